From an optimization exercise on the open Yosys and OpenROAD flow, aimed at small area, a short achievable clock period and few clock cycles; shortcuts taken in it are not production practice. The RTL was checked by simulation tests, not by an equivalence proof against the original design. Runs are listed by start time; runs that overlapped did not see each other's results, and the first one shown may already differ from the original design. The series may have gaps, and a smaller design here may also do less where the tests do not look. Power is estimated from default activity; no workload was simulated.

File: constraint.sdc
create_clock -name core_clock -period 6.0 [get_ports {clk_i}]
set_input_delay 1.2000 -clock core_clock [delete_from_list [all_inputs] [get_ports {clk_i}]]
set_output_delay 1.2000 -clock core_clock [all_outputs]
set_load 0.01 [all_outputs]
File: run.sh
#!/bin/bash
# synth_recipe.tcl (not shown) runs the flow's synth.tcl, then flattens the netlist and writes it again
# the make line also repeats each setting of config.mk as NAME=value (left out here)
make -C /OpenROAD-flow-scripts/flow DESIGN_CONFIG=/design/flow/config.mk WORK_HOME=/design/flow/orfs CLKGATE_MAP_FILE= SYNTH_SCRIPT=/design/flow/synth_recipe.tcl finish
File: config.mk
export PLATFORM = sky130hd
export DESIGN_NAME = roulette_wheel_selector
export DESIGN_NICKNAME = roulette_wheel_selector
export VERILOG_FILES = /design/flow/design.v
export SDC_FILE = /design/flow/constraint.sdc
export NUM_CORES = 4
export LEC_CHECK = 0
export CAP_MARGIN = 20
export CORE_MARGIN = 2
export CORE_UTILIZATION = 40
export SLEW_MARGIN = 20
File: design.v
`timescale 1ns / 1ps
package rws_pkg;
  localparam int unsigned OP_W               = 2;
  localparam int unsigned WEIGHT_W           = 16;
  localparam int unsigned RND_W              = 31;
  localparam int unsigned INDEX_W            = 6;
  localparam int unsigned DEFAULT_MAX_MEMBERS = 64;
  localparam int unsigned DIV_CNT_W          = $clog2(RND_W);
  localparam logic [OP_W-1:0] OP_CLEAR  = 2'd0;
  localparam logic [OP_W-1:0] OP_APPEND = 2'd1;
  localparam logic [OP_W-1:0] OP_SELECT = 2'd2;
  typedef enum logic [2:0] {
    ST_IDLE,
    ST_DIV_INIT,
    ST_DIV_STEP,
    ST_WALK_INIT,
    ST_WALK_STEP,
    ST_EMIT
  } step_e;
  typedef enum logic [2:0] {
    ACT_NONE,
    ACT_ACCEPT,
    ACT_DIV_INIT,
    ACT_DIV_STEP,
    ACT_WALK_INIT,
    ACT_WALK_STEP,
    ACT_EMIT
  } act_e;
  typedef enum logic [2:0] {
    C_ALWAYS,
    C_SELECT,
    C_EMPTY,
    C_DIV_MORE,
    C_WALK_MORE,
    C_OUT_FREE
  } cond_e;
  typedef struct packed {
    logic  in_rdy;
    act_e  act;
    cond_e cond;
    step_e tgt_t;
    step_e tgt_f;
  } ctrl_t;
endpackage
`timescale 1ns / 1ps
module rws_ram #(
  parameter int unsigned WIDTH = 16,
  parameter int unsigned DEPTH = 64
) (
  input  logic                     clk_i,
  input  logic                     we_i,
  input  logic [$clog2(DEPTH)-1:0] waddr_i,
  input  logic [WIDTH-1:0]         wdata_i,
  input  logic [$clog2(DEPTH)-1:0] raddr_i,
  output logic [WIDTH-1:0]         rdata_o
);
  logic [WIDTH-1:0] mem_q [DEPTH];
  logic [WIDTH-1:0] rdata_q;
  always_ff @(posedge clk_i) begin
    if (we_i) begin
      mem_q[waddr_i] <= wdata_i;
    end
    rdata_q <= mem_q[raddr_i];
  end
  assign rdata_o = rdata_q;
endmodule
`timescale 1ns / 1ps
import rws_pkg::*;
module roulette_wheel_selector #(
  parameter int unsigned MAX_MEMBERS = rws_pkg::DEFAULT_MAX_MEMBERS
) (
  input  logic                clk_i,
  input  logic                rst_ni,
  input  logic                in_valid_i,
  output logic                in_ready_o,
  input  logic [rws_pkg::OP_W-1:0]     in_op_i,
  input  logic [rws_pkg::WEIGHT_W-1:0] in_weight_i,
  input  logic [rws_pkg::RND_W-1:0]    in_random_word_i,
  output logic                out_valid_o,
  input  logic                out_ready_i,
  output logic [rws_pkg::INDEX_W-1:0]  out_index_o,
  output logic                out_status_o
);
  localparam int unsigned AW      = $clog2(MAX_MEMBERS);
  localparam int unsigned CW      = $clog2(MAX_MEMBERS + 1);
  localparam int unsigned TOTAL_W = WEIGHT_W + AW;
  logic [2:0]          upc_q, upc_d;
  logic [12:0]         cw;
  logic                cw_in_rdy;
  logic [2:0]          cw_act;
  logic [2:0]          cw_cond;
  logic [2:0]          cw_tgt_t;
  logic [2:0]          cw_tgt_f;
  logic                cond;
  logic [CW-1:0]       cnt_q, cnt_d;
  logic [TOTAL_W-1:0]  total_q, total_d;
  logic [TOTAL_W-1:0]  rem_q, rem_d;
  logic [RND_W-1:0]    shift_q, shift_d;
  logic [DIV_CNT_W-1:0] bitcnt_q, bitcnt_d;
  logic [AW-1:0]       pos_q, pos_d;
  logic [TOTAL_W-1:0]  cum_q, cum_d;
  logic                out_valid_q, out_valid_d;
  logic [INDEX_W-1:0]  out_index_q, out_index_d;
  logic                out_status_q, out_status_d;
  logic                accept;
  logic                full;
  logic                empty;
  logic [TOTAL_W:0]    divisor;
  logic [TOTAL_W:0]    rem_sh;
  logic [TOTAL_W-1:0]  cum_next;
  logic                walk_more;
  logic                out_free;
  logic                ram_we;
  logic [AW-1:0]       ram_raddr;
  logic [WEIGHT_W-1:0] ram_rdata;
  rws_ram #(
    .WIDTH (WEIGHT_W),
    .DEPTH (MAX_MEMBERS)
  ) u_store (
    .clk_i   (clk_i),
    .we_i    (ram_we),
    .waddr_i (cnt_q[AW-1:0]),
    .wdata_i (in_weight_i),
    .raddr_i (ram_raddr),
    .rdata_o (ram_rdata)
  );
  always_comb begin
    unique case (upc_q)
      ST_IDLE:      cw = {1'b1, ACT_ACCEPT,    C_SELECT,    ST_DIV_INIT,  ST_IDLE};
      ST_DIV_INIT:  cw = {1'b0, ACT_DIV_INIT,  C_EMPTY,     ST_EMIT,      ST_DIV_STEP};
      ST_DIV_STEP:  cw = {1'b0, ACT_DIV_STEP,  C_DIV_MORE,  ST_DIV_STEP,  ST_WALK_INIT};
      ST_WALK_INIT: cw = {1'b0, ACT_WALK_INIT, C_ALWAYS,    ST_WALK_STEP, ST_WALK_STEP};
      ST_WALK_STEP: cw = {1'b0, ACT_WALK_STEP, C_WALK_MORE, ST_WALK_STEP, ST_EMIT};
      ST_EMIT:      cw = {1'b0, ACT_EMIT,      C_OUT_FREE,  ST_IDLE,      ST_EMIT};
      default:      cw = {1'b0, ACT_NONE,      C_ALWAYS,    ST_IDLE,      ST_IDLE};
    endcase
  end
  assign cw_in_rdy = cw[12];
  assign cw_act    = cw[11:9];
  assign cw_cond   = cw[8:6];
  assign cw_tgt_t  = cw[5:3];
  assign cw_tgt_f  = cw[2:0];
  assign accept   = cw_in_rdy && in_valid_i;
  assign full     = (cnt_q == CW'(MAX_MEMBERS));
  assign empty    = (cnt_q == '0);
  assign divisor  = {1'b0, total_q} + (TOTAL_W+1)'(1);
  assign rem_sh   = {rem_q, shift_q[RND_W-1]};
  assign cum_next = cum_q + TOTAL_W'(ram_rdata);
  assign walk_more = (rem_q > cum_next) && ((CW'(pos_q) + CW'(1)) < cnt_q);
  assign out_free = !out_valid_q || out_ready_i;
  assign ram_we    = accept && (in_op_i == OP_APPEND) && !full;
  assign ram_raddr = (cw_act == ACT_WALK_STEP) ? AW'(pos_q + AW'(1)) : '0;
  always_comb begin
    unique case (cw_cond)
      C_ALWAYS:    cond = 1'b1;
      C_SELECT:    cond = accept && (in_op_i == OP_SELECT);
      C_EMPTY:     cond = empty;
      C_DIV_MORE:  cond = (bitcnt_q != DIV_CNT_W'(RND_W - 1));
      C_WALK_MORE: cond = walk_more;
      C_OUT_FREE:  cond = out_free;
      default:     cond = 1'b0;
    endcase
  end
  always_comb begin
    upc_d = cond ? cw_tgt_t : cw_tgt_f;
  end
  always_comb begin
    cnt_d        = cnt_q;
    total_d      = total_q;
    rem_d        = rem_q;
    shift_d      = shift_q;
    bitcnt_d     = bitcnt_q;
    pos_d        = pos_q;
    cum_d        = cum_q;
    out_valid_d  = out_valid_q && !out_ready_i;
    out_index_d  = out_index_q;
    out_status_d = out_status_q;
    unique case (cw_act)
      ACT_ACCEPT: begin
        if (accept) begin
          if (in_op_i == OP_CLEAR) begin
            cnt_d   = '0;
            total_d = '0;
          end else if (ram_we) begin
            cnt_d   = cnt_q + CW'(1);
            total_d = total_q + TOTAL_W'(in_weight_i);
          end else if (in_op_i == OP_SELECT) begin
            shift_d = in_random_word_i;
            pos_d   = '0;
          end
        end
      end
      ACT_DIV_INIT: begin
        rem_d    = '0;
        bitcnt_d = '0;
      end
      ACT_DIV_STEP: begin
        if (rem_sh >= divisor) begin
          rem_d = TOTAL_W'(rem_sh - divisor);
        end else begin
          rem_d = TOTAL_W'(rem_sh);
        end
        shift_d  = {shift_q[RND_W-2:0], 1'b0};
        bitcnt_d = bitcnt_q + DIV_CNT_W'(1);
      end
      ACT_WALK_INIT: begin
        pos_d = '0;
        cum_d = '0;
      end
      ACT_WALK_STEP: begin
        if (walk_more) begin
          pos_d = pos_q + AW'(1);
          cum_d = cum_next;
        end
      end
      ACT_EMIT: begin
        if (out_free) begin
          out_valid_d  = 1'b1;
          out_index_d  = empty ? '0 : INDEX_W'(pos_q);
          out_status_d = empty;
        end
      end
      default: begin
      end
    endcase
  end
  always_ff @(posedge clk_i or negedge rst_ni) begin
    if (!rst_ni) begin
      upc_q       <= ST_IDLE;
      cnt_q       <= '0;
      total_q     <= '0;
      bitcnt_q    <= '0;
      out_valid_q <= 1'b0;
    end else begin
      upc_q       <= upc_d;
      cnt_q       <= cnt_d;
      total_q     <= total_d;
      bitcnt_q    <= bitcnt_d;
      out_valid_q <= out_valid_d;
    end
  end
  always_ff @(posedge clk_i) begin
    rem_q        <= rem_d;
    shift_q      <= shift_d;
    pos_q        <= pos_d;
    cum_q        <= cum_d;
    out_index_q  <= out_index_d;
    out_status_q <= out_status_d;
  end
  assign in_ready_o   = cw_in_rdy;
  assign out_valid_o  = out_valid_q;
  assign out_index_o  = out_index_q;
  assign out_status_o = out_status_q;
endmodule
==> impl_results.md, run 1 <==
- Vias in the first global route: 29.4k
- Register area: 34,700 um^2
- Worst path buffer plus inverter count: 1
- Initial Utilization: 0.404
- Critical path class: flip-flop to flip-flop
- Setup TNS: 0 ps
- Detailed placement HPWL: 82,700 um
- Least-Margin Pin Slew: 1120 ps
- Global-route wire length before repair: 201,000 um
- DRT Pass-1 Iters: 5
- Area of the multi-input gates: 14,300 um^2
- Hold Buf Count CTS: 0
- Critical path, cell by cell: ha_1, a211o_1, a21oi_1, o21ai_0, a21o_1, a2111oi_0, nor2_1, xnor2_1, ha_1, o21ai_0, a21oi_1, o21a_1, o21ai_0, a31oi_1, a22o_1, buf_4
- Synthesized net count: 3,625
- Ports: 62
- Top FF cell, synth: edfxtp_1
- Fin. Hold Viols: 0
- Stages on worst setup path: 16
- Synth Instances: 3,480
- Die height: 358 um
- Largest net degree at the start of global routing: 156
- CTS buffer count: 119
- Register area share after synthesis: 0.692
- Outcome: no timing/DRC/antenna violations
- Ant diodes: 0
- CTS resizes: 0
- Fin nets: 3,722
- Gr usage total: 0.213
- Synth unique cells: 71
- Most frequent standard cell in the layout excluding fill and tap cells: edfxtp_1
- Slowest stage delay, CP: 890 ps
- Total grt overflow: 0
- Initial DRC count: 3,379
- Family with the most delay on the worst path: compound AO/OA/AOI/OAI gates
- # rows: 129
- Die width: 358 um
- Setup crit end kind: flip-flop
- Reg2Reg Depth: 16
- Tmin final: 4740 ps
- Clock buffer depth: 3
- FFs w/ async S/R, synth: 0.0326
- Most frequent cells in the layout: edfxtp_1 (1,112), a21oi_1 (281), nand2_1 (276)
- Sink Count: 1,166
- Final setup fails: 0
- CP required: 6360 ps
- Fillers: 10.9k
- PwrDens: 410 nW/um^2
- Seq cells post-synth: 1,166
- Total wire length: 138,000 um
- Wire per inst: 26.0 um
- CP max stage cell: a2111oi_0
- ANT nets after route: 0
- Initial antenna violation count: 3
- Layout area overhead: 13.0%
- VDD IR max: 0.305 mV
- Worst skew pair latency: 750 ps
- CTS Root Cell: clkbuf_16
- Total power draw: 23.2 mW
- Slew headroom: 0.250
- Setup Skew: 83.9 ps
- Max FO, Critical Path: 22
- Number of flops mapped to enable cells by yosys: 1,112
- Max Transition Viols Final: 0
- # port buffers: 61
- Core Region: 124,000 um^2
- Setup crit start kind: flip-flop
- Hold Crit Class: flip-flop to flip-flop
- Die area: 128,000 um^2
- P_leak: 18.5 nW
- Placer's final routability congestion estimate: 0.886
- Clock-pin slew on the worst setup and hold paths: 60 ps
- Hold Path Stages: 2
- Routed vias: 31.0k
- Mapped Area: 50,100 um^2
- Period utilisation layout: 0.790
- Yosys warns: 2
- H-tree depth: 3
- Max_cap viols: 0
- WP data arrival: 5100 ps
- DR vias/cell: 5.83
- Maximum clock rate: 211 MHz
- CTS tree: built
- DR DRC count: 0
- Share of layout cells above drive strength 1: 0.136
- Syn_area_per_cell: 14.4 um^2
- RSZ-0062 raised after global routing: no
- Most frequent CP cell: o21ai_0
- Postcts setup bufs: 0
[report_power, final]
| part | leakage [nW] | internal, mW | switching, mW |
|---|---|---|---|
| Sequential | 10.7 | 9.32 | 0.323 |
| Combinational | 6.04 | 2.26 | 4.14 |
| Clock | 1.83 | 4.04 | 3.10 |
[final cells by class]
class,count,share of cell area
clock buffer,160,0.0572
sequential,1166,0.613
tap,1637,0.0362
multi-input combinational,2056,0.254
inverter,41,0.00292
clock inverter,60,0.00905
timing repair buffer,193,0.0284
[flip-flops by register name (all words and copies together), names as in the netlist]
signal	count
u_store.mem_q	1024
shift_q	31
cum_q	22
rem_q	22
total_q	22
u_store.rdata_q	16
cnt_q	7
out_index_q	6
pos_q	6
bitcnt_q	5
upc_q	3
out_status_q	1
out_valid_q	1
[through the flow]
stage / setup slack [ps] / cell area, um^2 / hold slack, ps / utilization / cells
floorplan: 1800 / 50100 / 450 / - / 3480
detailed placement: 1320 / 52800 / 501 / 0.426 / 5093
global route: 938 / 56600 / 533 / 0.456 / 5313
CTS: 1260 / 56600 / 515 / 0.456 / 5313
finish: 1260 / 56600 / 512 / 0.456 / 5313
global placement: 1320 / 52800 / 483 / 0.426 / 5093
[worst reg2reg max path: cells and delay by family (launching register included)]
kind	cells	cell delay (ps)
AOI/OAI and AO/OA	11	2700
DFF	1	390
adders and majority gates	2	620
buffers and inverters	1	320
xor gates and xnor gates	1	180
and+or+nand+nor	1	150
[kinds of logic (layout without fill, tap and decap cells)]
family                   count (synthesis)  in the layout  synth area share
AO/OA/AOI/OAI                          847            847             0.109
XOR/XNOR                                75             75            0.0131
adder cells (fa/ha/maj)                 92             92            0.0234
multiplexers                           302            302            0.0744
AND/OR/NAND/NOR                        740            740            0.0650
buffers and inverters                  258            454            0.0229
flip-flops                            1166           1166             0.692
[synthesized netlist by cell type (44+ instances only)]
library cell | n | area share
nand2_1 | 280 | 0.021
o221ai_1 | 133 | 0.023
mux4_2 | 44 | 0.020
o21ai_0 | 171 | 0.017
nor2_1 | 209 | 0.016
clkbuf_1 | 138 | 0.010
ha_1 | 89 | 0.022
edfxtp_1 | 1112 | 0.67
nand3_1 | 123 | 0.012
a21oi_1 | 281 | 0.028
mux2i_1 | 138 | 0.028
mux2_2 | 118 | 0.027
a211oi_1 | 50 | 0.0075
[worst paths after layout]
path | start | end | slack (ps)
min in group asynchronous | rst_ni | cnt_q[5] | 550
hold reg to reg | shift_q[15] | shift_q[16] | 510
hold / removal | shift_q[15] | shift_q[16] | 510
setup reg to reg | cum_q[1] | cum_q[17] | 1260
setup / recovery | cum_q[1] | cum_q[17] | 1260
max in group asynchronous | rst_ni | out_valid_q | 4970
[per-layer routing]
layer  track usage  share of wire  vias to the layer above
met3        0.0378          0.077                      217
li1              -              -                    13800
met4        0.0677          0.032                        2
met5             0       0.000087                        -
met2         0.321           0.45                     1209
met1         0.312           0.44                    15800
Testbench counts, summed over its fixed seeds: cycles 83,360.
==> run 2: changes to the inputs <==
==> design.v (replaced) <==
`timescale 1ns / 1ps
package rws_pkg;
  localparam int unsigned OP_W               = 2;
  localparam int unsigned WEIGHT_W           = 16;
  localparam int unsigned RND_W              = 31;
  localparam int unsigned INDEX_W            = 6;
  localparam int unsigned DEFAULT_MAX_MEMBERS = 64;
  localparam logic [OP_W-1:0] OP_CLEAR  = 2'd0;
  localparam logic [OP_W-1:0] OP_APPEND = 2'd1;
  localparam logic [OP_W-1:0] OP_SELECT = 2'd2;
  localparam int unsigned DIV_NS = (RND_W - 1) / 2;
  localparam logic [DIV_NS-1:0] DIV_ENT =
    DIV_NS'((1 << 3) | (1 << 5) | (1 << 7) | (1 << 8) | (1 << 9));
  localparam int unsigned CMP_NCH = 3;
endpackage
`timescale 1ns / 1ps
module rws_ram #(
  parameter int unsigned WIDTH = 22,
  parameter int unsigned DEPTH = 64,
  parameter int unsigned NCH   = 3
) (
  input  logic             clk_i,
  input  logic             clr_i,      
  input  logic             we_i,       
  input  logic [WIDTH-1:0] wdata_i,    
  output logic             free_o,     
  output logic             free_n_o,   
  input  logic [WIDTH-1:0] tgt_i,      
  output logic [DEPTH-1:0] le_o        
);
  localparam int unsigned CHW = (WIDTH + NCH - 1) / NCH;
  logic [WIDTH-1:0] nsum_q [DEPTH];    
  logic [DEPTH-1:0] val_q;
  always_ff @(posedge clk_i) begin
    nsum_q[0] <= we_i ? ~wdata_i : nsum_q[DEPTH-1];
    for (int i = 1; i < DEPTH; i++) nsum_q[i] <= nsum_q[i-1];
  end
  always_ff @(posedge clk_i) begin
    val_q[0] <= we_i | (val_q[DEPTH-1] & ~clr_i);
    for (int i = 1; i < DEPTH; i++) val_q[i] <= val_q[i-1] & ~clr_i;
  end
  assign free_o   = ~val_q[DEPTH-1];
  assign free_n_o = ~val_q[DEPTH-2];
  logic [WIDTH-1:0] tgt   [NCH];
  logic [DEPTH-1:0] cin   [NCH];
  logic [DEPTH-1:0] cout  [NCH];
  assign tgt[0] = tgt_i;
  assign cin[0] = '1;
  for (genvar c = 0; c < NCH; c++) begin : g_ch
    localparam int unsigned LO = c * CHW;
    localparam int unsigned HI = ((c + 1) * CHW < WIDTH) ? (c + 1) * CHW : WIDTH;
    always_comb begin
      logic cy;
      for (int j = 0; j < DEPTH; j++) begin
        cy = cin[c][j];
        for (int b = LO; b < HI; b++) begin
          cy = (tgt[c][b] & nsum_q[j][b]) | (tgt[c][b] & cy) | (nsum_q[j][b] & cy);
        end
        cout[c][j] = cy;
      end
    end
    if (c + 1 < NCH) begin : g_reg
      logic [DEPTH-1:0] cy_q;
      logic [WIDTH-1:0] t_q;
      always_ff @(posedge clk_i) begin
        cy_q <= {cout[c][DEPTH-2:0], cout[c][DEPTH-1]};
        t_q  <= tgt[c];
      end
      assign cin[c+1] = cy_q;
      assign tgt[c+1] = t_q;
    end
  end
  assign le_o = val_q & cout[NCH-1];
endmodule
`timescale 1ns / 1ps
import rws_pkg::*;
module roulette_wheel_selector #(
  parameter int unsigned MAX_MEMBERS = rws_pkg::DEFAULT_MAX_MEMBERS
) (
  input  logic                clk_i,
  input  logic                rst_ni,
  input  logic                in_valid_i,
  output logic                in_ready_o,
  input  logic [rws_pkg::OP_W-1:0]     in_op_i,
  input  logic [rws_pkg::WEIGHT_W-1:0] in_weight_i,
  input  logic [rws_pkg::RND_W-1:0]    in_random_word_i,
  output logic                out_valid_o,
  input  logic                out_ready_i,
  output logic [rws_pkg::INDEX_W-1:0]  out_index_o,
  output logic                out_status_o
);
  localparam int unsigned AW    = $clog2(MAX_MEMBERS);
  localparam int unsigned CW    = $clog2(MAX_MEMBERS + 1);
  localparam int unsigned SW    = WEIGHT_W + AW;           
  localparam int unsigned XW    = SW + 2;                  
  localparam int unsigned NROWS = RND_W;                   
  localparam int unsigned NS    = DIV_NS;                  
  localparam int unsigned NC    = CMP_NCH;                 
  localparam int unsigned NB    = NS + NC - 1;             
  localparam int unsigned FD    = NB + 5;                  
  localparam int unsigned FAW   = $clog2(FD);
  localparam int unsigned CAP   = FD + 1;                  
  localparam int unsigned KW    = $clog2(CAP + 1);
  logic              rdy_q, rdy_d;
  logic              iv_q, iv_d;
  logic [OP_W-1:0]   iop_q;
  logic [WEIGHT_W-1:0] iw_q;
  logic [RND_W-1:0]  ir_q;
  logic              init_q;
  logic [SW-1:0]     d_q;           
  logic [CW-1:0]     n_q;           
  logic              full;
  logic              slot_free;
  logic              slot_free_n;
  logic [MAX_MEMBERS-1:0] le;
  logic [NB-1:0]     dv_q;
  logic [SW-1:0]     rem_q [NS];
  logic [RND_W-1:0]  rb_q  [NS];
  logic [KW-1:0]     cred_q;
  logic busy, busy_n;
  logic go, go_clr, go_app, go_sel;
  logic do_clr, do_app, do_sel;
  logic out_take;
  assign full      = (n_q == CW'(MAX_MEMBERS));
  assign busy      = |dv_q;
  assign go_clr    = !busy;
  assign go_app    = !busy && (full || slot_free);
  assign go_sel    = (cred_q < KW'(CAP));
  always_comb begin
    unique case (iop_q)
      OP_CLEAR:  go = go_clr;
      OP_APPEND: go = go_app;
      OP_SELECT: go = go_sel;
      default:   go = 1'b1;
    endcase
  end
  assign do_clr = iv_q && go && (iop_q == OP_CLEAR);
  assign do_app = iv_q && go && (iop_q == OP_APPEND) && !full;
  assign do_sel = iv_q && go && (iop_q == OP_SELECT);
  logic              iv_n;
  logic [OP_W-1:0]   op_n;
  logic              go_n;
  logic              full_n, free_n;
  logic [KW-1:0]     cred_n;
  assign iv_n   = rdy_q ? in_valid_i : (iv_q && !go);
  assign op_n   = rdy_q ? in_op_i : iop_q;
  assign busy_n = do_sel || (|dv_q[NB-2:0]);
  assign full_n = do_clr ? 1'b0 : (do_app ? (n_q == CW'(MAX_MEMBERS - 1)) : full);
  assign free_n = do_clr || init_q || slot_free_n;
  assign cred_n = cred_q + KW'(do_sel);
  always_comb begin
    unique case (op_n)
      OP_CLEAR:  go_n = !busy_n;
      OP_APPEND: go_n = !busy_n && (full_n || free_n);
      OP_SELECT: go_n = (cred_n < KW'(CAP));
      default:   go_n = 1'b1;
    endcase
  end
  assign rdy_d = !iv_n || go_n;
  assign iv_d  = iv_n;
  always_ff @(posedge clk_i or negedge rst_ni) begin
    if (!rst_ni) begin
      rdy_q  <= 1'b1;
      iv_q   <= 1'b0;
      init_q <= 1'b1;
    end else begin
      rdy_q  <= rdy_d;
      iv_q   <= iv_d;
      init_q <= 1'b0;
    end
  end
  always_ff @(posedge clk_i) begin
    if (rdy_q) begin
      iop_q <= in_op_i;
      iw_q  <= in_weight_i;
      ir_q  <= in_random_word_i;
    end
  end
  logic [SW-1:0] d_app, d_d;
  logic [XW-1:0] d3_q, d3_d;      
  assign d_app = d_q + SW'(iw_q);
  assign d_d   = do_clr ? SW'(1) : (do_app ? d_app : d_q);
  assign d3_d  = do_clr ? XW'(3) :
                 (do_app ? d3_q + XW'({iw_q, 1'b0}) + XW'(iw_q) : d3_q);
  localparam int unsigned NCP = 4;
  logic [SW-1:0] nd_q;
  logic [XW-1:0] nd3_q;
  logic [SW-1:0] dc_q  [NCP];     
  logic [XW-1:0] d3c_q [NCP];
  always_ff @(posedge clk_i) begin
    nd_q     <= ~d_d;
    nd3_q    <= ~d3_d;
    dc_q[0]  <= d_q;
    d3c_q[0] <= d3_q;
    dc_q[1]  <= nd_q;
    d3c_q[1] <= nd3_q;
    dc_q[2]  <= ~nd_q;
    d3c_q[2] <= ~nd3_q;
    dc_q[3]  <= ~d_q;
    d3c_q[3] <= ~d3_q;
  end
  always_ff @(posedge clk_i or negedge rst_ni) begin
    if (!rst_ni) begin
      d_q  <= SW'(1);
      d3_q <= XW'(3);
      n_q  <= '0;
    end else begin
      d_q  <= d_d;
      d3_q <= d3_d;
      if (do_clr)      n_q <= '0;
      else if (do_app) n_q <= n_q + CW'(1);
    end
  end
  rws_ram #(
    .WIDTH (SW),
    .DEPTH (MAX_MEMBERS),
    .NCH   (NC)
  ) u_store (
    .clk_i   (clk_i),
    .clr_i   (do_clr || init_q),
    .we_i    (do_app),
    .wdata_i (d_app),
    .free_o  (slot_free),
    .free_n_o(slot_free_n),
    .tgt_i   (rem_q[NS-1]),
    .le_o    (le)
  );
  function automatic integer bank_khi(input integer s);
    bank_khi = 3 + 2 * s;
  endfunction
  logic [XW:0] dz_q, d3z_q;
  always_ff @(posedge clk_i) begin
    for (int w = 0; w <= XW; w++) begin
      dz_q[w]  <= ((d_d >> w) == '0);
      d3z_q[w] <= ((d3_d >> w) == '0);
    end
  end
  logic [NS-1:0] ent;       
  logic          ent_any;
  always_comb begin
    ent = '0;
    for (int b = 0; b < NS; b++) begin
      if (DIV_ENT[b] && !dz_q[bank_khi(b)]) ent = NS'(1) << b;
    end
  end
  assign ent_any = |ent;
  always_ff @(posedge clk_i or negedge rst_ni) begin
    if (!rst_ni) begin
      dv_q <= '0;
    end else begin
      dv_q <= {dv_q[NB-2:0], do_sel && !ent_any};
      for (int b = 1; b < NS; b++) begin
        if (ent[b]) dv_q[b] <= do_sel;
      end
    end
  end
  for (genvar s = 0; s < NS; s++) begin : g_div
    localparam int unsigned KLO = (s == 0) ? 0 : bank_khi(s - 1);
    localparam int unsigned KHI = bank_khi(s);
    localparam int unsigned CP = (s == 0) ? 0 : ((s - 1) * NCP) / (NS - 1);
    logic [SW-1:0]    rem_in;
    logic [RND_W-1:0] rb_in;
    logic [SW-1:0]    rem_out;
    logic [SW-1:0]    dd;
    logic [XW-1:0]    dd3;
    if (s == 0) begin : g_d0
      assign dd  = d_q;
      assign dd3 = d3_q;
    end else begin : g_dc
      assign dd  = CP[0] ? ~dc_q[CP] : dc_q[CP];
      assign dd3 = CP[0] ? ~d3c_q[CP] : d3c_q[CP];
    end
    if (s == 0) begin : g_first
      assign rem_in = '0;
      assign rb_in  = ir_q;
    end else begin : g_next
      assign rem_in = rem_q[s-1];
      assign rb_in  = rb_q[s-1];
    end
    always_comb begin
      logic [SW-1:0] r;
      logic [XW-1:0] x, m;
      logic [XW:0]   s1, s2, s3;
      logic          ge1, ge2, ge3;
      int            k, w;
      r = rem_in;
      k = KLO;
      if (s == 0) begin
        x  = XW'(rb_in[NROWS-1]);
        s1 = {1'b0, x} - (XW+1)'(dd & SW'(1));
        r  = (!s1[1] && dz_q[1]) ? SW'(s1[0]) : SW'(x);
        k  = 1;
      end
      w  = (k + 2 < XW) ? k + 2 : XW;
      m  = (w < XW) ? ((XW'(1) << w) - XW'(1)) : '1;
      x  = {r, rb_in[NROWS-1-k], rb_in[NROWS-2-k]} & m;
      s1 = {1'b0, x} - {1'b0, XW'(dd) & m};
      s2 = {1'b0, x} - {1'b0, XW'({dd, 1'b0}) & m};
      s3 = {1'b0, x} - {1'b0, dd3 & m};
      if (w < XW) begin
        ge1 = !s1[XW] && dz_q[w];
        ge2 = !s2[XW] && dz_q[w-1];
        ge3 = !s3[XW] && d3z_q[w];
      end else begin
        ge1 = !s1[XW];
        ge2 = !s2[XW];
        ge3 = !s3[XW];
      end
      if (ge3)      r = SW'(s3);
      else if (ge2) r = SW'(s2);
      else if (ge1) r = SW'(s1);
      else          r = SW'(x);
      if (w < SW) r = r & ((SW'(1) << w) - SW'(1));
      rem_out = r;
    end
    if (DIV_ENT[s]) begin : g_ent
      always_ff @(posedge clk_i) begin
        if (ent[s]) begin
          rem_q[s] <= SW'(ir_q >> (NROWS - KHI));
          rb_q[s]  <= ir_q;
        end else begin
          rem_q[s] <= rem_out;
          rb_q[s]  <= rb_in;
        end
      end
    end else begin : g_pass
      always_ff @(posedge clk_i) begin
        rem_q[s] <= rem_out;
        rb_q[s]  <= rb_in;
      end
    end
  end
  logic                   cv_q, qv_q, pv_q;
  logic                   cst_q, qst_q, pst_q;
  logic [MAX_MEMBERS-1:0] c_q;
  logic [4:0]             q_q [4];
  logic [INDEX_W-1:0]     pidx_q;
  always_ff @(posedge clk_i or negedge rst_ni) begin
    if (!rst_ni) begin
      cv_q <= 1'b0;
      qv_q <= 1'b0;
      pv_q <= 1'b0;
    end else begin
      cv_q <= dv_q[NB-1];
      qv_q <= cv_q;
      pv_q <= qv_q;
    end
  end
  logic [4:0] grp [4];
  always_comb begin
    for (int g = 0; g < 4; g++) begin
      grp[g] = '0;
      for (int i = 0; i < 16; i++) grp[g] = grp[g] + 5'(c_q[16*g+i]);
    end
  end
  always_ff @(posedge clk_i) begin
    c_q   <= le;
    cst_q <= (n_q == '0);
    for (int g = 0; g < 4; g++) q_q[g] <= grp[g];
    qst_q  <= cst_q;
    pidx_q <= INDEX_W'((7'(q_q[0]) + 7'(q_q[1])) + (7'(q_q[2]) + 7'(q_q[3])));
    pst_q  <= qst_q;
  end
  logic [INDEX_W:0]   fmem_q [FD];
  logic [FAW-1:0]     wp_q, rp_q;
  logic [FAW:0]       fcnt_q;
  logic               ov_q;
  logic [INDEX_W:0]   od_q;
  logic               fpush, fpop, oload;
  assign out_take = ov_q && out_ready_i;
  assign oload    = !ov_q || out_ready_i;
  assign fpop     = oload && (fcnt_q != '0);
  assign fpush    = pv_q && !(oload && (fcnt_q == '0));
  always_ff @(posedge clk_i or negedge rst_ni) begin
    if (!rst_ni) begin
      wp_q   <= '0;
      rp_q   <= '0;
      fcnt_q <= '0;
      ov_q   <= 1'b0;
      cred_q <= '0;
    end else begin
      if (fpush) wp_q <= (wp_q == FAW'(FD - 1)) ? '0 : wp_q + FAW'(1);
      if (fpop)  rp_q <= (rp_q == FAW'(FD - 1)) ? '0 : rp_q + FAW'(1);
      fcnt_q <= fcnt_q + (FAW+1)'(fpush) - (FAW+1)'(fpop);
      if (oload) ov_q <= (fcnt_q != '0) || pv_q;
      cred_q <= cred_q + KW'(do_sel) - KW'(out_take);
    end
  end
  always_ff @(posedge clk_i) begin
    if (fpush) fmem_q[wp_q] <= {pst_q, pidx_q};
    if (oload) od_q <= (fcnt_q != '0) ? fmem_q[rp_q] : {pst_q, pidx_q};
  end
  assign in_ready_o   = rdy_q;
  assign out_valid_o  = ov_q;
  assign out_index_o  = od_q[INDEX_W-1:0];
  assign out_status_o = od_q[INDEX_W];
endmodule
--- a/config.mk
+++ b/config.mk
@@ -7,5 +7,6 @@
 export LEC_CHECK = 0
 export CAP_MARGIN = 20
 export CORE_MARGIN = 2
-export CORE_UTILIZATION = 40
+export CORE_UTILIZATION = 50
+export SETUP_SLACK_MARGIN = 2.5
 export SLEW_MARGIN = 20
==> impl_results.md, run 2 <==
- Tmin final: 3920 ps
- Syn_area_per_cell: 10.6 um^2
- DRT Pass-1 Iters: 6
- Total wire length: 318,000 um
- Sink Count: 2,685
- Ports: 62
- Largest net degree at the start of global routing: 129
- Setup Skew: 107 ps
- WHS Endpoint: u_store.nsum_q[50][18]
- Fillers: 19.9k
- Total grt overflow: 0
- Register area: 56,400 um^2
- Most frequent cell after synthesis: dfxtp_1
- Die area: 240,000 um^2
- Area of the multi-input gates: 60,800 um^2
- Most frequent cells in the layout: dfxtp_1 (2,316), nand2_1 (815), ha_1 (742)
- Top cells by count, synth: dfxtp_1 (2,379), nand2_1 (822), ha_1 (769), maj3_1 (730), a21oi_1 (611)
- Global-route wire length before repair: 485,000 um
- Post-synth top area cell: dfxtp_1
- Hold Path Stages: 0
- Max Transition Viols Final: 0
- Setup crit end kind: flip-flop
- CP required: 6830 ps
- Setup crit start kind: flip-flop
- CTS tree: built
- Final setup fails: 0
- Synth Instances: 11.2k
- Worst skew pair latency: 950 ps
- Placer's final routability congestion estimate: 0.929
- WP data arrival: 4750 ps
- FFs w/ async S/R, synth: 0.0365
- Die width: 490 um
- Fin. Hold Viols: 0
- Synthesized net count: 12.1k
- Layout area overhead: 15.9%
- Least-Margin Pin Slew: 1070 ps
- Max_cap viols: 0
- Share of layout cells above drive strength 1: 0.148
- # rows: 178
- Yosys warns: 26
- Fin nets: 12.4k
- Reg2reg setup slack: 2080 ps
- Core Region: 235,000 um^2
- Vias in the first global route: 81.4k
- RR Startpoint: d3_q[1]
- Top FF cell, synth: dfxtp_1
- Period utilisation layout: 0.653
- Seq cells post-synth: 2,685
- CTS buffer count: 298
- Critical path class: flip-flop to flip-flop
- Wire per inst: 21.4 um
- Most frequent standard cell in the layout excluding fill and tap cells: dfxtp_1
- Hold Crit Class: flip-flop to flip-flop
- Clock buffer depth: 4
- Initial Utilization: 0.503
- Utilization after layout: 0.582
- DR vias/cell: 5.57
- Largest reg by FF count: u_store.nsum_q
- Hold WS: 297 ps
- Clock-pin slew on the worst setup and hold paths: 60 ps
- Max FO, Critical Path: 7
- Initial antenna violation count: 22
- Top-area cell type share of the netlist area: 0.403
- Register area share after synthesis: 0.477
- ANT nets after route: 0
- Gr usage total: 0.256
- Reg-to-Reg End: d3z_q[7]
- Number of flops mapped to enable cells by yosys: 208
- Mapped Area: 118,000 um^2
- HP Start: u_store.nsum_q[49][18]
- RSZ-0062 raised after global routing: yes
- Setup TNS: 0 ps
- H-tree depth: 5
- Synth top area cells: dfxtp_1 (40%), ha_1 (8.1%), maj3_1 (6.2%), edfxtp_1 (5.3%), maj3_2 (2.8%)
- DR DRC count: 0
- Die height: 490 um
- Detailed placement HPWL: 229,000 um
- CTS Root Cell: clkbuf_16
- Maximum clock rate: 255 MHz
- Synth unique cells: 126
- # port buffers: 61
- Outcome: no timing/DRC/antenna violations
- Initial DRC count: 6,170
- Max reg flops: 1,408
- Slew headroom: 0.286
- Routed vias: 82.8k
- Reg2Reg Depth: 15
## run 2: worst max-delay path by stage
stage | slack [ps] | to | depth (start not counted) | start
2_1_floorplan | 2510 | d3z_q[5] | 13 | d3_q[1]
3_3_place_gp | 1550 | rem_q[13][1] | 11 | dc_q[3][1]
3_5_place_dp | 1560 | rem_q[13][1] | 11 | dc_q[3][1]
4_1_cts | 2030 | d3z_q[13] | 14 | d3_q[1]
5_1_grt | 1940 | d3z_q[3] | 15 | iw_q[1]
6_report | 2080 | d3z_q[7] | 15 | d3_q[1]
## run 2: logic make-up after synthesis
kind of cell	synth area share
xor gates and xnor gates	0.0406
adders and majority gates	0.190
buffers and inverters	0.0290
other	0.0000317
muxes	0.0342
AOI/OAI and AO/OA	0.138
DFF	0.477
and+or+nand+nor	0.0908
## run 2: repair_timing
item	4_1_cts	5_1_grt
cloned	16	11
setup buffers	143	77
setup endpoints to repair	260	280
hold buffers	0	0
endpoints found under the hold margin	0	0
pin swaps	105	172
resized for setup	316	357
## run 2: metrics by stage
stage                     std cells  setup slack, ps  instance area, um^2
after floorplan               11200             2510               118000
after global routing          14900             1940               137000
final                         14900             2080               137000
after global placement        14100             1550               122000
after detailed placement      14100             1560               122000
after CTS                     14800             2030               135000
## run 2: per-layer routing
metal | GRT usage | vias up | share of wire
li1 | - | 40600 | -
met1 | 0.386 | 39700 | 0.50
met5 | 0 | - | 0.000085
met3 | 0.0419 | 527 | 0.062
met2 | 0.369 | 2067 | 0.41
met4 | 0.0820 | 4 | 0.032
## run 2: cell type report
type / count / area share
sequential: 2685 / 0.412
multi-input combinational: 7625 / 0.444
inverter: 503 / 0.0142
clock buffer: 410 / 0.0623
antenna: 11 / 0.000201
tap: 3150 / 0.0288
timing repair buffer: 390 / 0.0297
clock inverter: 101 / 0.00868
## run 2: critical path: stages (launching register included)
cell	delay (ps)
dfstp_2	550
fa_1	420
ha_2	210
fa_2	350
a21o_1	180
a21oi_2	160
o21bai_2	90
a2111o_1	460
nand4_1	250
and2_4	210
nor3_4	50
o311ai_4	330
nand4b_4	150
buf_12	170
buf_4	140
nor2_4	100
Testbench counts for the RTL of run 2, summed over its fixed seeds: cycles 2,863.
Power of run 2 is not shown: the default activity estimate is doubtful for this run.
==> run 3: changes to the inputs <==
--- a/design.v
+++ b/design.v
@@ -231,8 +231,8 @@
   logic [XW:0] dz_q, d3z_q;
   always_ff @(posedge clk_i) begin
     for (int w = 0; w <= XW; w++) begin
-      dz_q[w]  <= ((d_d >> w) == '0);
-      d3z_q[w] <= ((d3_d >> w) == '0);
+      dz_q[w]  <= ((d_q >> w) == '0);
+      d3z_q[w] <= ((d3_q >> w) == '0);
     end
   end
   logic [NS-1:0] ent;       
@@ -240,7 +240,7 @@
   always_comb begin
     ent = '0;
     for (int b = 0; b < NS; b++) begin
-      if (DIV_ENT[b] && !dz_q[bank_khi(b)]) ent = NS'(1) << b;
+      if (DIV_ENT[b] && ((d_q >> bank_khi(b)) != '0)) ent = NS'(1) << b;
     end
   end
   assign ent_any = |ent;
@@ -282,13 +282,23 @@
       logic [XW-1:0] x, m;
       logic [XW:0]   s1, s2, s3;
       logic          ge1, ge2, ge3;
+      logic [XW:0]   fz, f3z;
       int            k, w;
       r = rem_in;
       k = KLO;
       if (s == 0) begin
+        for (int i = 0; i <= XW; i++) begin
+          fz[i]  = ((d_q >> i) == '0);
+          f3z[i] = ((d3_q >> i) == '0);
+        end
+      end else begin
+        fz  = dz_q;
+        f3z = d3z_q;
+      end
+      if (s == 0) begin
         x  = XW'(rb_in[NROWS-1]);
         s1 = {1'b0, x} - (XW+1)'(dd & SW'(1));
-        r  = (!s1[1] && dz_q[1]) ? SW'(s1[0]) : SW'(x);
+        r  = (!s1[1] && fz[1]) ? SW'(s1[0]) : SW'(x);
         k  = 1;
       end
       w  = (k + 2 < XW) ? k + 2 : XW;
@@ -298,9 +308,9 @@
       s2 = {1'b0, x} - {1'b0, XW'({dd, 1'b0}) & m};
       s3 = {1'b0, x} - {1'b0, dd3 & m};
       if (w < XW) begin
-        ge1 = !s1[XW] && dz_q[w];
-        ge2 = !s2[XW] && dz_q[w-1];
-        ge3 = !s3[XW] && d3z_q[w];
+        ge1 = !s1[XW] && fz[w];
+        ge2 = !s2[XW] && fz[w-1];
+        ge3 = !s3[XW] && f3z[w];
       end else begin
         ge1 = !s1[XW];
         ge2 = !s2[XW];
--- a/config.mk
+++ b/config.mk
@@ -7,6 +7,7 @@
 export LEC_CHECK = 0
 export CAP_MARGIN = 20
 export CORE_MARGIN = 2
-export CORE_UTILIZATION = 50
-export SETUP_SLACK_MARGIN = 2.5
+export CORE_UTILIZATION = 55
+export SETUP_SLACK_MARGIN = 2.7
 export SLEW_MARGIN = 20
+export TNS_END_PERCENT = 10
==> impl_results.md, run 3 <==
- Period utilisation layout: 0.616
- Setup TNS: 0 ps
- Worst path buffer plus inverter count: 3
- Die area: 216,000 um^2
- Initial antenna violation count: 15
- Most frequent standard cell in the layout excluding fill and tap cells: dfxtp_1
- Fillers: 17.1k
- Multiplexer share of the synthesized area: 0.0305
- Initial Utilization: 0.552
- Largest net degree at the start of global routing: 87
- Total grt overflow: 0
- Hold WS: 296 ps
- Seq cells post-synth: 2,681
- Detailed placement HPWL: 230,000 um
- Synthesized-area fraction occupied by xor and xnor cells: 0.0405
- Area share of and/or/nand/nor cells after synthesis: 0.0914
- Dpl cell area: 120,000 um^2
- Core Region: 212,000 um^2
- Routed met1 length: 151,000 um
- DR vias/cell: 5.75
- Number of flops mapped to enable cells by yosys: 208
- CTS tree: built
- Max Transition Viols Final: 0
- Final Instance Area: 136,000 um^2
- DRT Pass-1 Iters: 6
- Top FF cell, synth: dfxtp_1
- Vias in the first global route: 81.0k
- Die width: 465 um
- # port buffers: 61
- CP max stage cell: mux2i_4
- Synth Instances: 11.1k
- Fin nets: 12.4k
- Max reg flops: 1,408
- WP data arrival: 4430 ps
- Hold Buf Count CTS: 0
- Reg2reg setup slack: 2300 ps
- Largest family of logic cells by synthesized area: adder cells
- Yosys warns: 18
- Total wire length: 319,000 um
- Clock-pin slew on the worst setup and hold paths: 60 ps
- Syn_area_per_cell: 10.5 um^2
- DR DRC count: 0
- Fin. Hold Viols: 0
- Max FO, Critical Path: 21
- Compound-Gate Fraction of Synth Area: 0.138
- Gr usage total: 0.284
- Least-Margin Pin Slew: 1090 ps
- Critical path, cell by cell: clkinvlp_4, buf_6, ha_1, o21a_1, o31ai_4, a31oi_4, o2111ai_4, a32oi_4, a41oi_2, a22o_4, buf_12, mux2_4, mux2i_4
- Top-area cell type share of the netlist area: 0.407
- Most frequent cells in the layout: dfxtp_1 (2,306), maj3_1 (965), nand2_1 (834)
- Top cells by count, synth: dfxtp_1 (2,375), maj3_1 (965), nand2_1 (841), ha_1 (769), nor2_1 (616)
- Setup Skew: 76.5 ps
- RSZ-0062 raised after global routing: yes
- FFs w/ async S/R, synth: 0.0366
- Sink Count: 2,681
- CTS Root Cell: clkbuf_16
- H-tree depth: 5
- Tmin final: 3700 ps
- Adder-cell area share of the yosys netlist: 0.190
- Initial DRC count: 6,199
- Synth top area cells: dfxtp_1 (41%), maj3_1 (8.3%), ha_1 (8.2%), edfxtp_1 (5.3%), nand2_1 (2.7%)
- Top layer in use: met5
- Placer's final routability congestion estimate: 0.954
- CTS buffer count: 295
- Setup crit start kind: flip-flop
- # rows: 169
- Synth unique cells: 99
- Met3 wire length: 20,000 um
- Maximum clock rate: 270 MHz
- Hold Crit Class: input pin to async pin
- Ports: 62
- Setup crit end kind: flip-flop
- Largest reg by FF count: u_store.nsum_q
- ANT nets after route: 0
- DP Cell Count: 13.7k
- Outcome: no timing/DRC/antenna violations
- Mapped Area: 117,000 um^2
- Wire per inst: 22.0 um
- Max_cap viols: 0
- Family with the most delay on the worst path: compound AO/OA/AOI/OAI gates
- Clock buffer depth: 4
- Layout area overhead: 15.9%
- Share of layout cells above drive strength 1: 0.131
- Critical path class: flip-flop to flip-flop
- Routed vias: 83.3k
- Post-synth top area cell: dfxtp_1
- CP required: 6740 ps
- Slew headroom: 0.266
- Most frequent cell after synthesis: dfxtp_1
- Slowest stage delay, CP: 410 ps
- WL met2: 137,000 um
- Cell Count, Final, Fillers Out: 14.5k
- Final setup fails: 0
- Worst skew pair latency: 930 ps
- Register area share after synthesis: 0.481
- Synthesized net count: 12.1k
- Die height: 465 um
- Global-route wire length before repair: 481,000 um
==> run 3: cell types whose count changed after synthesis, sizes merged, moves of 15 or more <==
cell	previous run	this run
a31oi	128	151
nor2	589	617
nand4	44	29
xor2	204	224
o21bai	57	38
and3	40	67
nand2	823	841
o221ai	8	28
a21oi	617	569
mux2i	214	164
xnor2	344	317
o211ai	76	96
buf	68	45
clkbuf	303	320
==> run 3: final timing paths <==
kind,from,endpoint,depth (start not counted)
hold / removal,rst_ni,rp_q[3],1
min in group core_clock,u_store.nsum_q[45][8],u_store.nsum_q[46][8],0
max in group asynchronous,rst_ni,d_q[19],2
hold reg to reg,u_store.nsum_q[45][8],u_store.nsum_q[46][8],0
setup reg to reg,dc_q[2][2],rem_q[11][2],13
setup / recovery,dc_q[2][2],rem_q[11][2],13
==> run 3: final cells by class <==
type	count	area (um^2)	share of cell area
diodes	2	5.00	0.0000369
well taps	2821	3530	0.0260
clock inverters	111	1380	0.0102
inverters	503	1980	0.0146
flip-flops and latches	2681	56400	0.416
clock buffers	405	8470	0.0625
repair buffers	406	3950	0.0292
multi-input cells	7577	59800	0.441
==> run 3: cell families after synthesis <==
logic type	count (synthesis)
compound gates	2513
xor+xnor	541
fa+ha+maj	1904
buf+inv	868
flops	2681
mux	293
other cells	1
simple gates	2318
==> run 3: per-stage QoR <==
| stage | util | worst slack [ps] |
|---|---|---|
| final | 0.640 | 2300 |
| after global routing | 0.640 | 2250 |
| after floorplan | - | 2470 |
| after global placement | 0.569 | 1030 |
| after CTS | 0.627 | 2360 |
| after detailed placement | 0.569 | 1220 |
==> run 3: what timing repair did <==
action / 4_1_cts / 5_1_grt
gates resized for setup: 300 / 396
setup buffers: 110 / 129
endpoints found under the setup margin: 457 / 507
pin swaps: 76 / 134
gates cloned: 11 / 17
==> run 3: routing by layer <==
layer,vias up,GRT usage
met5,-,0
met4,10,0.0973
met3,625,0.0483
met2,2247,0.435
met1,40000,0.406
li1,40400,-
Testbench counts for the RTL of run 3, summed over its fixed seeds: cycles 2,863.
Power of run 3 is not shown: the default activity estimate is doubtful for this run.
==> run 4: changes to the inputs <==
--- a/design.v
+++ b/design.v
@@ -39,8 +39,8 @@
     val_q[0] <= we_i | (val_q[DEPTH-1] & ~clr_i);
     for (int i = 1; i < DEPTH; i++) val_q[i] <= val_q[i-1] & ~clr_i;
   end
-  assign free_o   = ~val_q[DEPTH-1];
-  assign free_n_o = ~val_q[DEPTH-2];
+  assign free_o   = ~val_q[DEPTH-2];
+  assign free_n_o = ~val_q[DEPTH-3];
   logic [WIDTH-1:0] tgt   [NCH];
   logic [DEPTH-1:0] cin   [NCH];
   logic [DEPTH-1:0] cout  [NCH];
@@ -106,6 +106,7 @@
   logic [OP_W-1:0]   iop_q;
   logic [WEIGHT_W-1:0] iw_q;
   logic [RND_W-1:0]  ir_q;
+  logic [WEIGHT_W+1:0] iw3_q;       
   logic              init_q;
   logic [SW-1:0]     d_q;           
   logic [CW-1:0]     n_q;           
@@ -173,6 +174,7 @@
     if (rdy_q) begin
       iop_q <= in_op_i;
       iw_q  <= in_weight_i;
+      iw3_q <= (WEIGHT_W+2)'(in_weight_i) + (WEIGHT_W+2)'({in_weight_i, 1'b0});
       ir_q  <= in_random_word_i;
     end
   end
@@ -181,7 +183,7 @@
   assign d_app = d_q + SW'(iw_q);
   assign d_d   = do_clr ? SW'(1) : (do_app ? d_app : d_q);
   assign d3_d  = do_clr ? XW'(3) :
-                 (do_app ? d3_q + XW'({iw_q, 1'b0}) + XW'(iw_q) : d3_q);
+                 (do_app ? d3_q + XW'(iw3_q) : d3_q);
   localparam int unsigned NCP = 4;
   logic [SW-1:0] nd_q;
   logic [XW-1:0] nd3_q;
@@ -211,6 +213,11 @@
       else if (do_app) n_q <= n_q + CW'(1);
     end
   end
+  logic app_q;
+  always_ff @(posedge clk_i or negedge rst_ni) begin
+    if (!rst_ni) app_q <= 1'b0;
+    else         app_q <= do_app;
+  end
   rws_ram #(
     .WIDTH (SW),
     .DEPTH (MAX_MEMBERS),
@@ -218,8 +225,8 @@
   ) u_store (
     .clk_i   (clk_i),
     .clr_i   (do_clr || init_q),
-    .we_i    (do_app),
-    .wdata_i (d_app),
+    .we_i    (app_q && !do_clr),
+    .wdata_i (d_q),
     .free_o  (slot_free),
     .free_n_o(slot_free_n),
     .tgt_i   (rem_q[NS-1]),
@@ -228,6 +235,24 @@
   function automatic integer bank_khi(input integer s);
     bank_khi = 3 + 2 * s;
   endfunction
+  function automatic logic [XW:0] sub_nb(input logic [XW-1:0] a, input logic [XW-1:0] m);
+    logic [XW-1:0] g, p, ng, np;
+    g = ~a & m;
+    p = ~(a ^ m);
+    for (int l = 0; (1 << l) < XW; l++) begin
+      ng = g;
+      np = p;
+      for (int i = 0; i < XW; i++) begin
+        if (((i >> l) & 1) == 1) begin
+          ng[i] = g[i] | (p[i] & g[((i >> l) << l) - 1]);
+          np[i] = p[i] & p[((i >> l) << l) - 1];
+        end
+      end
+      g = ng;
+      p = np;
+    end
+    sub_nb = {~g[XW-1], a ^ m ^ {g[XW-2:0], 1'b0}};
+  endfunction
   logic [XW:0] dz_q, d3z_q;
   always_ff @(posedge clk_i) begin
     for (int w = 0; w <= XW; w++) begin
@@ -304,17 +329,17 @@
       w  = (k + 2 < XW) ? k + 2 : XW;
       m  = (w < XW) ? ((XW'(1) << w) - XW'(1)) : '1;
       x  = {r, rb_in[NROWS-1-k], rb_in[NROWS-2-k]} & m;
-      s1 = {1'b0, x} - {1'b0, XW'(dd) & m};
-      s2 = {1'b0, x} - {1'b0, XW'({dd, 1'b0}) & m};
-      s3 = {1'b0, x} - {1'b0, dd3 & m};
+      s1 = sub_nb(x, XW'(dd) & m);
+      s2 = sub_nb(x, XW'({dd, 1'b0}) & m);
+      s3 = sub_nb(x, dd3 & m);
       if (w < XW) begin
-        ge1 = !s1[XW] && fz[w];
-        ge2 = !s2[XW] && fz[w-1];
-        ge3 = !s3[XW] && f3z[w];
+        ge1 = s1[XW] && fz[w];
+        ge2 = s2[XW] && fz[w-1];
+        ge3 = s3[XW] && f3z[w];
       end else begin
-        ge1 = !s1[XW];
-        ge2 = !s2[XW];
-        ge3 = !s3[XW];
+        ge1 = s1[XW];
+        ge2 = s2[XW];
+        ge3 = s3[XW];
       end
       if (ge3)      r = SW'(s3);
       else if (ge2) r = SW'(s2);
==> impl_results.md, run 4 <==
- Synth unique cells: 109
- Dpl cell area: 117,000 um^2
- Max Transition Viols Final: 0
- Outcome: no timing/DRC/antenna violations
- Gr usage total: 0.271
- Wire per inst: 21.2 um
- Initial antenna violation count: 14
- ANT nets after route: 0
- VDD IR max: 0.556 mV
- Fin nets: 11.9k
- Least-Margin Pin Slew: 1040 ps
- Post-synth top area cell: dfxtp_1
- Number of flops mapped to enable cells by yosys: 225
- Max FO, Critical Path: 7
- Synth top area cells: dfxtp_1 (42%), ha_1 (8.2%), maj3_1 (6.7%), edfxtp_1 (5.9%), fa_1 (4.1%)
- Ports: 62
- Syn_area_per_cell: 10.7 um^2
- Slowest stage delay, CP: 730 ps
- Family with the most delay on the worst path: compound AO/OA/AOI/OAI gates
- Synthesized net count: 11.7k
- Setup crit end kind: flip-flop
- # rows: 167
- Die area: 211,000 um^2
- CP required: 6750 ps
- PwrDens: 582 nW/um^2
- Largest reg by FF count: u_store.nsum_q
- Mapped Area: 114,000 um^2
- CTS buffer count: 293
- Worst path buffer plus inverter count: 0
- CTS Root Cell: clkbuf_16
- Initial DRC count: 5,256
- Most frequent standard cell in the layout excluding fill and tap cells: dfxtp_1
- P_leak: 55.2 nW
- Die width: 459 um
- Global-route wire length before repair: 450,000 um
- Max reg flops: 1,408
- Total power draw: 76.0 mW
- FFs w/ async S/R, synth: 0.0367
- Worst skew pair latency: 920 ps
- Fin. Hold Viols: 0
- Most frequent cell after synthesis: dfxtp_1
- Setup ws final: 2160 ps
- Layout area overhead: 14.4%
- Yosys warns: 18
- Register area share after synthesis: 0.498
- CTS tree: built
- Seq cells post-synth: 2,699
- Total grt overflow: 0
- RSZ-0062 raised after global routing: yes
- Critical path class: flip-flop to flip-flop
- Period utilisation layout: 0.639
- DRT Pass-1 Iters: 5
- Total wire length: 292,000 um
- Max_cap viols: 0
- Final setup fails: 0
- Most frequent cells in the layout: dfxtp_1 (2,300), nand2_1 (778), maj3_1 (766)
- Setup TNS: 0 ps
- Vias in the first global route: 76.9k
- # port buffers: 61
- Synth Instances: 10.6k
- Share of layout cells above drive strength 1: 0.112
- Dpl ws: 1330 ps
- Setup crit start kind: flip-flop
- Setup Skew: 72.7 ps
- Die height: 459 um
- Final Instance Area: 130,000 um^2
- DR vias/cell: 5.67
- Critical path, cell by cell: ha_1, a21o_1, a21oi_1, o21bai_1, o311ai_1, o21ai_0, o2111ai_1, a31o_2, a21boi_0, xnor2_1, and2_1
- Clock buffer depth: 4
- Top FF cell, synth: dfxtp_1
- WP data arrival: 4580 ps
- DR DRC count: 0
- Hold Buf Count CTS: 0
- Tmin final: 3840 ps
- Top-area cell type share of the netlist area: 0.417
- Initial Utilization: 0.552
- Core Region: 206,000 um^2
- CP max stage cell: dfrtp_1
- Hold Crit Class: flip-flop to flip-flop
- Maximum clock rate: 261 MHz
- Sink Count: 2,699
- Routed vias: 78.2k
- Placer's final routability congestion estimate: 0.899
- H-tree depth: 5
- Largest net degree at the start of global routing: 97
- Detailed placement HPWL: 210,000 um
- Slew headroom: 0.303
- Clock-pin slew on the worst setup and hold paths: 60 ps
- Top cells by count, synth: dfxtp_1 (2,375), nand2_1 (788), maj3_1 (766), ha_1 (744), inv_1 (702)
==> run 4: changes by cell type after synthesis, sizes merged, moves of 46 or more <==
cell,previous run,this run
o22ai,77,209
a21oi,569,523
a221oi,8,78
inv,502,704
xnor2,317,245
maj3,1022,766
nor2b,119,58
nand2,841,790
a211oi,73,119
fa,113,231
mux2i,164,99
nor2,617,554
o21a,130,72
==> run 4: cell families after synthesis <==
logic type,after synthesis,share of synthesized area
xor gates and xnor gates,450,0.0346
and+or+nand+nor,1975,0.0784
adders and majority gates,1741,0.190
muxes,203,0.0232
other,1,0.0000329
buffers and inverters,1102,0.0368
AOI/OAI and AO/OA,2470,0.139
DFF,2699,0.498
==> run 4: repair_timing <==
item,CTS,global route
setup buffers,73,96
gates resized for setup,225,229
pin swaps,63,83
endpoints found under the setup margin,276,314
gates cloned,11,9
==> run 4: path summary, 6_finish.rpt <==
kind | from | end | slack, ps | cells after the start
max | d_q[1] | d_q[19] | 2160 | 11
min | u_store.g_ch[0].g_reg.t_q[18] | u_store.g_ch[1].g_reg.t_q[18] | 300 | 0
max reg2reg | d_q[1] | d_q[19] | 2160 | 11
min reg2reg | u_store.g_ch[0].g_reg.t_q[18] | u_store.g_ch[1].g_reg.t_q[18] | 300 | 0
max in group asynchronous | rst_ni | d3_q[8] | 4360 | 2
min in group asynchronous | rst_ni | cred_q[4] | 380 | 1
==> run 4: metrics by stage <==
step	hold slack, ps	instances	utilization
final	299	13800	0.632
after global routing	306	13800	0.632
after CTS	300	13700	0.623
after detailed placement	312	13100	0.569
after global placement	310	13100	0.569
after floorplan	310	10600	-
==> run 4: area by class of cell <==
| class | instances | area, um^2 |
|---|---|---|
| multi-input combinational | 6854 | 54900 |
| fill | 16800 | 76000 |
| inverter | 705 | 2680 |
| sequential | 2699 | 57000 |
| timing repair buffer | 322 | 2970 |
| clock inverter | 95 | 1050 |
| tap | 2704 | 3380 |
| antenna | 13 | 32.5 |
| clock buffer | 403 | 8470 |
==> run 4: power breakdown <==
part,internal [mW],leakage (nW),switching (mW),total (mW)
Sequential,22.1,22.8,4.21,26.3
Combinational,13.7,27.7,18.1,31.8
Clock,10.7,4.69,7.13,17.8
==> run 4: worst register-to-register path: stages (launching register included) <==
cell and delay, ps:
dfrtp_1 730, ha_1 350, a21o_1 150, a21oi_1 240, o21bai_1 130, o311ai_1 520, o21ai_0 440, o2111ai_1 340
a31o_2 330, a21boi_0 150, xnor2_1 190, and2_1 160
==> run 4: per-layer routing <==
metal,track usage,vias to the layer above,part of all wire
met4,0.0754,8,0.027
met3,0.0358,458,0.048
met1,0.410,38000,0.50
met2,0.404,1687,0.42
met5,0,-,0.00018
li1,-,38100,-
Testbench counts for the RTL of run 4, summed over its fixed seeds: cycles 2,863.
==> run 5: changes to the inputs <==
--- a/config.mk
+++ b/config.mk
@@ -7,7 +7,8 @@
 export LEC_CHECK = 0
 export CAP_MARGIN = 20
 export CORE_MARGIN = 2
-export CORE_UTILIZATION = 55
-export SETUP_SLACK_MARGIN = 2.7
+export CORE_UTILIZATION = 60
+export CTS_BUF_LIST = sky130_fd_sc_hd__clkbuf_8
+export SETUP_SLACK_MARGIN = 3.0
 export SLEW_MARGIN = 20
 export TNS_END_PERCENT = 10
==> impl_results.md, run 5 <==
- Outcome: no timing/DRC/antenna violations
- Initial Utilization: 0.606
- Max_cap viols: 0
- Synth unique cells: 109
- Placer's final routability congestion estimate: 0.928
- Most frequent standard cell in the layout excluding fill and tap cells: dfxtp_1
- Top cells by count, synth: dfxtp_1 (2,375), nand2_1 (788), maj3_1 (766), ha_1 (744), inv_1 (702)
- Vias in the first global route: 79.2k
- Die area: 193,000 um^2
- Post-synth top area cell: dfxtp_1
- ANT nets after route: 0
- PwrDens: 574 nW/um^2
- P_leak: 56.0 nW
- Mapped Area: 114,000 um^2
- Ports: 62
- Max FO, Critical Path: 8
- RSZ-0062 raised after global routing: yes
- Worst skew pair latency: 1090 ps
- Total wire length: 293,000 um
- Max Transition Viols Final: 0
- RR Startpoint: dc_q[1][0]
- Most frequent cell after synthesis: dfxtp_1
- Clock buffer depth: 4
- Initial antenna violation count: 14
- Top-area cell type share of the netlist area: 0.417
- Gr usage total: 0.295
- Largest reg by FF count: u_store.nsum_q
- Number of flops mapped to enable cells by yosys: 225
- FFs w/ async S/R, synth: 0.0367
- Synthesized net count: 11.7k
- DR DRC count: 0
- Maximum clock rate: 256 MHz
- Die height: 440 um
- Largest net degree at the start of global routing: 99
- Fin nets: 12.1k
- Layout area overhead: 14.8%
- Sink Count: 2,699
- Most frequent cells in the layout: dfxtp_1 (2,284), inv_1 (784), nand2_1 (771)
- Slew headroom: 0.303
- DRT Pass-1 Iters: 6
- Synth Instances: 10.6k
- Fillers: 14.2k
- CP required: 6870 ps
- Period utilisation layout: 0.651
- Core Region: 188,000 um^2
- CTS buffer count: 427
- CTS Root Cell: clkbuf_8
- Critical path class: flip-flop to flip-flop
- Setup crit start kind: flip-flop
- Setup crit end kind: flip-flop
- H-tree depth: 5
- Final setup fails: 0
- # rows: 159
- Yosys warns: 18
- Synth top area cells: dfxtp_1 (42%), ha_1 (8.2%), maj3_1 (6.7%), edfxtp_1 (5.9%), fa_1 (4.1%)
- Routed vias: 80.6k
- DR vias/cell: 5.80
- Setup Skew: 79.2 ps
- CTS tree: built
- Top FF cell, synth: dfxtp_1
- Hold WS: 271 ps
- Critical Path Start: dc_q[1][0]
- Total grt overflow: 0
- Wire per inst: 21.1 um
- Syn_area_per_cell: 10.7 um^2
- Register area share after synthesis: 0.498
- Share of layout cells above drive strength 1: 0.141
- Tmin final: 3910 ps
- Setup TNS: 0 ps
- # port buffers: 61
- Global-route wire length before repair: 451,000 um
- Least-Margin Pin Slew: 1040 ps
- Clock-pin slew on the worst setup and hold paths: 70 ps
- VDD IR max: 0.429 mV
- Die width: 440 um
- Max reg flops: 1,408
- Hold Crit Class: input pin to async pin
- WP data arrival: 4770 ps
- Seq cells post-synth: 2,699
- Detailed placement HPWL: 206,000 um
- Initial DRC count: 5,793
- Fin. Hold Viols: 0
[run 5: cell types whose count changed in the layout (fill, tap and decap cells not counted), moves of 15 or more]
| cell | change |
|---|---|
| clkbuf_1 | -48 |
| clkbuf_16 | -301 |
| inv_1 | +110 |
| buf_6 | +20 |
| dfxtp_2 | +15 |
| dfxtp_1 | -16 |
| clkinv_2 | +21 |
| o21ai_0 | -18 |
| clkbuf_8 | +476 |
| buf_4 | +32 |
[run 5: critical path: stages (launching register included)]
cell	delay, ps
dfxtp_2	340
clkinv_4	80
ha_4	170
fa_2	370
a21o_1	190
a21o_1	190
a2111o_1	450
a211oi_4	290
o41ai_4	110
nand2_1	130
nand2b_1	80
a21oi_2	160
fa_2	280
buf_12	140
nand2_8	90
nor2_4	190
nand2_2	80
o32a_1	160
o211ai_1	120
a22oi_2	100
[run 5: worst paths after layout]
path	endpoint	slack, ps	cells past startpoint
max	g_div[8].rem_in[14]	2090	19
min	dv_q[4]	270	1
max reg2reg	g_div[8].rem_in[14]	2090	19
min reg2reg	g_div[13].rb_in[1]	280	0
max in group asynchronous	d_q[1]	4520	2
min in group core_clock	g_div[13].rb_in[1]	280	0
[run 5: report_power, final]
| part | internal, mW | switching [mW] | leakage [nW] |
|---|---|---|---|
| sequential | 22.1 | 3.75 | 22.8 |
| clock | 8.92 | 7.05 | 5.05 |
| combinational | 14.2 | 19.0 | 28.1 |
[run 5: what timing repair did]
item                       4_1_cts  5_1_grt
setup endpoints to repair      370      533
setup buffers                   68      161
pin swaps                       71      154
hold buffers                     0        0
cloned                          16       13
resized for setup              225      382
[run 5: layout make-up]
type / instances / area (um^2) / area share
multi-input combinational: 6858 / 55600 / 0.425
clock buffer: 526 / 7240 / 0.0553
sequential: 2699 / 57000 / 0.435
inverter: 705 / 2690 / 0.0205
timing repair buffer: 386 / 3640 / 0.0278
clock inverter: 226 / 1620 / 0.0124
tap: 2495 / 3120 / 0.0239
antenna: 5 / 12.5 / 0.0000956
[run 5: per-stage QoR]
step | worst slack [ps] | total power, mW | cells | area (um^2) | utilization
after floorplan | 2490 | 47.6 | 10600 | 114000 | -
after global placement | 1380 | 54.9 | 12900 | 117000 | 0.623
after detailed placement | 1250 | 55.8 | 12900 | 117000 | 0.623
after CTS | 2180 | 72.8 | 13700 | 128000 | 0.679
after global routing | 1970 | 80.1 | 13900 | 131000 | 0.695
final | 2090 | 75.1 | 13900 | 131000 | 0.695
[run 5: kinds of logic after synthesis]
group           share of synthesized area
xor+xnor                           0.0346
mux                                0.0232
flops                               0.498
other cells                     0.0000329
buf+inv                            0.0368
simple gates                       0.0784
compound gates                      0.139
fa+ha+maj                           0.190
[run 5: per-layer routing]
metal | routed length [um] | vias up | track usage
met2 | 123000 | 2322 | 0.432
met5 | 13 | - | 0
met1 | 140000 | 39100 | 0.433
met4 | 10400 | 2 | 0.108
met3 | 20000 | 574 | 0.0561
li1 | - | 38600 | -
==> run 6: changes to the inputs <==
--- a/design.v
+++ b/design.v
@@ -97,11 +97,12 @@
   localparam int unsigned NS    = DIV_NS;                  
   localparam int unsigned NC    = CMP_NCH;                 
   localparam int unsigned NB    = NS + NC - 1;             
-  localparam int unsigned FD    = NB + 5;                  
+  localparam int unsigned FD    = NB + 2;                  
   localparam int unsigned FAW   = $clog2(FD);
   localparam int unsigned CAP   = FD + 1;                  
   localparam int unsigned KW    = $clog2(CAP + 1);
   logic              rdy_q, rdy_d;
+  logic              nrdy_q;        
   logic              iv_q, iv_d;
   logic [OP_W-1:0]   iop_q;
   logic [WEIGHT_W-1:0] iw_q;
@@ -162,10 +163,12 @@
   always_ff @(posedge clk_i or negedge rst_ni) begin
     if (!rst_ni) begin
       rdy_q  <= 1'b1;
+      nrdy_q <= 1'b0;
       iv_q   <= 1'b0;
       init_q <= 1'b1;
     end else begin
       rdy_q  <= rdy_d;
+      nrdy_q <= !rdy_d;
       iv_q   <= iv_d;
       init_q <= 1'b0;
     end
@@ -178,12 +181,49 @@
       ir_q  <= in_random_word_i;
     end
   end
+  function automatic logic [XW:0] sub_nb(input logic [XW-1:0] a, input logic [XW-1:0] m);
+    logic [XW-1:0] g, p, ng, np;
+    g = ~a & m;
+    p = ~(a ^ m);
+    for (int l = 0; (1 << l) < XW; l++) begin
+      ng = g;
+      np = p;
+      for (int i = 0; i < XW; i++) begin
+        if (((i >> l) & 1) == 1) begin
+          ng[i] = g[i] | (p[i] & g[((i >> l) << l) - 1]);
+          np[i] = p[i] & p[((i >> l) << l) - 1];
+        end
+      end
+      g = ng;
+      p = np;
+    end
+    sub_nb = {~g[XW-1], a ^ m ^ {g[XW-2:0], 1'b0}};
+  endfunction
+  function automatic logic [XW-1:0] add_sk(input logic [XW-1:0] a, input logic [XW-1:0] b);
+    logic [XW-1:0] g, p, ng, np, h;
+    g = a & b;
+    p = a ^ b;
+    h = p;
+    for (int l = 0; (1 << l) < XW; l++) begin
+      ng = g;
+      np = p;
+      for (int i = 0; i < XW; i++) begin
+        if (((i >> l) & 1) == 1) begin
+          ng[i] = g[i] | (p[i] & g[((i >> l) << l) - 1]);
+          np[i] = p[i] & p[((i >> l) << l) - 1];
+        end
+      end
+      g = ng;
+      p = np;
+    end
+    add_sk = h ^ {g[XW-2:0], 1'b0};
+  endfunction
   logic [SW-1:0] d_app, d_d;
   logic [XW-1:0] d3_q, d3_d;      
-  assign d_app = d_q + SW'(iw_q);
+  assign d_app = SW'(add_sk(XW'(d_q), XW'(iw_q)));
   assign d_d   = do_clr ? SW'(1) : (do_app ? d_app : d_q);
   assign d3_d  = do_clr ? XW'(3) :
-                 (do_app ? d3_q + XW'(iw3_q) : d3_q);
+                 (do_app ? add_sk(d3_q, XW'(iw3_q)) : d3_q);
   localparam int unsigned NCP = 4;
   logic [SW-1:0] nd_q;
   logic [XW-1:0] nd3_q;
@@ -235,24 +275,6 @@
   function automatic integer bank_khi(input integer s);
     bank_khi = 3 + 2 * s;
   endfunction
-  function automatic logic [XW:0] sub_nb(input logic [XW-1:0] a, input logic [XW-1:0] m);
-    logic [XW-1:0] g, p, ng, np;
-    g = ~a & m;
-    p = ~(a ^ m);
-    for (int l = 0; (1 << l) < XW; l++) begin
-      ng = g;
-      np = p;
-      for (int i = 0; i < XW; i++) begin
-        if (((i >> l) & 1) == 1) begin
-          ng[i] = g[i] | (p[i] & g[((i >> l) << l) - 1]);
-          np[i] = p[i] & p[((i >> l) << l) - 1];
-        end
-      end
-      g = ng;
-      p = np;
-    end
-    sub_nb = {~g[XW-1], a ^ m ^ {g[XW-2:0], 1'b0}};
-  endfunction
   logic [XW:0] dz_q, d3z_q;
   always_ff @(posedge clk_i) begin
     for (int w = 0; w <= XW; w++) begin
@@ -368,7 +390,7 @@
   logic                   cv_q, qv_q, pv_q;
   logic                   cst_q, qst_q, pst_q;
   logic [MAX_MEMBERS-1:0] c_q;
-  logic [4:0]             q_q [4];
+  logic [3:0]             q_q [8];
   logic [INDEX_W-1:0]     pidx_q;
   always_ff @(posedge clk_i or negedge rst_ni) begin
     if (!rst_ni) begin
@@ -381,19 +403,20 @@
       pv_q <= qv_q;
     end
   end
-  logic [4:0] grp [4];
+  logic [3:0] grp [8];
   always_comb begin
-    for (int g = 0; g < 4; g++) begin
+    for (int g = 0; g < 8; g++) begin
       grp[g] = '0;
-      for (int i = 0; i < 16; i++) grp[g] = grp[g] + 5'(c_q[16*g+i]);
+      for (int i = 0; i < 8; i++) grp[g] = grp[g] + 4'(c_q[8*g+i]);
     end
   end
   always_ff @(posedge clk_i) begin
     c_q   <= le;
     cst_q <= (n_q == '0);
-    for (int g = 0; g < 4; g++) q_q[g] <= grp[g];
+    for (int g = 0; g < 8; g++) q_q[g] <= grp[g];
     qst_q  <= cst_q;
-    pidx_q <= INDEX_W'((7'(q_q[0]) + 7'(q_q[1])) + (7'(q_q[2]) + 7'(q_q[3])));
+    pidx_q <= INDEX_W'(((7'(q_q[0]) + 7'(q_q[1])) + (7'(q_q[2]) + 7'(q_q[3]))) +
+                       ((7'(q_q[4]) + 7'(q_q[5])) + (7'(q_q[6]) + 7'(q_q[7]))));
     pst_q  <= qst_q;
   end
   logic [INDEX_W:0]   fmem_q [FD];
@@ -425,7 +448,7 @@
     if (fpush) fmem_q[wp_q] <= {pst_q, pidx_q};
     if (oload) od_q <= (fcnt_q != '0) ? fmem_q[rp_q] : {pst_q, pidx_q};
   end
-  assign in_ready_o   = rdy_q;
+  assign in_ready_o   = !nrdy_q;
   assign out_valid_o  = ov_q;
   assign out_index_o  = od_q[INDEX_W-1:0];
   assign out_status_o = od_q[INDEX_W];
--- a/config.mk
+++ b/config.mk
@@ -7,8 +7,7 @@
 export LEC_CHECK = 0
 export CAP_MARGIN = 20
 export CORE_MARGIN = 2
-export CORE_UTILIZATION = 60
-export CTS_BUF_LIST = sky130_fd_sc_hd__clkbuf_8
-export SETUP_SLACK_MARGIN = 3.0
+export CORE_UTILIZATION = 55
+export SETUP_SLACK_MARGIN = 2.7
 export SLEW_MARGIN = 20
 export TNS_END_PERCENT = 10
==> impl_results.md, run 6 <==
- Register area share after synthesis: 0.494
- Seq cells post-synth: 2,691
- Synth top area cells: dfxtp_1 (42%), ha_1 (8.2%), edfxtp_1 (5.4%), fa_1 (4.3%), maj3_1 (3.4%)
- Outcome: no timing/DRC/antenna violations
- Total wire length: 299,000 um
- Initial Utilization: 0.552
- Sink Count: 2,691
- DR vias/cell: 5.79
- Max_cap viols: 0
- Fin nets: 11.9k
- ANT nets after route: 0
- Clock-pin slew on the worst setup and hold paths: 60 ps
- Clock buffer depth: 4
- Setup crit end kind: flip-flop
- CP required: 6810 ps
- Syn_area_per_cell: 10.6 um^2
- Synthesized net count: 11.8k
- Reg-to-Reg End: g_div[1].rem_in[0]
- Most frequent cell after synthesis: dfxtp_1
- DRT Pass-1 Iters: 6
- Most frequent standard cell in the layout excluding fill and tap cells: dfxtp_1
- CTS tree: built
- Fin. Hold Viols: 0
- Period utilisation layout: 0.608
- Family with the most delay on the worst path: simple AND/OR/NAND/NOR gates
- Worst skew pair latency: 930 ps
- Slew headroom: 0.369
- CTS Root Cell: clkbuf_16
- Setup crit start kind: flip-flop
- Final setup fails: 0
- Initial DRC count: 6,793
- Initial antenna violation count: 25
- Gr usage total: 0.278
- Critical path class: flip-flop to flip-flop
- Vias in the first global route: 78.0k
- Hold Crit Class: flip-flop to flip-flop
- Least-Margin Pin Slew: 933 ps
- Max reg flops: 1,408
- Synth Instances: 10.7k
- Tmin final: 3650 ps
- FFs w/ async S/R, synth: 0.0372
- Stages on worst setup path: 12
- Ports: 62
- Most frequent cells in the layout: dfxtp_1 (2,325), ha_1 (745), inv_1 (733)
- Setup TNS: 0 ps
- Fillers: 16.9k
- WHS Endpoint: g_div[7].rb_in[12]
- Post-synth top area cell: dfxtp_1
- Critical path, cell by cell: or4_4, nand3b_4, nor4b_4, nand3_2, nor3_4, mux2i_4, inv_1, fa_2, nor3b_4, or2_1, mux2_4, mux2i_1
- Die height: 460 um
- Number of flops mapped to enable cells by yosys: 204
- Slowest stage delay, CP: 560 ps
- Worst path buffer plus inverter count: 1
- Die area: 211,000 um^2
- Reg2Reg Depth: 12
- Core Region: 207,000 um^2
- Setup Skew: 48.6 ps
- Die width: 460 um
- Wire per inst: 21.7 um
- # rows: 167
- CTS buffer count: 295
- H-tree depth: 5
- Total grt overflow: 0
- RSZ-0062 raised after global routing: yes
- DR DRC count: 0
- Largest reg by FF count: u_store.nsum_q
- Global-route wire length before repair: 460,000 um
- Yosys warns: 18
- Top-area cell type share of the netlist area: 0.419
- Max FO, Critical Path: 6
- Largest net degree at the start of global routing: 92
- Synth unique cells: 119
- Layout area overhead: 13.1%
- Hold Path Stages: 0
- Max Transition Viols Final: 0
- Mapped Area: 114,000 um^2
- Top FF cell, synth: dfxtp_1
- Routed vias: 79.8k
- WP data arrival: 4460 ps
- Reg2reg setup slack: 2350 ps
- Top cells by count, synth: dfxtp_1 (2,387), inv_1 (752), ha_1 (748), nand2_1 (679), nor2_1 (625)
- Hold WS: 319 ps
- RR Startpoint: d_q[9]
- Detailed placement HPWL: 220,000 um
- # port buffers: 61
- CP max stage cell: or4_4
- HP Start: g_div[6].rb_in[12]
- Share of layout cells above drive strength 1: 0.109
- Maximum clock rate: 274 MHz
- Placer's final routability congestion estimate: 0.942
==> run 6: changes by cell type in the layout (fill, tap and decap cells not counted), sizes merged, moves of 75 or more <==
cell / delta
a221oi: +192
buf: -135
clkbuf: -101
inv: -75
maj3: -256
nand2: -109
o22ai: +134
==> run 6: worst max-delay path by stage <==
stage	startpoint	to	slack, ps
final	d_q[9]	g_div[1].rem_in[0]	2350
after global routing	d_q[9]	g_div[1].rem_in[0]	2270
after CTS	g_div[3].rem_in[0]	g_div[4].rem_in[8]	2300
after detailed placement	dc_q[3][2]	rem_q[13][4]	1710
after global placement	in_weight_i[0]	iw3_q[13]	1660
after floorplan	d_q[9]	g_div[1].rem_in[0]	2580
==> run 6: routing by layer <==
layer / global-route usage / routed length (um) / vias up
met5: 0 / 27 / -
met4: 0.0748 / 8010 / 4
met3: 0.0446 / 20100 / 519
met2: 0.386 / 119000 / 2184
met1: 0.439 / 152000 / 38600
li1: - / - / 38500
==> run 6: stage by stage <==
stage | cells | util | worst slack, ps | instance area, um^2
floorplan | 10700 | - | 2580 | 114000
global placement | 13200 | 0.568 | 1660 | 117000
detailed placement | 13200 | 0.568 | 1710 | 117000
CTS | 13700 | 0.619 | 2300 | 128000
global route | 13800 | 0.625 | 2270 | 129000
finish | 13800 | 0.625 | 2350 | 129000
==> run 6: kinds of logic after synthesis <==
kind of cell	count (synthesis)	synth area share
compound gates	2716	0.157
flops	2691	0.494
simple gates	1961	0.0783
fa+ha+maj	1501	0.171
buf+inv	1170	0.0396
xor+xnor	431	0.0331
mux	258	0.0273
other cells	1	0.0000329
==> run 6: final cells by class <==
| type | instances | area [um^2] | share of cell area |
|---|---|---|---|
| Antenna cell | 7 | 17.5 | 0.000136 |
| Clock buffer | 430 | 8520 | 0.0660 |
| Clock inverter | 78 | 1090 | 0.00843 |
| Inverter | 753 | 2890 | 0.0224 |
| Multi-Input combinational cell | 6879 | 54400 | 0.421 |
| Sequential cell | 2691 | 56600 | 0.438 |
| Tap cell | 2704 | 3380 | 0.0262 |
| Timing Repair Buffer | 246 | 2230 | 0.0173 |
==> run 6: timing repair <==
action | 4_1_cts | 5_1_grt
setup buffers | 47 | 48
gates resized for setup | 133 | 187
pin swaps | 30 | 57
setup endpoints to repair | 263 | 274
cloned | 7 | 9
endpoints found under the hold margin | 0 | 0
hold buffers | 0 | 0
Testbench counts for the RTL of run 6, summed over its fixed seeds: cycles 2,863.
Power of run 6 is not shown: the default activity estimate is doubtful for this run.
==> run 7: changes to the inputs <==
--- a/design.v
+++ b/design.v
@@ -121,13 +121,16 @@
   logic [KW-1:0]     cred_q;
   logic busy, busy_n;
   logic go, go_clr, go_app, go_sel;
+  logic app_q;                      
+  logic [DIV_NS-1:0] ent;           
+  logic              ent_any;
   logic do_clr, do_app, do_sel;
   logic out_take;
   assign full      = (n_q == CW'(MAX_MEMBERS));
   assign busy      = |dv_q;
   assign go_clr    = !busy;
   assign go_app    = !busy && (full || slot_free);
-  assign go_sel    = (cred_q < KW'(CAP));
+  assign go_sel    = (cred_q < KW'(CAP)) && !(app_q && !ent_any);
   always_comb begin
     unique case (iop_q)
       OP_CLEAR:  go = go_clr;
@@ -154,7 +157,7 @@
     unique case (op_n)
       OP_CLEAR:  go_n = !busy_n;
       OP_APPEND: go_n = !busy_n && (full_n || free_n);
-      OP_SELECT: go_n = (cred_n < KW'(CAP));
+      OP_SELECT: go_n = (cred_n < KW'(CAP)) && !(do_app && !ent_any);
       default:   go_n = 1'b1;
     endcase
   end
@@ -253,7 +256,6 @@
       else if (do_app) n_q <= n_q + CW'(1);
     end
   end
-  logic app_q;
   always_ff @(posedge clk_i or negedge rst_ni) begin
     if (!rst_ni) app_q <= 1'b0;
     else         app_q <= do_app;
@@ -282,8 +284,6 @@
       d3z_q[w] <= ((d3_q >> w) == '0);
     end
   end
-  logic [NS-1:0] ent;       
-  logic          ent_any;
   always_comb begin
     ent = '0;
     for (int b = 0; b < NS; b++) begin
@@ -333,15 +333,8 @@
       int            k, w;
       r = rem_in;
       k = KLO;
-      if (s == 0) begin
-        for (int i = 0; i <= XW; i++) begin
-          fz[i]  = ((d_q >> i) == '0);
-          f3z[i] = ((d3_q >> i) == '0);
-        end
-      end else begin
-        fz  = dz_q;
-        f3z = d3z_q;
-      end
+      fz  = dz_q;
+      f3z = d3z_q;
       if (s == 0) begin
         x  = XW'(rb_in[NROWS-1]);
         s1 = {1'b0, x} - (XW+1)'(dd & SW'(1));
==> impl_results.md, run 7 <==
- CTS Root Cell: clkbuf_16
- Die width: 459 um
- Largest reg by FF count: u_store.nsum_q
- Placer's final routability congestion estimate: 0.907
- Synth Instances: 10.7k
- Gr usage total: 0.277
- CTS buffer count: 294
- Final Instance Area: 131,000 um^2
- Top FF cell, synth: dfxtp_1
- Register area: 56,700 um^2
- Max Transition Viols Final: 0
- Total grt overflow: 0
- Dpl cell area: 117,000 um^2
- Fin nets: 12.0k
- Setup ws final: 2070 ps
- DR DRC count: 0
- Fin. Hold Viols: 0
- WP data arrival: 4760 ps
- Dpl ws: 1330 ps
- Share of layout cells above drive strength 1: 0.117
- Clock buffer depth: 4
- Slowest stage delay, CP: 480 ps
- Layout area overhead: 15.1%
- Top-area cell type share of the netlist area: 0.421
- Sink Count: 2,695
- Tmin final: 3930 ps
- Detailed placement HPWL: 212,000 um
- Core Region: 205,000 um^2
- Syn_area_per_cell: 10.6 um^2
- Initial antenna violation count: 11
- Ports: 62
- H-tree depth: 5
- Hold Crit Class: flip-flop to flip-flop
- Mapped Area: 114,000 um^2
- CP required: 6830 ps
- Most frequent cells in the layout: dfxtp_1 (2,313), nand2_1 (790), maj3_1 (766)
- Yosys warns: 18
- Period utilisation layout: 0.655
- Setup crit end kind: flip-flop
- Slew headroom: 0.197
- Clock-pin slew on the worst setup and hold paths: 60 ps
- RSZ-0062 raised after global routing: yes
- Worst path buffer plus inverter count: 3
- Max reg flops: 1,408
- Setup Skew: 67.7 ps
- Maximum clock rate: 255 MHz
- Most frequent cell after synthesis: dfxtp_1
- Critical path class: flip-flop to flip-flop
- Family with the most delay on the worst path: compound AO/OA/AOI/OAI gates
- Setup TNS: 0 ps
- Area of the multi-input gates: 54,500 um^2
- CTS tree: built
- Synth unique cells: 108
- Number of flops mapped to enable cells by yosys: 204
- Outcome: no timing/DRC/antenna violations
- Global-route wire length before repair: 457,000 um
- Routed vias: 78.7k
- Setup crit start kind: flip-flop
- Register area share after synthesis: 0.497
- Die height: 459 um
- Max FO, Critical Path: 6
- DRT Pass-1 Iters: 6
- CP max stage cell: a2111oi_4
- # rows: 166
- Synthesized net count: 11.7k
- FFs w/ async S/R, synth: 0.0371
- Synth top area cells: dfxtp_1 (42%), ha_1 (8.2%), maj3_1 (6.7%), edfxtp_1 (5.4%), fa_1 (4.3%)
- Seq cells post-synth: 2,695
- Post-synth top area cell: dfxtp_1
- Max_cap viols: 0
- Final setup fails: 0
- Die area: 210,000 um^2
- # port buffers: 61
- Initial Utilization: 0.554
- ANT nets after route: 0
- DR vias/cell: 5.68
- Critical path, cell by cell: inv_4, ha_4, fa_2, a211oi_4, o21ai_2, a2111oi_4, o32ai_2, o41a_1, o31ai_4, o21bai_2, a221oi_4, buf_6, clkbuf_16, a211oi_2, a21oi_1
- Utilization after layout: 0.638
- Total wire length: 298,000 um
- Least-Margin Pin Slew: 1170 ps
- Fillers: 16.5k
- Worst skew pair latency: 930 ps
- Largest net degree at the start of global routing: 101
- Wire per inst: 21.5 um
- Top cells by count, synth: dfxtp_1 (2,391), nand2_1 (802), maj3_1 (766), ha_1 (748), inv_1 (748)
- Vias in the first global route: 77.4k
- Initial DRC count: 5,782
- Most frequent standard cell in the layout excluding fill and tap cells: dfxtp_1
-- run 7: cell types whose count changed after synthesis, sizes merged, moves of 27 or more --
cell    delta
a31oi     +74
nor2      -83
a221oi   -201
and2      -59
maj3     +256
and3      +59
nor3      -27
a21o      -30
o21ai     +70
o22ai    -137
nand2    +122
-- run 7: final timing paths --
| kind | startpoint | to | slack (ps) | cells past startpoint |
|---|---|---|---|---|
| worst max-delay path | d3c_q[3][0] | rem_q[13][17] | 2070 | 15 |
| worst min-delay path | cst_q | qst_q | 280 | 0 |
| worst max register to register | d3c_q[3][0] | rem_q[13][17] | 2070 | 15 |
| worst min register to register | cst_q | qst_q | 280 | 0 |
| max in group asynchronous | rst_ni | d3_q[10] | 4380 | 2 |
| min in group asynchronous | rst_ni | qv_q | 390 | 1 |
-- run 7: kinds of logic after synthesis --
| kind of cell | after synthesis | synth area share |
|---|---|---|
| adders and majority gates | 1757 | 0.193 |
| buffers and inverters | 1156 | 0.0390 |
| xor gates and xnor gates | 430 | 0.0331 |
| and+or+nand+nor | 1969 | 0.0779 |
| AOI/OAI and AO/OA | 2445 | 0.136 |
| DFF | 2695 | 0.497 |
| other | 1 | 0.0000330 |
| muxes | 220 | 0.0239 |
-- run 7: metrics by stage --
stage | instances | hold WS, ps
global route | 13900 | 296
detailed placement | 13100 | 312
floorplan | 10700 | 310
finish | 13900 | 278
global placement | 13100 | 310
CTS | 13700 | 285
-- run 7: per-layer routing --
layer	global-route usage	up-vias	routed length (um)
met2	0.417	2055	127000
li1	-	38100	-
met4	0.0859	2	9370
met3	0.0443	496	18600
met5	0	-	13
met1	0.407	38000	144000
-- run 7: cell type report --
| class | count | area share |
|---|---|---|
| Sequential cell | 2695 | 0.433 |
| Multi-Input combinational cell | 6833 | 0.417 |
| Clock buffer | 409 | 0.0657 |
| Timing Repair Buffer | 365 | 0.0273 |
| Tap cell | 2688 | 0.0257 |
| Inverter | 749 | 0.0219 |
| Clock inverter | 108 | 0.00883 |
| Antenna cell | 10 | 0.000191 |
| Timing Repair inverter | 1 | 0.000124 |
-- run 7: timing repair --
item                       in CTS  in global routing
setup buffers                  84                109
pin swaps                      59                 85
gates cloned                   15                 16
hold buffers                    0                  0
resized for setup             254                256
setup endpoints to repair     343                361
Testbench counts for the RTL of run 7, summed over its fixed seeds: cycles 2,863.
Power of run 7 is not shown: the default activity estimate is doubtful for this run.
==> run 8: changes to the inputs <==
--- a/config.mk
+++ b/config.mk
@@ -8,6 +8,7 @@
 export CAP_MARGIN = 20
 export CORE_MARGIN = 2
 export CORE_UTILIZATION = 55
+export PLACE_DENSITY = 0.72
 export SETUP_SLACK_MARGIN = 2.7
 export SLEW_MARGIN = 20
 export TNS_END_PERCENT = 10
==> impl_results.md, run 8 <==
- Register area share after synthesis: 0.497
- Fin nets: 12.0k
- H-tree depth: 5
- Die height: 459 um
- FFs w/ async S/R, synth: 0.0371
- Top FF cell, synth: dfxtp_1
- Most frequent standard cell in the layout excluding fill and tap cells: dfxtp_1
- Hold Path Stages: 0
- Clock-pin slew on the worst setup and hold paths: 60 ps
- Reg2Reg Depth: 16
- Setup Skew: 77.7 ps
- Period utilisation layout: 0.642
- Synth Instances: 10.7k
- Detailed placement HPWL: 200,000 um
- DR vias/cell: 5.70
- Critical path class: flip-flop to flip-flop
- Tmin final: 3850 ps
- Top cells by count, synth: dfxtp_1 (2,391), nand2_1 (802), maj3_1 (766), ha_1 (748), inv_1 (748)
- Synthesized net count: 11.7k
- Area of the multi-input gates: 54,600 um^2
- Fillers: 15.7k
- DR DRC count: 0
- Routed vias: 79.0k
- Initial Utilization: 0.554
- Core Region: 205,000 um^2
- Worst path buffer plus inverter count: 2
- Global-route wire length before repair: 443,000 um
- Hold Crit Class: flip-flop to flip-flop
- Max reg flops: 1,408
- Maximum clock rate: 260 MHz
- Number of flops mapped to enable cells by yosys: 204
- Gr usage total: 0.264
- CP required: 6800 ps
- Slew headroom: 0.163
- CTS Root Cell: clkbuf_16
- Initial antenna violation count: 14
- Largest net degree at the start of global routing: 129
- HP Start: g_div[4].rb_in[18]
- Max FO, Critical Path: 5
- Register area: 56,700 um^2
- Top-area cell type share of the netlist area: 0.421
- Share of layout cells above drive strength 1: 0.118
- Slowest stage delay, CP: 380 ps
- Mapped Area: 114,000 um^2
- Layout area overhead: 15.1%
- CTS buffer count: 291
- Clock buffer depth: 4
- Worst skew pair latency: 950 ps
- Reg2reg setup slack: 2150 ps
- Die width: 459 um
- Largest reg by FF count: u_store.nsum_q
- Reg-to-Reg End: g_div[8].rem_in[16]
- Yosys warns: 18
- DRT Pass-1 Iters: 6
- Fin. Hold Viols: 0
- Most frequent cells in the layout: dfxtp_1 (2,318), nand2_1 (786), maj3_1 (766)
- Least-Margin Pin Slew: 1250 ps
- Most frequent cell after synthesis: dfxtp_1
- Initial DRC count: 6,350
- Outcome: no timing/DRC/antenna violations
- Critical path, cell by cell: inv_1, ha_1, o21a_1, o21a_1, a211o_1, a2111oi_4, nor3_2, a2111oi_4, o21ba_2, fa_2, and2_4, buf_4, nand2_1, a311oi_2, a211oi_1, a21oi_1
- Syn_area_per_cell: 10.6 um^2
- WHS Endpoint: g_div[5].rb_in[18]
- Max Transition Viols Final: 0
- # port buffers: 61
- Setup crit start kind: flip-flop
- RR Startpoint: g_div[7].rem_in[3]
- Total wire length: 287,000 um
- Seq cells post-synth: 2,695
- Post-synth top area cell: dfxtp_1
- Ports: 62
- Family with the most delay on the worst path: compound AO/OA/AOI/OAI gates
- Setup TNS: 0 ps
- Sink Count: 2,695
- Final setup fails: 0
- WP data arrival: 4650 ps
- CP max stage cell: dfxtp_1
- RSZ-0062 raised after global routing: yes
- ANT nets after route: 0
- # rows: 166
- Synth unique cells: 108
- Hold Buf Count CTS: 0
- Wire per inst: 20.7 um
- CTS tree: built
- Max_cap viols: 0
- Total grt overflow: 0
- Die area: 210,000 um^2
- Placer's final routability congestion estimate: 0.955
- Setup crit end kind: flip-flop
- Vias in the first global route: 77.7k
- Synth top area cells: dfxtp_1 (42%), ha_1 (8.2%), maj3_1 (6.7%), edfxtp_1 (5.4%), fa_1 (4.3%)
==> run 8: changes by cell type in the layout (fill, tap and decap cells not counted), moves of 10 or more <==
cell,change
clkbuf_1,+16
o21ai_0,-15
buf_4,+11
buf_16,+10
clkinv_2,-10
o21ai_1,+10
==> run 8: cell families after synthesis <==
group	synth area share
DFF	0.497
and+or+nand+nor	0.0779
muxes	0.0239
xor gates and xnor gates	0.0331
buffers and inverters	0.0390
adders and majority gates	0.193
other	0.0000330
AOI/OAI and AO/OA	0.136
==> run 8: per-stage QoR <==
stage	instance area [um^2]	util	hold WS, ps	instances	setup slack, ps
after CTS	128000	0.627	297	13700	2170
after global placement	117000	0.570	310	13100	1540
final	131000	0.638	295	13900	2150
after detailed placement	117000	0.570	312	13100	1560
after floorplan	114000	-	310	10700	2470
after global routing	131000	0.638	301	13900	1970
==> run 8: layout make-up <==
class / instances / area share
sequential: 2695 / 0.433
timing repair inverter: 1 / 0.000124
multi-input combinational: 6832 / 0.418
clock buffer: 406 / 0.0634
antenna: 6 / 0.000115
inverter: 749 / 0.0219
timing repair buffer: 397 / 0.0312
clock inverter: 89 / 0.00699
tap: 2688 / 0.0257
==> run 8: routing by layer <==
layer / track usage / up-vias / wire length (um)
met5: 0 / - / 39
met3: 0.0452 / 548 / 20700
met1: 0.392 / 37900 / 136000
met4: 0.0910 / 6 / 9940
met2: 0.388 / 2502 / 120000
li1: - / 38100 / -
==> run 8: worst max-delay path by stage <==
stage | start | to | depth (start not counted) | slack, ps
2_1_floorplan | in_weight_i[0] | iw3_q[15] | 13 | 2470
3_3_place_gp | dc_q[3][1] | rem_q[12][1] | 13 | 1540
3_5_place_dp | dc_q[3][0] | rem_q[12][1] | 14 | 1560
4_1_cts | g_div[6].rb_in[16] | g_div[7].rem_in[7] | 14 | 2170
5_1_grt | dc_q[1][0] | g_div[8].rem_in[1] | 17 | 1970
6_report | g_div[7].rem_in[3] | g_div[8].rem_in[16] | 16 | 2150
==> run 8: repair_timing <==
item | CTS | global route
setup endpoints to repair | 346 | 314
pin swaps | 70 | 88
cloned | 23 | 16
gates resized for setup | 265 | 308
setup buffers | 96 | 116
Power of run 8 is not shown: the default activity estimate is doubtful for this run.
==> run 9: changes to the inputs <==
--- a/design.v
+++ b/design.v
@@ -121,16 +121,13 @@
   logic [KW-1:0]     cred_q;
   logic busy, busy_n;
   logic go, go_clr, go_app, go_sel;
-  logic app_q;                      
-  logic [DIV_NS-1:0] ent;           
-  logic              ent_any;
   logic do_clr, do_app, do_sel;
   logic out_take;
   assign full      = (n_q == CW'(MAX_MEMBERS));
   assign busy      = |dv_q;
   assign go_clr    = !busy;
   assign go_app    = !busy && (full || slot_free);
-  assign go_sel    = (cred_q < KW'(CAP)) && !(app_q && !ent_any);
+  assign go_sel    = (cred_q < KW'(CAP));
   always_comb begin
     unique case (iop_q)
       OP_CLEAR:  go = go_clr;
@@ -157,7 +154,7 @@
     unique case (op_n)
       OP_CLEAR:  go_n = !busy_n;
       OP_APPEND: go_n = !busy_n && (full_n || free_n);
-      OP_SELECT: go_n = (cred_n < KW'(CAP)) && !(do_app && !ent_any);
+      OP_SELECT: go_n = (cred_n < KW'(CAP));
       default:   go_n = 1'b1;
     endcase
   end
@@ -256,6 +253,7 @@
       else if (do_app) n_q <= n_q + CW'(1);
     end
   end
+  logic app_q;
   always_ff @(posedge clk_i or negedge rst_ni) begin
     if (!rst_ni) app_q <= 1'b0;
     else         app_q <= do_app;
@@ -284,6 +282,8 @@
       d3z_q[w] <= ((d3_q >> w) == '0);
     end
   end
+  logic [NS-1:0] ent;       
+  logic          ent_any;
   always_comb begin
     ent = '0;
     for (int b = 0; b < NS; b++) begin
@@ -333,8 +333,15 @@
       int            k, w;
       r = rem_in;
       k = KLO;
-      fz  = dz_q;
-      f3z = d3z_q;
+      if (s == 0) begin
+        for (int i = 0; i <= XW; i++) begin
+          fz[i]  = ((d_q >> i) == '0);
+          f3z[i] = ((d3_q >> i) == '0);
+        end
+      end else begin
+        fz  = dz_q;
+        f3z = d3z_q;
+      end
       if (s == 0) begin
         x  = XW'(rb_in[NROWS-1]);
         s1 = {1'b0, x} - (XW+1)'(dd & SW'(1));
--- a/config.mk
+++ b/config.mk
@@ -8,7 +8,7 @@
 export CAP_MARGIN = 20
 export CORE_MARGIN = 2
 export CORE_UTILIZATION = 55
-export PLACE_DENSITY = 0.72
+export CTS_BUF_LIST = sky130_fd_sc_hd__clkbuf_8
 export SETUP_SLACK_MARGIN = 2.7
 export SLEW_MARGIN = 20
 export TNS_END_PERCENT = 10
==> impl_results.md, run 9 <==
- Maximum clock rate: 274 MHz
- Least-Margin Pin Slew: 960 ps
- H-tree depth: 5
- CTS tree: built
- Sink Count: 2,691
- CTS buffer count: 434
- DR vias/cell: 5.70
- Top-area cell type share of the netlist area: 0.419
- Final Instance Area: 128,000 um^2
- Register area share after synthesis: 0.494
- Max reg flops: 1,408
- Detailed placement HPWL: 220,000 um
- Period utilisation layout: 0.609
- Compound-Gate Fraction of Synth Area: 0.157
- Syn_area_per_cell: 10.6 um^2
- Gr usage total: 0.278
- Die height: 460 um
- Share of layout cells above drive strength 1: 0.123
- Ports: 62
- DR DRC count: 0
- # port buffers: 61
- Layout area overhead: 12.4%
- Placer's final routability congestion estimate: 0.942
- Fin. Hold Viols: 0
- Setup Skew: 96.1 ps
- Largest net degree at the start of global routing: 92
- DRT Pass-1 Iters: 6
- Worst skew pair latency: 1090 ps
- Number of flops mapped to enable cells by yosys: 204
- Top FF cell, synth: dfxtp_1
- FFs w/ async S/R, synth: 0.0372
- Setup TNS: 0 ps
- Initial Utilization: 0.552
- ANT nets after route: 0
- Fillers: 17.2k
- CTS Root Cell: clkbuf_8
- Yosys warns: 18
- Clock-pin slew on the worst setup and hold paths: 60 ps
- CP required: 6880 ps
- Adder-cell area share of the yosys netlist: 0.171
- Vias in the first global route: 79.0k
- Die area: 211,000 um^2
- Global-route wire length before repair: 461,000 um
- Total wire length: 299,000 um
- Seq cells post-synth: 2,691
- WP data arrival: 4540 ps
- Hold Buf Count CTS: 0
- Setup crit start kind: flip-flop
- Synth unique cells: 119
- Post-synth top area cell: dfxtp_1
- Max_cap viols: 0
- Top cells by count, synth: dfxtp_1 (2,387), inv_1 (752), ha_1 (748), nand2_1 (679), nor2_1 (625)
- Most frequent cells in the layout: dfxtp_1 (2,328), inv_1 (884), ha_1 (741)
- Die width: 460 um
- Critical path class: flip-flop to flip-flop
- Fin nets: 12.0k
- Synthesized-area fraction occupied by xor and xnor cells: 0.0331
- Final setup fails: 0
- Synthesized net count: 11.8k
- Mapped Area: 114,000 um^2
- Max Transition Viols Final: 0
- Most frequent standard cell in the layout excluding fill and tap cells: dfxtp_1
- RSZ-0062 raised after global routing: yes
- Max FO, Critical Path: 6
- Setup crit end kind: flip-flop
- Hold Crit Class: input pin to async pin
- Most frequent cell after synthesis: dfxtp_1
- Core Region: 207,000 um^2
- Synth Instances: 10.7k
- Slew headroom: 0.351
- Routed vias: 80.1k
- Wire per inst: 21.3 um
- Synth top area cells: dfxtp_1 (42%), ha_1 (8.2%), edfxtp_1 (5.4%), fa_1 (4.3%), maj3_1 (3.4%)
- Multiplexer share of the synthesized area: 0.0273
- Total grt overflow: 0
- Tmin final: 3650 ps
- Dpl cell area: 117,000 um^2
- Area share of and/or/nand/nor cells after synthesis: 0.0783
- Largest family of logic cells by synthesized area: adder cells
- Initial antenna violation count: 21
- Initial DRC count: 6,305
- Outcome: no timing/DRC/antenna violations
- Clock buffer depth: 4
- Largest reg by FF count: u_store.nsum_q
- # rows: 167
## run 9: changes by cell type after synthesis, moves of 66 or more
cell	change
o22ai_1	+137
o21ai_0	-66
a31oi_1	-74
nor2_1	+83
nand2_1	-123
a221oi_1	+201
maj3_2	+118
maj3_1	-374
## run 9: path summary, 6_finish.rpt
| check | start | endpoint | slack (ps) | depth (start not counted) |
|---|---|---|---|---|
| max in group asynchronous | rst_ni | d3_q[5] | 4620 | 2 |
| min in group core_clock | u_store.nsum_q[26][7] | u_store.nsum_q[27][7] | 280 | 0 |
| worst min register to register | u_store.nsum_q[26][7] | u_store.nsum_q[27][7] | 280 | 0 |
| worst max-delay path | dc_q[1][2] | g_div[8].rem_in[13] | 2350 | 14 |
| worst min-delay path | rst_ni | fcnt_q[5] | 170 | 1 |
| worst max register to register | dc_q[1][2] | g_div[8].rem_in[13] | 2350 | 14 |
## run 9: cell families (layout without fill, tap and decap cells)
kind of cell	Yosys count	count (layout)
flops	2691	2691
simple gates	1961	1969
other cells	1	12
mux	258	258
compound gates	2716	2719
fa+ha+maj	1501	1501
xor+xnor	431	431
buf+inv	1170	1766
## run 9: worst max-delay path, cell delays in order (launching register included)
cell and delay, ps:
dfxtp_4 390, inv_2 110, ha_1 350, a21oi_2 90, o21a_1 250, o31ai_4 300, a211oi_2 120, or4_1 560
nor2b_4 150, fa_2 410, and2_4 210, a21oi_1 110, o21ai_0 100, a22oi_1 240, a21oi_1 100
## run 9: final cells by class
type	instances	area, um^2	share of cell area
repair buffers	241	2190	0.0171
inverters	753	2900	0.0226
well taps	2704	3380	0.0264
clock inverters	225	1350	0.0105
clock buffers	547	7530	0.0587
flip-flops and latches	2691	56600	0.441
multi-input cells	6879	54400	0.424
diodes	11	27.5	0.000214
## run 9: routing by layer
layer | GRT usage | wire (um)
met4 | 0.0791 | 7630
met5 | 0 | 0
met3 | 0.0497 | 20200
met1 | 0.437 | 152000
met2 | 0.385 | 119000
## run 9: through the flow
step,util,worst slack (ps),instances,hold WS [ps]
global placement,0.568,1660,13200,310
finish,0.621,2350,14100,175
global route,0.621,2250,14000,139
CTS,0.616,2270,14000,111
detailed placement,0.568,1710,13200,312
floorplan,-,2580,10700,310
## run 9: timing repair
action / in CTS / in global routing
gates cloned: 7 / 5
pin swaps: 32 / 68
resized for setup: 134 / 195
setup endpoints to repair: 261 / 283
hold endpoints to repair: 0 / 0
setup buffers: 44 / 50
Testbench counts for the RTL of run 9, summed over its fixed seeds: cycles 2,863.
Power of run 9 is not shown: the default activity estimate is doubtful for this run.
==> run 10: changes to the inputs <==
--- a/design.v
+++ b/design.v
@@ -121,13 +121,16 @@
   logic [KW-1:0]     cred_q;
   logic busy, busy_n;
   logic go, go_clr, go_app, go_sel;
+  logic app_q;                      
+  logic [DIV_NS-1:0] ent;           
+  logic              ent_any;
   logic do_clr, do_app, do_sel;
   logic out_take;
   assign full      = (n_q == CW'(MAX_MEMBERS));
   assign busy      = |dv_q;
   assign go_clr    = !busy;
   assign go_app    = !busy && (full || slot_free);
-  assign go_sel    = (cred_q < KW'(CAP));
+  assign go_sel    = (cred_q < KW'(CAP)) && !(app_q && !ent_any);
   always_comb begin
     unique case (iop_q)
       OP_CLEAR:  go = go_clr;
@@ -154,7 +157,7 @@
     unique case (op_n)
       OP_CLEAR:  go_n = !busy_n;
       OP_APPEND: go_n = !busy_n && (full_n || free_n);
-      OP_SELECT: go_n = (cred_n < KW'(CAP));
+      OP_SELECT: go_n = (cred_n < KW'(CAP)) && !(do_app && !ent_any);
       default:   go_n = 1'b1;
     endcase
   end
@@ -253,7 +256,6 @@
       else if (do_app) n_q <= n_q + CW'(1);
     end
   end
-  logic app_q;
   always_ff @(posedge clk_i or negedge rst_ni) begin
     if (!rst_ni) app_q <= 1'b0;
     else         app_q <= do_app;
@@ -282,8 +284,6 @@
       d3z_q[w] <= ((d3_q >> w) == '0);
     end
   end
-  logic [NS-1:0] ent;       
-  logic          ent_any;
   always_comb begin
     ent = '0;
     for (int b = 0; b < NS; b++) begin
@@ -333,15 +333,8 @@
       int            k, w;
       r = rem_in;
       k = KLO;
-      if (s == 0) begin
-        for (int i = 0; i <= XW; i++) begin
-          fz[i]  = ((d_q >> i) == '0);
-          f3z[i] = ((d3_q >> i) == '0);
-        end
-      end else begin
-        fz  = dz_q;
-        f3z = d3z_q;
-      end
+      fz  = dz_q;
+      f3z = d3z_q;
       if (s == 0) begin
         x  = XW'(rb_in[NROWS-1]);
         s1 = {1'b0, x} - (XW+1)'(dd & SW'(1));
==> impl_results.md, run 10 <==
- Setup Skew: 91.1 ps
- Routed vias: 79.1k
- Period utilisation layout: 0.646
- Die height: 459 um
- Max_cap viols: 0
- Most frequent cells in the layout: dfxtp_1 (2,321), inv_1 (849), nand2_1 (792)
- Synthesized net count: 11.7k
- Outcome: no timing/DRC/antenna violations
- Ports: 62
- FFs w/ async S/R, synth: 0.0371
- Max FO, Critical Path: 6
- Setup crit end kind: flip-flop
- Setup ws final: 2130 ps
- Max reg flops: 1,408
- Top FF cell, synth: dfxtp_1
- Top cells by count, synth: dfxtp_1 (2,391), nand2_1 (802), maj3_1 (766), ha_1 (748), inv_1 (748)
- Synth top area cells: dfxtp_1 (42%), ha_1 (8.2%), maj3_1 (6.7%), edfxtp_1 (5.4%), fa_1 (4.3%)
- Syn_area_per_cell: 10.6 um^2
- Total grt overflow: 0
- Register area share after synthesis: 0.497
- DR DRC count: 0
- Sink Count: 2,695
- Hold Buf Count CTS: 0
- Least-Margin Pin Slew: 1210 ps
- CTS Root Cell: clkbuf_8
- Initial DRC count: 5,544
- Yosys warns: 18
- Largest net degree at the start of global routing: 101
- Core Region: 205,000 um^2
- Seq cells post-synth: 2,695
- Most frequent cell after synthesis: dfxtp_1
- Wire per inst: 21.0 um
- Global-route wire length before repair: 457,000 um
- Worst skew pair latency: 1110 ps
- Initial antenna violation count: 13
- Fillers: 16.8k
- Slew headroom: 0.171
- Post-synth top area cell: dfxtp_1
- ANT nets after route: 0
- Clock-pin slew on the worst setup and hold paths: 60 ps
- Fin. Hold Viols: 0
- Dpl ws: 1330 ps
- DRT Pass-1 Iters: 8
- Setup crit start kind: flip-flop
- Final setup fails: 0
- Share of layout cells above drive strength 1: 0.124
- Hold Crit Class: input pin to async pin
- Gr usage total: 0.277
- WP data arrival: 4910 ps
- Most frequent standard cell in the layout excluding fill and tap cells: dfxtp_1
- H-tree depth: 5
- DR vias/cell: 5.62
- Layout area overhead: 13.9%
- Utilization after layout: 0.631
- Placer's final routability congestion estimate: 0.907
- Total wire length: 296,000 um
- Detailed placement HPWL: 212,000 um
- CTS buffer count: 435
- # rows: 166
- Reg2Reg Depth: 15
- Fin nets: 12.1k
- Number of flops mapped to enable cells by yosys: 204
- Initial Utilization: 0.554
- Tmin final: 3870 ps
- Vias in the first global route: 78.6k
- Maximum clock rate: 258 MHz
- CTS tree: built
- Hold WS: 263 ps
- Die area: 210,000 um^2
- Synth Instances: 10.7k
- Largest reg by FF count: u_store.nsum_q
- Top-area cell type share of the netlist area: 0.421
- Critical path class: flip-flop to flip-flop
- RSZ-0062 raised after global routing: yes
- Clock buffer depth: 4
- Mapped Area: 114,000 um^2
- # port buffers: 61
- Synth unique cells: 108
- Die width: 459 um
- CP required: 7030 ps
- Max Transition Viols Final: 0
- Setup TNS: 0 ps
## run 10: cell count changes after synthesis, sizes merged, moves of 70 or more
cell / before / now
nor2: 626 / 543
o21ai: 607 / 677
o22ai: 346 / 209
a31oi: 66 / 140
nand2: 680 / 802
a221oi: 270 / 69
maj3: 510 / 766
## run 10: metrics by stage
| stage | cell area (um^2) | std cells |
|---|---|---|
| after detailed placement | 117000 | 13100 |
| after global routing | 129000 | 14100 |
| after floorplan | 114000 | 10700 |
| after global placement | 117000 | 13100 |
| final | 129000 | 14100 |
| after CTS | 128000 | 14000 |
## run 10: worst paths after layout
path,to,slack [ps],startpoint
max in group asynchronous,d3_q[13],4550,rst_ni
max,rem_q[13][1],2130,d3c_q[3][0]
max reg2reg,rem_q[13][1],2130,d3c_q[3][0]
min reg2reg,u_store.nsum_q[20][7],300,u_store.nsum_q[19][7]
min,d3_q[23],260,rst_ni
min in group core_clock,u_store.nsum_q[20][7],300,u_store.nsum_q[19][7]
## run 10: area by class of cell
cell class                 count  area [um^2]  share of cell area
antenna                        9         22.5            0.000174
clock buffer                 565         7780              0.0601
clock inverter               207         1320              0.0102
inverter                     749         2860              0.0221
multi-input combinational   6829        54300               0.419
sequential                  2695        56700               0.438
tap                         2688         3360              0.0260
timing repair buffer         327         3090              0.0239
timing repair inverter         2         23.8            0.000184
## run 10: worst max-delay path, cell delays in order (launching register included)
cell	delay [ps]
dfxtp_2	320
inv_2	80
ha_4	170
fa_2	430
a211oi_4	310
o21ai_2	130
a2111oi_4	470
o32ai_2	140
o41a_1	470
o31ai_4	290
o21bai_2	140
a221oi_4	340
buf_6	200
clkbuf_16	180
a211oi_1	50
a21oi_1	110
## run 10: logic make-up after synthesis
group,count (synthesis),share of synthesized area
fa+ha+maj,1757,0.193
simple gates,1969,0.0779
compound gates,2445,0.136
xor+xnor,430,0.0331
buf+inv,1156,0.0390
mux,220,0.0239
flops,2695,0.497
other cells,1,0.0000330
## run 10: timing repair
item | CTS | global route
cloned | 11 | 6
pin swaps | 64 | 68
gates resized for setup | 249 | 207
endpoints found under the setup margin | 334 | 351
setup buffers | 91 | 75
## run 10: layer usage
layer / vias up / track usage / routed length, um
li1: 38300 / - / -
met1: 38200 / 0.405 / 144000
met2: 2038 / 0.417 / 126000
met3: 455 / 0.0464 / 17300
met4: 4 / 0.0875 / 8570
met5: - / 0 / 33
Testbench counts for the RTL of run 10, summed over its fixed seeds: cycles 2,863.
Power of run 10 is not shown: the default activity estimate is doubtful for this run.

[re-timing with driven ports]
In the flow no input, the clock included, has a driving cell. The finished layouts below were timed again as built, in two steps.
Step 1: set_driving_cell puts a clkbuf_16 on clk_i and a buf_2 on each other input, an assumption about the parent block.
Step 2 also shifts input and output timing later by t, the mid clock arrival at the registers, as if the neighbouring blocks saw the same clock.
a / b / c = no drivers / after step 1 / after step 2; a / b = the first two.
run | t (ns) | slack for setup (ns) | pins driven straight from the clock port
run 1 | 0.787 | 1.259 / 1.259 / 1.139 | 1
run 2 | 1.009 | 2.082 / 2.082 / 1.870 | 1
run 3 | 0.982 | 2.302 / 2.302 / 1.868 | 1
run 4 | 0.973 | 2.164 / 2.164 / 1.593 | 1
run 5 | 1.132 | 2.095 / 2.095 / 1.303 | 1
run 6 | 0.984 | 2.353 / 2.353 / 1.677 | 1
run 7 | 0.992 | 2.072 / 2.072 / 1.420 | 1
run 8 | 0.995 | 2.147 / 2.147 / 1.584 | 1
run 9 | 1.124 | 2.348 / 2.348 / 1.664 | 1
run 10 | 1.179 | 2.125 / 2.125 / 1.298 | 1
After both steps every run listed still meets setup and hold. For run 10, which loses most, drivers alone change the setup slack by 0.000 ns; drivers and shift together by -0.827 ns.
